This is an optimization exercise on Yosys and OpenROAD, whose aim is small area, not a production implementation.
Only simulation tests tie the RTL to the original design; equivalence was not proved.
Order is by start time. A run may have started before the one above it ended, and the first run may already hold edits.
Not every run is shown, and edits may drop behaviour that the tests do not exercise.
Power and IR drop assume default switching activity. The clock port is modelled as an ideal driver; clocking choices that lean on that would not hold on a real chip.

## design.v

```verilog
module ram_responder #(
  parameter int LAT        = 2,
  parameter int DEPTH_BITS = 6
) (
  input  logic        CLK,
  input  logic        nRST,
  input  logic [31:0] ramaddr,
  input  logic [31:0] ramstore,
  input  logic        ramREN,
  input  logic        ramWEN,
  output logic [31:0] ramload,
  output logic [1:0]  ramstate,
  output logic [31:0] rd_count,
  output logic [31:0] wr_count
);
  localparam int NS = 64;    
  localparam int NP = 22;    
  localparam logic [1:0] S_IDLE = 2'd0;
  localparam logic [1:0] S_BUSY = 2'd1;
  localparam logic [1:0] S_ACC  = 2'd2;
  localparam logic [1:0] S_ERR  = 2'd3;
  logic [1:0]  state_reg;
  logic        cnt_reg;
  logic [5:0]  idx_reg;
  logic        rd_op_reg;
  logic [5:0]  rot;
  logic [31:0] rdat [NS];
  logic [NS-1:0] rval;
  logic [31:0] bdata;
  logic [5:0]  bidx;
  logic        bvalid;
  logic        bpend;
  logic [32:0] t1, t2;
  logic        req, bad, changed, accept;
  logic [5:0]  idx;
  logic        acc, cap;
  assign req     = ramREN | ramWEN;
  assign bad     = (ramREN & ramWEN)
                 | (ramaddr[1:0] != 2'b00)
                 | (ramaddr[31:8] != '0);
  assign idx     = ramaddr[7:2];
  assign changed = (idx != idx_reg) | (ramREN != rd_op_reg);
  assign acc     = (state_reg == S_ACC);
  assign cap     = acc & ~rd_op_reg;
  always_ff @(posedge CLK or negedge nRST) begin
    if (!nRST) begin
      state_reg <= S_IDLE;
      cnt_reg   <= 1'b0;
      idx_reg   <= '0;
      rd_op_reg <= 1'b0;
      rd_count  <= '0;
      wr_count  <= '0;
      rot       <= '0;
    end else begin
      rot      <= rot + 6'd1;
      rd_count <= rd_count + {31'd0, acc &  rd_op_reg};
      wr_count <= wr_count + {31'd0, acc & ~rd_op_reg};
      if (!req) begin
        state_reg <= S_IDLE;
      end else if (bad) begin
        state_reg <= S_ERR;
      end else if (state_reg != S_BUSY || changed) begin
        state_reg <= S_BUSY;
        idx_reg   <= idx;
        rd_op_reg <= ramREN;
        cnt_reg   <= 1'b1;
      end else if (!cnt_reg) begin
        state_reg <= S_ACC;
      end else begin
        cnt_reg <= 1'b0;
      end
    end
  end
  always_ff @(posedge CLK) begin
    if (cap) begin
      bdata <= ramstore;
      bidx  <= idx_reg;
    end
  end
  logic [5:0]  wslot;      
  logic [NS-1:0] wport;    
  assign wslot = bidx - rot;
  always_ff @(posedge CLK or negedge nRST) begin
    if (!nRST) begin
      bvalid <= 1'b0;
      bpend  <= 1'b0;
    end else begin
      if (cap) bvalid <= 1'b1;
      bpend <= cap | (bpend & ~(|wport));
    end
  end
  for (genvar s = 0; s < NS; s++) begin : g_slot
    localparam int NX = (s + 1) % NS;
    if (s % 3 == 0) begin : g_port
      assign wport[s] = bpend & (wslot == 6'(NX));
      always_ff @(posedge CLK)
        rdat[s] <= wport[s] ? bdata : rdat[NX];
      always_ff @(posedge CLK or negedge nRST)
        if (!nRST) rval[s] <= 1'b0;
        else       rval[s] <= wport[s] | rval[NX];
    end else begin : g_plain
      assign wport[s] = 1'b0;
      always_ff @(posedge CLK)
        rdat[s] <= rdat[NX];
      always_ff @(posedge CLK or negedge nRST)
        if (!nRST) rval[s] <= 1'b0;
        else       rval[s] <= rval[NX];
    end
  end
  logic [5:0]  rslot;
  logic [32:0] m;
  assign rslot = idx_reg - rot;
  always_comb begin
    m = '0;
    for (int j = 0; j < NP; j++)
      if (rslot == 6'(3 * j)) m = m | {rval[3 * j], rdat[3 * j]};
  end
  always_ff @(posedge CLK) begin
    t1 <= m;
    t2 <= t1;
  end
  logic [1:0]  rmod;
  logic [32:0] word;
  logic        byp;
  assign rmod = 2'(rslot % 6'd3);
  assign word = (rmod == 2'd0) ? m : (rmod == 2'd2) ? t1 : t2;
  assign byp  = bvalid & (bidx == idx_reg);
  always_comb begin
    ramload = '0;
    if (acc && rd_op_reg) begin
      if (byp)          ramload = bdata;
      else if (word[32]) ramload = word[31:0];
    end
  end
  assign ramstate = state_reg;
endmodule
```

## run.sh

```bash
#!/bin/bash
# synth_recipe.tcl (not shown) runs the flow's synth.tcl, then flattens the netlist and writes it again
# the make line also repeats each setting of config.mk as NAME=value (left out here)
make -C /OpenROAD-flow-scripts/flow DESIGN_CONFIG=/design/flow/config.mk WORK_HOME=/design/flow/orfs CLKGATE_MAP_FILE= SYNTH_SCRIPT=/design/flow/synth_recipe.tcl finish
```

## config.mk

```make
export PLATFORM = sky130hd
export DESIGN_NAME = ram_responder
export DESIGN_NICKNAME = ram_responder
export VERILOG_FILES = /design/flow/design.v
export SDC_FILE = /design/flow/constraint.sdc
export NUM_CORES = 4
export LEC_CHECK = 0
export ABC_AREA = 1
export CAP_MARGIN = 20
export CORE_MARGIN = 2
export CORE_UTILIZATION = 50
export SLEW_MARGIN = 20
```

## constraint.sdc

```tcl
create_clock -name core_clock -period 10.0 [get_ports {CLK}]
set_input_delay 2.0000 -clock core_clock [delete_from_list [all_inputs] [get_ports {CLK}]]
set_output_delay 2.0000 -clock core_clock [all_outputs]
set_load 0.01 [all_outputs]
```

==> results_dict.tcl, run 1 <==
set metrics [dict create \
    gr-total-overflow 0 \
    maxSlewViolCount 0 \
    worst_pin_slew_ns 1.185 \
    routabilityCongestion 0.8073 \
    antenna_found_initial 5 \
    clkSinkCount 2298 \
    cts_tree "built" \
    die_h_um 357.8 \
    ys.flop_type "dfxtp_1" \
    wl_per_cell_um 22.99 \
    grt_pass1_vias 37380 \
    async_flop_share_pct 6.353 \
    setup_violations 0 \
    synth_edf_count 38 \
    dieArea_mm2 0.1280 \
    vias_per_cell 5.287 \
    dieWidth_um 357.8 \
    yosysTopAreaCell "dfxtp_1" \
    cpMostUsedCell "nand2_1" \
    syn_nets 5563 \
    min_path_type "register to register" \
    slew_headroom_pct 21.01 \
    path_delay_family "simple AND/OR/NAND/NOR gates" \
    crit_path_end_kind "output port" \
    rows 129 \
    nets 5693 \
    top_regs "rdat: 2048 flops, rval: 64 flops" \
    syn_inst 5476 \
    ys_warn_count 2 \
    largest_reg_flops 2048 \
    startpoint_type "register" \
    crit_buf_inv 8 \
    coreArea_mm2 0.1240 \
    status "complete, no violations" \
    ant_nets 0 \
    place_hpwl_um 91700 \
    placed_area_mm2 0.06571 \
    ctsHoldBuffers 0 \
    rsz0062_at_grt "false" \
    dr.pass1.iters 6 \
    avgSynthCellArea_um2 11.43 \
    hold_violations 0 \
    crit_arrival_ns 6.98 \
    cpMaxStageDelayCell "clkdlybuf4s50_1" \
    layout_min_cycle_time_ns 8.980 \
    synth_area_leaders "dfxtp_1 (68%), nand2_1 (6.6%), dfrtp_1 (5.8%), o21ai_0 (5.7%), a22oi_1 (2.0%)" \
    grt_start_max_net_pins 76 \
    clkTransAtPathRegs_ns 0.06 \
    yosysSeqAreaShare_pct 75.29 \
    crit_path_max_incr_delay_ns 0.57 \
    required_ns 8.00 \
    worstSetupPathType "register to output port" \
    cts_made_buffers 211 \
    synth_area_mm2 0.06258 \
    drive_gt1_share_pct 8.131 \
    drc 0 \
    cts.path.max_buffers 3 \
    ys_seq_elements 2298 \
    dr_total_vias 39230 \
    dp_slack_ns 1.916 \
    finClkSkew_ns 0.01866 \
    drv_cap 0 \
    finalInstanceArea_mm2 0.07286 \
    grt_pass1_wl_um 248300 \
    synthToLayoutAreaGrowth_pct 16.43 \
    top_register "rdat" \
    cp_max_fo 52 \
    fin_setup_tns_ns 0 \
    drtIter0Drc 3810 \
    cts_setup_buffers 0 \
    htreeDepth 4 \
    ios 166 \
    root_buffer "clkbuf_16" \
    synth_cell_types 51 \
    clock_latency_ns 0.82 \
    start_util_pct 50.48 \
    utilization_pct 58.78 \
    layout_setup_ws_ns 1.020 \
    gr-usage-all-layers_pct 26.60 \
    fmax_ghz 0.1114 \
    synth_top_area_share_pct 67.63 \
    finalCritPeriodShare_pct 89.80 \
    wl_um 170500 \
    cts-resized-gates 0 \
    port_buffers 165 \
]
-- per-stage QoR --
step | hold slack, ns | cells
after floorplan | 0.3096 | 5476
after global placement | 0.3097 | 7029
after detailed placement | 0.3121 | 7029
after CTS | 0.3157 | 7416
after global routing | 0.3164 | 7417
final | 0.3148 | 7419
-- area by class of cell --
type                    instances  area [µm²]
fillers                     10290       51100
flip-flops and latches       2298       47120
multi-input cells            2718       13910
clock buffers                 321        6261
well taps                    1637        2048
repair buffers                214        2041
clock inverters                66       854.6
inverters                     163       626.9
diodes                          2       5.005
-- cell families after synthesis --
| kind of cell | count (synthesis) | synth area share (%) |
|---|---|---|
| simple gates | 1561 | 10.46 |
| buf+inv | 460 | 2.829 |
| fa+ha+maj | 19 | 0.4039 |
| flops | 2298 | 75.29 |
| xor+xnor | 71 | 0.9937 |
| compound gates | 1067 | 10.03 |
-- cell usage in the layout (no fill, tap or decap), types with 10 or more instances in the layout --
cell                n
clkbuf_1           60
clkbuf_8           44
nand2_4            11
a22o_1             69
o21ai_0           717
inv_2              12
nor3_1             38
dfxtp_1          2114
inv_1             139
a21oi_1            41
nor2_2             10
bufinv_16          17
nand4_1            69
nand2_1          1087
a22oi_1           169
buf_4              48
ha_1               17
xnor2_1            18
a221oi_1           57
clkdlybuf4s50_1   164
clkbuf_16         217
nor2_1            109
nor2_4             16
dfrtp_1           146
nand3_1           161
xor2_1             53
nor4_1             11
and3_1             10
edfxtp_1           38
or2_2              14
clkinv_2           39
-- layer usage --
metal | vias up | GRT usage [%] | part of all wire, %
met5 | - | 0 | 0.0047
met4 | 2 | 8.686 | 3.0
met3 | 298 | 5.089 | 6.8
met2 | 1316 | 40.50 | 44
met1 | 19190 | 38.28 | 46
li1 | 18430 | - | -
-- final timing paths --
kind / slack, ns / from / to / depth (start not counted)
hold / removal: 0.31 / rdat[38][16] / rdat[37][16] / 0
max in group asynchronous: 7.38 / nRST / bpend / 2
hold reg to reg: 0.31 / rdat[38][16] / rdat[37][16] / 0
setup reg to reg: 5.58 / idx_reg[0] / t1[14] / 14
min in group asynchronous: 1.20 / nRST / wr_count[17] / 1
setup / recovery: 1.02 / idx_reg[0] / ramload[30] / 32
-- Yosys cell counts (3+ instances only) --
cell      count
a22oi_1     169
buf_2         9
buf_6         3
a221oi_1     57
a21oi_1      41
nor2_2       10
o22ai_1       4
xnor2_1      18
inv_1       148
clkbuf_1    269
nor4_1       11
buf_1        14
nor3_1       39
nand3_1     164
nor2_1      124
nand2_4       3
o21ai_0     717
dfxtp_1    2114
nand2_2       5
nand2_1    1096
edfxtp_1     38
ha_1         17
and3_1       10
nand3_2       4
dfrtp_1     146
inv_2        13
a22o_1       69
xor2_1       53
or2_2        14
nand4_1      69
Power of run 1 is not shown: the default activity estimate is doubtful for this run.
==> run 2: changes to the inputs <==
==> design.v (replaced) <==
module ram_responder #(
  parameter int LAT        = 2,
  parameter int DEPTH_BITS = 6
) (
  input  logic        CLK,
  input  logic        nRST,
  input  logic [31:0] ramaddr,
  input  logic [31:0] ramstore,
  input  logic        ramREN,
  input  logic        ramWEN,
  output logic [31:0] ramload,
  output logic [1:0]  ramstate,
  output logic [31:0] rd_count,
  output logic [31:0] wr_count
);
  localparam int NS = 64;    
  localparam int NP = 22;    
  localparam logic [1:0] S_IDLE = 2'd0;
  localparam logic [1:0] S_BUSY = 2'd1;
  localparam logic [1:0] S_ACC  = 2'd2;
  localparam logic [1:0] S_ERR  = 2'd3;
  logic [1:0]  state_reg;
  logic        cnt_reg;
  logic [5:0]  idx_reg;
  logic        rd_op_reg;
  logic [5:0]  rot;
  logic        sweep;
  logic [31:0] rdat [NS];
  logic [31:0] bdata;
  logic [5:0]  bidx;
  logic        bpend;
  logic [31:0] t1, t2;
  logic        req, bad, changed;
  logic [5:0]  idx;
  logic        acc, cap;
  assign req     = ramREN | ramWEN;
  assign bad     = (ramREN & ramWEN)
                 | (ramaddr[1:0] != 2'b00)
                 | (ramaddr[31:8] != '0);
  assign idx     = ramaddr[7:2];
  assign changed = (idx != idx_reg) | (ramREN != rd_op_reg);
  assign acc     = (state_reg == S_ACC);
  assign cap     = acc & ~rd_op_reg;
  always_ff @(posedge CLK or negedge nRST) begin
    if (!nRST) begin
      state_reg <= S_IDLE;
      rd_count  <= '0;
      wr_count  <= '0;
      rot       <= '0;
      sweep     <= 1'b1;
    end else begin
      rot      <= rot + 6'd1;
      if (rot == 6'd2) sweep <= 1'b0;
      rd_count <= rd_count + {31'd0, acc &  rd_op_reg};
      wr_count <= wr_count + {31'd0, acc & ~rd_op_reg};
      if (!req) begin
        state_reg <= S_IDLE;
      end else if (bad) begin
        state_reg <= S_ERR;
      end else if (state_reg != S_BUSY || changed) begin
        state_reg <= S_BUSY;
      end else if (!cnt_reg) begin
        state_reg <= S_ACC;
      end
    end
  end
  always_ff @(posedge CLK) begin
    if (req && !bad && (state_reg != S_BUSY || changed)) begin
      idx_reg   <= idx;
      rd_op_reg <= ramREN;
      cnt_reg   <= 1'b1;
    end else if (state_reg == S_BUSY) begin
      cnt_reg   <= 1'b0;
    end
  end
  logic [31:0] wdata;
  logic [5:0]  widx;
  logic        wlive;
  logic [5:0]  wslot;
  logic [NS-1:0] wport;
  assign wdata = cap ? ramstore : bdata;
  assign widx  = cap ? idx_reg  : bidx;
  assign wlive = cap | bpend;
  assign wslot = widx - rot;
  logic [31:0] pdata;
  assign pdata = sweep ? 32'd0 : wdata;
  always_ff @(posedge CLK) begin
    bdata <= wdata;
    bidx  <= widx;
  end
  always_ff @(posedge CLK or negedge nRST) begin
    if (!nRST) bpend <= 1'b0;
    else       bpend <= wlive & ~(|wport);
  end
  for (genvar s = 0; s < NS; s++) begin : g_slot
    localparam int NX = (s + 1) % NS;
    if (s % 3 == 0) begin : g_port
      localparam logic INV = ((s / 3) % 2) == 1;
      logic load;
      assign wport[s] = wlive & (wslot == 6'(NX));
      assign load     = wport[s] | sweep;
      always_ff @(posedge CLK)
        rdat[s] <= load ? (pdata ^ {32{INV}}) : ~rdat[NX];
    end else begin : g_plain
      assign wport[s] = 1'b0;
      always_ff @(posedge CLK)
        rdat[s] <= rdat[NX];
    end
  end
  logic [5:0]  rslot;
  logic [31:0] m;
  assign rslot = idx_reg - rot;
  always_comb begin
    m = '0;
    for (int j = 0; j < NP; j++)
      if (rslot == 6'(3 * j)) m = m | (rdat[3 * j] ^ {32{j % 2 == 1}});
  end
  always_ff @(posedge CLK) begin
    t1 <= m;
    t2 <= t1;
  end
  logic [1:0]  rmod;
  assign rmod = 2'(rslot % 6'd3);
  always_comb begin
    ramload = '0;
    if (acc && rd_op_reg)
      ramload = (rmod == 2'd0) ? m : (rmod == 2'd2) ? t1 : t2;
  end
  assign ramstate = state_reg;
endmodule
--- a/config.mk
+++ b/config.mk
@@ -8,5 +8,7 @@
 export ABC_AREA = 1
 export CAP_MARGIN = 20
 export CORE_MARGIN = 2
-export CORE_UTILIZATION = 50
+export CORE_UTILIZATION = 60
+export CTS_CLUSTER_DIAMETER = 60
+export CTS_CLUSTER_SIZE = 30
 export SLEW_MARGIN = 20
==> results_dict.tcl, run 2 <==
set metrics [dict create \
    yosysTopAreaCell "dfxtp_1" \
    grt_start_max_net_pins 75 \
    rows 116 \
    antenna_found_initial 6 \
    largest_reg_flops 2048 \
    grt_pass1_vias 36430 \
    crit_buf_inv 6 \
    rrSetupSlack_ns 5.30 \
    drc 0 \
    grt_pass1_wl_um 246800 \
    slew_headroom_pct 19.09 \
    synth_edf_count 7 \
    rsz0062_at_grt "false" \
    crit_path_end_kind "output port" \
    crit_arrival_ns 6.22 \
    yosysMostFrequentCell "dfxtp_1" \
    ys_top_cells_by_count "dfxtp_1 (2,151), nand2_1 (1,161), o21ai_0 (802)" \
    clkTransAtPathRegs_ns 0.10 \
    top_register "rdat" \
    clock_latency_ns 0.78 \
    ant_nets 0 \
    gr-usage-all-layers_pct 32.90 \
    cp-startpoint "idx_reg[0]" \
    p_int_mw 14.41 \
    syn_nets 5638 \
    syn_inst 5550 \
    dr_total_vias 39100 \
    routabilityCongestion 0.8358 \
    fillers 7613 \
    cts-resized-gates 0 \
    leakage_nw 27.85 \
    dieWidth_um 322.4 \
    cpMostUsedCell "nand2_1" \
    clock_power_share_pct 33.1 \
    drv_cap 0 \
    worst_pin_slew_ns 1.214 \
    utilization_pct 68.20 \
    maxSlewViolCount 0 \
    ys_warn_count 2 \
    yosysSeqAreaShare_pct 74.18 \
    rr_endpoint "rdat[27][16]" \
    hold_violations 0 \
    vdd_drop_max_uv 192.9 \
    final_common_cell "dfxtp_1" \
    crit_path_max_incr_delay_ns 0.91 \
    dieArea_mm2 0.1040 \
    gr-total-overflow 0 \
    final_cell_mix "dfxtp_1 (2,151), nand2_1 (1,133), o21ai_0 (802)" \
    startpoint_type "register" \
    synth_top_area_share_pct 70.79 \
    synth_area_leaders "dfxtp_1 (71%), nand2_1 (7.2%), o21ai_0 (6.6%), dfrtp_1 (3.0%), clkbuf_1 (1.5%)" \
    power_frac_seq_pct 62.3 \
    place_hpwl_um 93780 \
    die_h_um 322.4 \
    cts.path.max_buffers 3 \
    clkSinkCount 2232 \
    finalCritPeriodShare_pct 82.24 \
    port_buffers 165 \
    cts_tree "built" \
    setup_violations 0 \
    cts_setup_buffers 0 \
    dr.pass1.iters 6 \
    path_depth 28 \
    worstSetupPathType "register to output port" \
    wl_per_cell_um 24.32 \
    wl_um 172000 \
    fmax_ghz 0.1216 \
    comb_power_share_pct 4.6 \
    switchingPower_mw 4.558 \
    ys_seq_elements 2232 \
    avgSynthCellArea_um2 10.96 \
    ctsHoldBuffers 0 \
    synthToLayoutAreaGrowth_pct 12.44 \
    netSwitchingFraction_pct 24.03 \
    synth_area_mm2 0.06083 \
    crit_end "ramload[19]" \
    cp_max_fo 65 \
    nets 5690 \
    required_ns 8.00 \
    powerDensity_mw_per_mm2 277.3 \
    fin_setup_tns_ns 0 \
    status "complete, no violations" \
    min_path_type "register to register" \
    r2r-start "state_reg[0]" \
    finClkSkew_ns 0.03930 \
    layout_min_cycle_time_ns 8.224 \
    ys.flop_type "dfxtp_1" \
    drtIter0Drc 3919 \
    cts_made_buffers 132 \
    synth_cell_types 59 \
    ios 166 \
    path_delay_family "simple AND/OR/NAND/NOR gates" \
    vias_per_cell 5.529 \
    htreeDepth 4 \
    async_flop_share_pct 3.315 \
    root_buffer "clkbuf_16" \
    start_util_pct 60.66 \
    cpMaxStageDelayCell "nand2_2" \
    coreArea_mm2 0.1003 \
    r2r_cells 19 \
    drive_gt1_share_pct 7.020 \
]
-- run 2: changes by cell type after synthesis, moves of 68 or more --
cell | before | now
a211oi_1 | 2 | 82
a22o_1 | 69 | 1
a22oi_1 | 169 | 23
dfrtp_1 | 146 | 73
nor2_1 | 124 | 235
o21ai_0 | 717 | 802
-- run 2: final cells by class --
type / instances / area, µm² / share of cell area, %
antenna: 2 / 5.005 / 0.007317
clock buffer: 154 / 3646 / 5.330
clock inverter: 90 / 1200 / 1.754
inverter: 184 / 693.2 / 1.013
multi-input combinational: 2840 / 14030 / 20.52
sequential: 2232 / 45120 / 65.97
tap: 1357 / 1698 / 2.482
timing repair buffer: 212 / 2002 / 2.927
-- run 2: worst min path at each step --
stage,from,to,cells past startpoint,slack (ns)
floorplan,rdat[11][0],rdat[10][0],0,0.31
global placement,rdat[8][23],rdat[7][23],0,0.31
detailed placement,rdat[11][7],rdat[10][7],0,0.31
CTS,rdat[8][30],rdat[7][30],0,0.30
global route,rdat[8][30],rdat[7][30],0,0.30
finish,rdat[8][30],rdat[7][30],0,0.30
-- run 2: layer usage --
layer	vias to the layer above	global-route usage [%]	part of all wire, %
met5	-	0	0.014
met4	4	9.896	2.8
met3	282	5.839	7.9
met2	1530	49.51	43
met1	19050	48.61	46
li1	18230	-	-
-- run 2: cell families (layout without fill, tap and decap cells) --
| kind of cell | Yosys count | count (layout) | share of synthesized area, % |
|---|---|---|---|
| adder cells (fa/ha/maj) | 20 | 20 | 0.4360 |
| AO/OA/AOI/OAI | 1120 | 1120 | 10.25 |
| XOR/XNOR | 66 | 66 | 0.9749 |
| AND/OR/NAND/NOR | 1634 | 1634 | 11.07 |
| buffers and inverters | 478 | 640 | 3.089 |
| other | 0 | 2 | 0 |
| flip-flops | 2232 | 2232 | 74.18 |
-- run 2: per-stage QoR --
stage | worst slack (ns) | hold WS, ns | total power [mW] | cells | area, µm²
finish | 1.776 | 0.2991 | 18.97 | 7071 | 68400
global route | 1.248 | 0.2980 | 19.62 | 7069 | 68400
CTS | 1.707 | 0.3018 | 18.99 | 7069 | 68400
detailed placement | 2.542 | 0.3121 | 12.81 | 6825 | 63550
global placement | 2.688 | 0.3095 | 12.77 | 6825 | 63550
floorplan | 4.500 | 0.3096 | 12.19 | 5550 | 60830
-- run 2: power by group through the flow --
stage	sequential, mW	combinational [mW]	clock [mW]
2_1_floorplan	11.6	0.550	0
3_3_place_gp	11.9	0.843	0
3_5_place_dp	11.9	0.867	0
4_1_cts	11.8	0.877	6.32
5_1_grt	12.0	0.978	6.67
6_report	11.8	0.879	6.27
==> run 3: changes to the inputs <==
--- a/design.v
+++ b/design.v
@@ -29,7 +29,7 @@
   logic [31:0] bdata;
   logic [5:0]  bidx;
   logic        bpend;
-  logic [31:0] t1, t2;
+  logic [31:0] tk;
   logic        req, bad, changed;
   logic [5:0]  idx;
   logic        acc, cap;
@@ -115,16 +115,16 @@
     for (int j = 0; j < NP; j++)
       if (rslot == 6'(3 * j)) m = m | (rdat[3 * j] ^ {32{j % 2 == 1}});
   end
-  always_ff @(posedge CLK) begin
-    t1 <= m;
-    t2 <= t1;
-  end
   logic [1:0]  rmod;
-  assign rmod = 2'(rslot % 6'd3);
+  logic        atport;
+  assign rmod   = 2'(rslot % 6'd3);
+  assign atport = (rmod == 2'd0);
+  always_ff @(posedge CLK)
+    if (atport) tk <= m;
   always_comb begin
     ramload = '0;
     if (acc && rd_op_reg)
-      ramload = (rmod == 2'd0) ? m : (rmod == 2'd2) ? t1 : t2;
+      ramload = atport ? m : tk;
   end
   assign ramstate = state_reg;
 endmodule
==> flow/run.sh (new file) <==
#!/bin/bash
# Layout: the standard layout (standard.sh) with three changes:
#  - synthesis is the standard flow's own script with ABC's area mapper (flow/area.script)
#    in place of ORFS's area script; everything else in it is unchanged;
#  - the port buffers are buf_1 cells;
#  - clock tree leaf clusters of at most 30 sinks within 100 um, without dummy loads.
set -euo pipefail
W=$(pwd)
F=$W/flow

# Synthesis script: ORFS's synth.tcl with the ABC script swapped, sourced from
# a copy of synth_recipe.tcl (which keeps -nofsm -noshare, flatten and rename).
sed "s#^source \$::env(SCRIPTS_DIR)/synth_preamble.tcl\$#&\nset abc_args [lreplace \$abc_args 1 1 $F/area.script]#" \
  "$FLOW_HOME/scripts/synth.tcl" > "$W/synth_core.tcl"
grep -q "area.script" "$W/synth_core.tcl"
sed "s#^source \$::env(SCRIPTS_DIR)/synth.tcl\$#source $W/synth_core.tcl#" \
  "$W/synth_recipe.tcl" > "$W/my_synth.tcl"
grep -q "synth_core.tcl" "$W/my_synth.tcl"

bash "$W/standard.sh" \
  "SYNTH_SCRIPT=$W/my_synth.tcl" \
  "BUFFER_PORTS_ARGS=-buffer_cell sky130_fd_sc_hd__buf_1" \
  "CTS_ARGS=-sink_clustering_enable -repair_clock_nets -sink_clustering_size 30 -sink_clustering_max_diameter 100 -dont_use_dummy_load" \
  finish > "$W/make.log" 2>&1
==> flow/area.script (new file) <==
strash
dch
amap
topo
==> standard.sh (new file) <==
#!/bin/bash
# synth_recipe.tcl (not shown) runs the flow's synth.tcl, then flattens the netlist and writes it again
# the make line also repeats each setting of config.mk as NAME=value (left out here)
make -C /OpenROAD-flow-scripts/flow DESIGN_CONFIG=/design/flow/config.mk WORK_HOME=/design/flow/orfs CLKGATE_MAP_FILE= SYNTH_SCRIPT=/design/flow/synth_recipe.tcl "${@:-finish}"
--- a/config.mk
+++ b/config.mk
@@ -9,6 +9,4 @@
 export CAP_MARGIN = 20
 export CORE_MARGIN = 2
 export CORE_UTILIZATION = 60
-export CTS_CLUSTER_DIAMETER = 60
-export CTS_CLUSTER_SIZE = 30
 export SLEW_MARGIN = 20
removed: run.sh
==> results_dict.tcl, run 3 <==
set metrics [dict create \
    crit_buf_inv 3 \
    ys.flop_type "dfxtp_1" \
    placed_area_mm2 0.06114 \
    wl_per_cell_um 22.08 \
    setup_violations 0 \
    worst_pin_slew_ns 1.131 \
    worstHoldEndpoint "rdat[56][6]" \
    fmax_ghz 0.1025 \
    maxSlewViolCount 0 \
    grt_pass1_vias 33660 \
    slew_headroom_pct 24.42 \
    clkTransAtPathRegs_ns 0.12 \
    async_flop_share_pct 3.364 \
    synth_edf_count 7 \
    synthToLayoutAreaGrowth_pct 9.353 \
    fillers 7607 \
    drive_gt1_share_pct 4.971 \
    antenna_found_initial 11 \
    layout_min_cycle_time_ns 9.754 \
    start_util_pct 60.31 \
    grt_pass1_wl_um 211600 \
    root_buffer "clkbuf_16" \
    r2r_cells 48 \
    largest_reg_flops 2048 \
    syn_inst 4849 \
    cpMostUsedCell "o21bai_1" \
    hold-worst-slack_ns 0.2940 \
    required_ns 8.00 \
    powerDensity_mw_per_mm2 254.1 \
    min_path_type "register to register" \
    crit_path_max_incr_delay_ns 0.43 \
    rsz0062_at_grt "true" \
    finalInstanceArea_mm2 0.06359 \
    drc 0 \
    top_register "rdat" \
    nets 5280 \
    clock_latency_ns 0.71 \
    min_path_cells 0 \
    yosysSeqAreaShare_pct 76.50 \
    worstSetupPathType "register to output port" \
    hold_violations 0 \
    synthAdderAreaFrac_pct 0.4561 \
    rows 114 \
    htreeDepth 3 \
    place_hpwl_um 88310 \
    drtIter0Drc 3153 \
    syn_nets 4937 \
    r2r-start "rot[1]" \
    cpMaxStageDelayCell "dfrtp_1" \
    synth_area_mm2 0.05815 \
    gr-usage-all-layers_pct 28.36 \
    yosysMostFrequentCell "dfxtp_1" \
    stdcell_count 6470 \
    synth_comb_area_leader "compound AO/OA/AOI/OAI gates" \
    placed_cells 6362 \
    min_from "rdat[57][6]" \
    cp_max_fo 4 \
    cts_tree "built" \
    synth_cell_types 54 \
    clkSinkCount 2200 \
    leakage_nw 25.21 \
    synth_top_area_share_pct 72.95 \
    drv_cap 0 \
    ys_seq_elements 2200 \
    synth-compound-area-share_pct 14.08 \
    final_cell_mix "dfxtp_1 (2,119), nor2_1 (654), a21oi_1 (555)" \
    finalCritPeriodShare_pct 97.54 \
    yosysTopAreaCell "dfxtp_1" \
    rr_endpoint "tk[14]" \
    yosys.area_share.xor_xnor_pct 0.04518 \
    ant_nets 0 \
    synth_area_leaders "dfxtp_1 (73%), a21oi_1 (4.8%), nor2_1 (4.4%), o22ai_1 (4.0%), dfrtp_1 (3.1%)" \
    port_buffers 165 \
    rrSetupSlack_ns 3.10 \
    ys_warn_count 2 \
    startpoint_type "register" \
    cts.path.max_buffers 3 \
    avgSynthCellArea_um2 11.99 \
    dieWidth_um 315.3 \
    die_h_um 315.3 \
    synth_mux_area_share_pct 0 \
    ys_top_cells_by_count "dfxtp_1 (2,119), nor2_1 (678), a21oi_1 (561)" \
    finClkSkew_ns 0.06552 \
    routabilityCongestion 0.8768 \
    synth_simple_gate_area_share_pct 7.699 \
    crit_arrival_ns 7.75 \
    gr-total-overflow 0 \
    dr_total_vias 36190 \
    dieArea_mm2 0.09942 \
    fin_setup_tns_ns 0 \
    coreArea_mm2 0.09642 \
    crit_path_end_kind "output port" \
    cts_made_buffers 83 \
    status "complete, no violations" \
    ios 166 \
    vdd_drop_max_uv 197.1 \
    grt_start_max_net_pins 75 \
    final_common_cell "dfxtp_1" \
    wl_um 142900 \
    dr.pass1.iters 7 \
    vias_per_cell 5.593 \
    path_delay_family "compound AO/OA/AOI/OAI gates" \
]
## run 3: changes by cell type after synthesis, sizes merged, moves of 121 or more
| cell | previous run | this run |
|---|---|---|
| nand2 | 1174 | 170 |
| o21ai | 808 | 169 |
| a21oi | 67 | 561 |
| nor2 | 236 | 678 |
| o22ai | 71 | 370 |
| clkbuf | 250 | 0 |
| clkinv | 1 | 190 |
| inv | 183 | 0 |
| nand3 | 133 | 12 |
## run 3: final cells by class
type	instances	area, µm²	share of cell area [%]
flip-flops and latches	2200	44480	69.95
multi-input cells	2459	13340	20.98
clock buffers	83	2077	3.266
well taps	1276	1597	2.511
repair buffers	258	1364	2.145
inverters	190	716.9	1.127
diodes	4	10.01	0.01574
## run 3: worst max path at each step
stage / from / end / cells after the start
2_1_floorplan: rot[2] / ramload[14] / 47
3_3_place_gp: rot[2] / ramload[21] / 37
3_5_place_dp: rot[2] / ramload[21] / 38
4_1_cts: rot[2] / ramload[14] / 46
5_1_grt: rot[1] / ramload[14] / 49
6_report: rot[1] / ramload[14] / 49
## run 3: where the power goes
| part | leakage, nW | total, mW | internal [mW] | switching [mW] |
|---|---|---|---|---|
| registers | 18.6 | 11.3 | 10.5 | 0.753 |
| clock network | 1.02 | 3.97 | 1.50 | 2.46 |
| logic | 5.54 | 0.944 | 0.376 | 0.567 |
| total | 25.2 | 16.2 | 12.4 | 3.78 |
## run 3: routing by layer
metal	wire [µm]	vias to the layer above	track usage, %	share of wire [%]
li1	-	17380	-	-
met1	68430	17740	42.20	48
met2	62390	886	43.53	44
met3	8883	178	4.763	6.2
met4	3166	0	6.570	2.2
met5	0	-	0	0
## run 3: cell families after synthesis
kind of cell,after synthesis
buffers and inverters,190
XOR/XNOR,3
AO/OA/AOI/OAI,1371
AND/OR/NAND/NOR,1065
adder cells (fa/ha/maj),20
flip-flops,2200
## run 3: repair_timing
action                                  4_1_cts  5_1_grt
endpoints found under the hold margin         0        0
hold buffers                                  0        0
endpoints found under the setup margin        1       32
setup buffers                                 0       18
pin swaps                                     0       17
resized for setup                             2       46
## run 3: worst register-to-register path, delay by kind of cell (launching register included)
family / cells / cell delay (ns)
adders and majority gates: 1 / 0.18
DFF: 1 / 0.43
and+or+nand+nor: 20 / 2.02
AOI/OAI and AO/OA: 24 / 3.85
buffers and inverters: 3 / 0.37
## run 3: per-stage QoR
step | utilization (%) | setup WS [ns] | total power [mW]
after detailed placement | 63.41 | 0.6620 | 12.34
final | 65.95 | 0.2456 | 16.16
after floorplan | - | 0.5183 | 11.71
after global routing | 65.94 | -0.4267 | 16.79
after CTS | 65.57 | 0.004424 | 16.20
after global placement | 63.40 | 0.6930 | 12.27
==> run 4: changes to the inputs <==
==> run.sh (new file) <==
#!/bin/bash
# synth_recipe.tcl (not shown) runs the flow's synth.tcl, then flattens the netlist and writes it again
# the make line also repeats each setting of config.mk as NAME=value (left out here)
make -C /OpenROAD-flow-scripts/flow DESIGN_CONFIG=/design/flow/config.mk WORK_HOME=/design/flow/orfs CLKGATE_MAP_FILE= SYNTH_SCRIPT=/design/flow/synth_recipe.tcl finish
--- a/config.mk
+++ b/config.mk
@@ -9,4 +9,6 @@
 export CAP_MARGIN = 20
 export CORE_MARGIN = 2
 export CORE_UTILIZATION = 60
+export CTS_CLUSTER_DIAMETER = 100
+export CTS_CLUSTER_SIZE = 30
 export SLEW_MARGIN = 20
removed: flow/run.sh
removed: flow/area.script
removed: standard.sh
==> results_dict.tcl, run 4 <==
set metrics [dict create \
    root_buffer "clkbuf_16" \
    coreArea_mm2 0.09871 \
    ys.flop_type "dfxtp_1" \
    ios 166 \
    worst_pin_slew_ns 1.157 \
    final_cell_mix "dfxtp_1 (2,119), nand2_1 (1,204), o21ai_0 (775)" \
    slew_headroom_pct 22.56 \
    grt_start_max_net_pins 75 \
    nets 5600 \
    cts-resized-gates 0 \
    grt_use_met2_pct 48.58 \
    synthToLayoutAreaGrowth_pct 8.334 \
    start_util_pct 60.67 \
    antennaDiodeCount 0 \
    use_met3_pct 4.293 \
    vdd_drop_max_uv 178.7 \
    clock_power_share_pct 24.8 \
    wl_um 162200 \
    p_int_mw 12.76 \
    dp_slack_ns 2.796 \
    ys_seq_elements 2200 \
    hold_violations 0 \
    utilization_pct 65.73 \
    wl_per_cell_um 23.81 \
    rsz0062_at_grt "false" \
    hold-worst-slack_ns 0.3210 \
    finClkSkew_ns 0.03477 \
    layout_min_cycle_time_ns 7.994 \
    status "complete, no violations" \
    required_ns 8.00 \
    gr-total-overflow 0 \
    switchingPower_mw 3.854 \
    setup_violations 0 \
    layout_setup_ws_ns 2.006 \
    startpoint_type "register" \
    comb_power_share_pct 5.1 \
    avgSynthCellArea_um2 10.88 \
    cp_max_fo 32 \
    crit_path_max_incr_delay_ns 0.59 \
    crit_arrival_ns 5.99 \
    cts_tree "built" \
    port_buffers 165 \
    dr_total_vias 37610 \
    power_frac_seq_pct 70.1 \
    grt_pass1_vias 35020 \
    yosysTopAreaCell "dfxtp_1" \
    powerDensity_mw_per_mm2 256.1 \
    cts_setup_buffers 0 \
    syn_nets 5594 \
    grt_pass1_wl_um 234900 \
    placed_cells 6713 \
    multi_input_area_mm2 0.01383 \
    synth_top_area_share_pct 70.84 \
    die_h_um 319.9 \
    dieWidth_um 319.9 \
    clock_latency_ns 0.71 \
    worstSetupPathType "register to output port" \
    drc 0 \
    crit_path_end_kind "output port" \
    yosysMostFrequentCell "dfxtp_1" \
    busiest_layer "met2" \
    yosysSeqAreaShare_pct 74.28 \
    rows 115 \
    routabilityCongestion 0.8614 \
    vias_per_cell 5.522 \
    clkTransAtPathRegs_ns 0.11 \
    dr.pass1.iters 10 \
    synth_area_mm2 0.05989 \
    drv_cap 0 \
    cts_made_buffers 83 \
    synth_edf_count 7 \
    ys_warn_count 2 \
    gr-usage-all-layers_pct 31.31 \
    fin_setup_tns_ns 0 \
    syn_inst 5506 \
    min_path_type "register to register" \
    worstPathCellList "inv_1 > ha_1 > inv_1 > fa_1 > nand3_1 > nand3_1 > nand2_2 > nand3_1 > o21ai_2 > nand2_2 > a21oi_1 > nor2_2 > ha_1 > a21oi_2 > nand3_1 > nand2_1 > ha_1 > or2_2 > nand2_2 > nand2_4 > nand2_1 > nand2_1 > nor2_1 > clkdlybuf4s50_1" \
    largest_reg_flops 2048 \
    ctsHoldBuffers 0 \
    place_hpwl_um 89160 \
    finalCritPeriodShare_pct 79.94 \
    netSwitchingFraction_pct 23.19 \
    dieArea_mm2 0.1024 \
    synth_area_leaders "dfxtp_1 (71%), nand2_1 (7.7%), o21ai_0 (6.5%), dfrtp_1 (3.1%), clkbuf_1 (1.6%)" \
    leakage_nw 26.32 \
    cpMostUsedCell "nand3_1" \
    cts.path.max_buffers 3 \
    synth_cell_types 57 \
    drtIter0Drc 3627 \
    register_area_mm2 0.04448 \
    stdcell_count 6810 \
    fillers 7810 \
    antenna_found_initial 3 \
    top_register "rdat" \
    ant_nets 0 \
    maxSlewViolCount 0 \
    ys_top_cells_by_count "dfxtp_1 (2,119), nand2_1 (1,226), o21ai_0 (775)" \
    cpMaxStageDelayCell "clkdlybuf4s50_1" \
    fmax_ghz 0.1251 \
    clkSinkCount 2200 \
    async_flop_share_pct 3.364 \
    final_common_cell "dfxtp_1" \
    htreeDepth 3 \
    drive_gt1_share_pct 4.038 \
    grt_use_met1_pct 46.07 \
]
==> run 4: changes by cell type after synthesis, sizes merged, moves of 39 or more <==
cell,change
clkinv,-190
xor2,+50
o21ai,+609
o22ai,-327
a21oi,-507
o21bai,-65
nand3,+82
buf,+39
inv,+190
clkbuf,+250
nor2b,-53
nand2,+1065
nor2,-452
==> run 4: path summary, 6_finish.rpt <==
check	startpoint	to	slack, ns	cells after the start
min reg2reg	rdat[2][1]	rdat[1][1]	0.32	0
max reg2reg	state_reg[0]	rdat[39][16]	5.13	16
max	idx_reg[0]	ramload[21]	2.01	24
min	rdat[2][1]	rdat[1][1]	0.32	0
max in group asynchronous	nRST	rd_count[12]	7.92	1
min in group asynchronous	nRST	wr_count[2]	1.42	1
==> run 4: logic make-up after synthesis <==
kind of cell | synth area share, %
buffers and inverters | 3.090
AO/OA/AOI/OAI | 9.830
flip-flops | 74.28
adder cells (fa/ha/maj) | 0.4429
XOR/XNOR | 1.036
AND/OR/NAND/NOR | 11.32
==> run 4: final cells by class <==
type | count | area share, %
Clock buffer | 93 | 3.390
Clock inverter | 3 | 0.05593
Inverter | 190 | 1.101
Multi-Input combinational cell | 2827 | 21.31
Sequential cell | 2200 | 68.57
Tap cell | 1287 | 2.482
Timing Repair Buffer | 210 | 3.093
==> run 4: worst max-delay path, delay by kind of cell (launching register included) <==
family	cells	cell delay, ns
and+or+nand+nor	14	2.48
adders and majority gates	4	1.05
buffers and inverters	3	0.77
AOI/OAI and AO/OA	3	0.55
DFF	1	0.43
==> run 4: per-stage QoR <==
stage / area [µm²] / power [mW]
final: 64880 / 16.62
after CTS: 64850 / 16.64
after global placement: 62610 / 12.60
after floorplan: 59890 / 12.03
after global routing: 64880 / 17.23
after detailed placement: 62610 / 12.64
==> run 4: power groups by stage <==
stage	logic, mW	clock network, mW	registers [mW]
2_1_floorplan	0.539	0	11.5
3_3_place_gp	0.816	0	11.8
3_5_place_dp	0.841	0	11.8
4_1_cts	0.848	4.16	11.6
5_1_grt	0.950	4.46	11.8
6_report	0.849	4.11	11.7
==> run 4: routing by layer <==
layer / wire [µm] / vias up / part of all wire, %
met2: 71020 / 1285 / 44
li1: - / 17780 / -
met5: 0 / - / 0
met4: 5032 / 0 / 3.1
met3: 11510 / 272 / 7.1
met1: 74610 / 18270 / 46
==> run 5: changes to the inputs <==
--- a/design.v
+++ b/design.v
@@ -24,10 +24,11 @@
   logic [5:0]  idx_reg;
   logic        rd_op_reg;
   logic [5:0]  rot;
+  logic [5:0]  rslot;
   logic        sweep;
   logic [31:0] rdat [NS];
   logic [31:0] bdata;
-  logic [5:0]  bidx;
+  logic [5:0]  bslot;     
   logic        bpend;
   logic [31:0] tk;
   logic        req, bad, changed;
@@ -69,24 +70,24 @@
       idx_reg   <= idx;
       rd_op_reg <= ramREN;
       cnt_reg   <= 1'b1;
-    end else if (state_reg == S_BUSY) begin
-      cnt_reg   <= 1'b0;
+      rslot     <= idx - rot - 6'd1;
+    end else begin
+      if (state_reg == S_BUSY) cnt_reg <= 1'b0;
+      rslot     <= rslot - 6'd1;
     end
   end
   logic [31:0] wdata;
-  logic [5:0]  widx;
   logic        wlive;
   logic [5:0]  wslot;
   logic [NS-1:0] wport;
   assign wdata = cap ? ramstore : bdata;
-  assign widx  = cap ? idx_reg  : bidx;
   assign wlive = cap | bpend;
-  assign wslot = widx - rot;
+  assign wslot = cap ? rslot : bslot;
   logic [31:0] pdata;
   assign pdata = sweep ? 32'd0 : wdata;
   always_ff @(posedge CLK) begin
     bdata <= wdata;
-    bidx  <= widx;
+    bslot <= wslot - 6'd1;
   end
   always_ff @(posedge CLK or negedge nRST) begin
     if (!nRST) bpend <= 1'b0;
@@ -107,9 +108,7 @@
         rdat[s] <= rdat[NX];
     end
   end
-  logic [5:0]  rslot;
   logic [31:0] m;
-  assign rslot = idx_reg - rot;
   always_comb begin
     m = '0;
     for (int j = 0; j < NP; j++)
==> flow/run.sh (new file) <==
#!/bin/bash
# Layout: the standard layout (standard.sh) with three changes:
#  - synthesis is the standard flow's own script with ABC's area mapper (flow/area.script)
#    in place of ORFS's area script; everything else in it is unchanged;
#  - the port buffers are buf_1 cells;
#  - clock tree leaf clusters of at most 28 sinks within 100 um, without dummy loads.
set -euo pipefail
W=$(pwd)
F=$W/flow

# Synthesis script: ORFS's synth.tcl with the ABC script swapped, sourced from
# a copy of synth_recipe.tcl (which keeps -nofsm -noshare, flatten and rename).
sed "s#^source \$::env(SCRIPTS_DIR)/synth_preamble.tcl\$#&\nset abc_args [lreplace \$abc_args 1 1 $F/area.script]#" \
  "$FLOW_HOME/scripts/synth.tcl" > "$W/synth_core.tcl"
grep -q "area.script" "$W/synth_core.tcl"
sed "s#^source \$::env(SCRIPTS_DIR)/synth.tcl\$#source $W/synth_core.tcl#" \
  "$W/synth_recipe.tcl" > "$W/my_synth.tcl"
grep -q "synth_core.tcl" "$W/my_synth.tcl"

bash "$W/standard.sh" \
  "SYNTH_SCRIPT=$W/my_synth.tcl" \
  "BUFFER_PORTS_ARGS=-buffer_cell sky130_fd_sc_hd__buf_1" \
  "CTS_ARGS=-sink_clustering_enable -repair_clock_nets -sink_clustering_size 28 -sink_clustering_max_diameter 100 -dont_use_dummy_load" \
  finish > "$W/make.log" 2>&1
==> flow/area.script (new file) <==
strash
dc2
dch -f
amap
topo
==> standard.sh (new file) <==
#!/bin/bash
# synth_recipe.tcl (not shown) runs the flow's synth.tcl, then flattens the netlist and writes it again
# the make line also repeats each setting of config.mk as NAME=value (left out here)
make -C /OpenROAD-flow-scripts/flow DESIGN_CONFIG=/design/flow/config.mk WORK_HOME=/design/flow/orfs CLKGATE_MAP_FILE= SYNTH_SCRIPT=/design/flow/synth_recipe.tcl "${@:-finish}"
--- a/config.mk
+++ b/config.mk
@@ -9,6 +9,4 @@
 export CAP_MARGIN = 20
 export CORE_MARGIN = 2
 export CORE_UTILIZATION = 60
-export CTS_CLUSTER_DIAMETER = 100
-export CTS_CLUSTER_SIZE = 30
 export SLEW_MARGIN = 20
removed: run.sh
==> results_dict.tcl, run 5 <==
set metrics [dict create \
    htreeDepth 3 \
    r2r-start "state_reg[1]" \
    die_h_um 312.0 \
    ios 166 \
    place_hpwl_um 90920 \
    hold_violations 0 \
    crit_path_end_kind "output port" \
    ant_nets 0 \
    cts.path.max_buffers 3 \
    ys.flop_type "dfxtp_1" \
    routabilityCongestion 0.8180 \
    synth_edf_count 7 \
    placed_cells 6008 \
    port_buffers 165 \
    ys_warn_count 2 \
    worstHoldEndpoint "rdat[13][3]" \
    dieArea_mm2 0.09734 \
    largest_reg_flops 2048 \
    yosysSeqAreaShare_pct 78.37 \
    drv_cap 0 \
    fin_setup_tns_ns 0 \
    dr_total_vias 36810 \
    synth_comb_area_leader "compound AO/OA/AOI/OAI gates" \
    cts-resized-gates 0 \
    grt_pass1_vias 33600 \
    syn_inst 4510 \
    synth_area_mm2 0.05692 \
    min_path_cells 0 \
    ys_top_cells_by_count "dfxtp_1 (2,125), nor2_1 (601), a21oi_1 (435)" \
    layout_min_cycle_time_ns 7.641 \
    wl_um 171900 \
    grt_start_max_net_pins 75 \
    fillers 7261 \
    nets 4936 \
    finalCritPeriodShare_pct 76.41 \
    synthAdderAreaFrac_pct 0.5408 \
    dr.pass1.iters 6 \
    wl_per_cell_um 28.19 \
    clock_latency_ns 0.71 \
    ys_seq_elements 2206 \
    synth_mux_area_share_pct 0 \
    gr-usage-all-layers_pct 34.51 \
    min_path_type "register to register" \
    drive_gt1_share_pct 4.647 \
    drtIter0Drc 4381 \
    yosysMostFrequentCell "dfxtp_1" \
    cts_made_buffers 88 \
    cts_tree "built" \
    min_from "rdat[14][3]" \
    rrSetupSlack_ns 4.90 \
    synth_area_leaders "dfxtp_1 (75%), o22ai_1 (4.6%), nor2_1 (4.0%), a21oi_1 (3.8%), dfrtp_1 (3.2%)" \
    setup_violations 0 \
    slew_headroom_pct 18.02 \
    vdd_drop_max_uv 189.2 \
    powerDensity_mw_per_mm2 279.2 \
    finClkSkew_ns 0.03383 \
    fmax_ghz 0.1309 \
    rr_endpoint "rdat[54][30]" \
    crit_arrival_ns 5.64 \
    clkSinkCount 2206 \
    leakage_nw 24.84 \
    synth_simple_gate_area_share_pct 6.876 \
    syn_nets 4602 \
    worst_pin_slew_ns 1.230 \
    top_register "rdat" \
    dieWidth_um 312.0 \
    required_ns 8.00 \
    rows 112 \
    maxSlewViolCount 0 \
    antenna_found_initial 5 \
    cp_max_fo 30 \
    synth-compound-area-share_pct 13.33 \
    avgSynthCellArea_um2 12.62 \
    ctsHoldBuffers 0 \
    coreArea_mm2 0.09361 \
    drc 0 \
    totalPowerFinal_mw 17.34 \
    root_buffer "clkbuf_16" \
    rsz0062_at_grt "false" \
    worstSetupPathType "register to output port" \
    final_common_cell "dfxtp_1" \
    synthToLayoutAreaGrowth_pct 9.123 \
    r2r_cells 14 \
    clkTransAtPathRegs_ns 0.11 \
    gr-total-overflow 0 \
    async_flop_share_pct 3.354 \
    yosysTopAreaCell "dfxtp_1" \
    start_util_pct 60.80 \
    startpoint_type "register" \
    stdcell_count 6098 \
    final_cell_mix "dfxtp_1 (2,125), nor2_1 (590), a21oi_1 (435)" \
    grt_pass1_wl_um 241700 \
    cts_setup_buffers 0 \
    yosys.area_share.xor_xnor_pct 0.09233 \
    status "complete, no violations" \
    synth_cell_types 52 \
    vias_per_cell 6.036 \
    synth_top_area_share_pct 74.74 \
]
-- run 5: critical path, cell delays in order, from the launching register on --
cell and delay (ns):
dfxtp_1 0.45, clkinv_1 0.12, nor2_1 0.26, clkinv_1 0.23, nor3_2 0.22, nor2_1 0.07
o32a_1 0.18, o221ai_1 0.31, clkinv_1 0.14, ha_1 0.21, nor2_1 0.13, o21ai_0 0.17
clkinv_1 0.10, o22ai_1 0.12, ha_1 0.22, a2111o_1 0.43, o32ai_4 0.24, buf_4 0.69
nor2_1 0.08, a31oi_1 0.20, nor2b_1 0.16, buf_1 0.16
-- run 5: layout make-up --
type                       count  area [µm²]  area share [%]
inverter                     120       450.4          0.7252
clock buffer                  88        2202           3.546
multi-input combinational   2184       12060           19.42
sequential                  2206       44600           71.82
timing repair buffer         244        1216           1.958
antenna                        2       5.005        0.008058
tap                         1254        1569           2.526
-- run 5: logic make-up (layout without fill, tap and decap cells) --
kind of cell	count (synthesis)	count (layout)
DFF	2206	2206
AOI/OAI and AO/OA	1209	1209
and+or+nand+nor	945	945
buffers and inverters	120	452
adders and majority gates	24	24
xor gates and xnor gates	6	6
other	0	2
-- run 5: per-layer routing --
metal  vias to the layer above  routed length (µm)  part of all wire (%)  track usage [%]
li1                      16500                   -                     -                -
met1                     18390               75850                    44            50.87
met2                      1663               77170                    45            53.71
met3                       259               14060                   8.2            4.804
met4                         0                4803                   2.8            9.473
met5                         -                   0                     0                0
-- run 5: worst max-delay path by stage --
stage / cells past startpoint / slack (ns) / to / start
after global routing: 21 / 1.82 / ramload[18] / rslot[4]
final: 21 / 2.36 / ramload[21] / rslot[4]
after floorplan: 19 / 0.99 / ramload[14] / rslot[4]
after CTS: 21 / 2.45 / ramload[21] / rslot[4]
after detailed placement: 21 / 3.22 / ramload[21] / rslot[0]
after global placement: 21 / 3.37 / ramload[21] / rslot[0]
-- run 5: through the flow --
stage | area (µm²) | hold slack, ns | setup WS, ns | util (%)
final | 62110 | 0.3016 | 2.359 | 66.35
after global placement | 59900 | 0.3095 | 3.375 | 63.99
after CTS | 62100 | 0.3046 | 2.455 | 66.34
after floorplan | 56920 | 0.3096 | 0.9885 | -
after global routing | 62100 | 0.3127 | 1.817 | 66.34
after detailed placement | 59900 | 0.3121 | 3.218 | 63.99
-- run 5: report_power, final --
part	switching [mW]	internal (mW)	leakage, nW
Clock	2.54	1.59	1.08
Sequential	0.953	11.2	18.7
Combinational	0.629	0.401	5.08
Total	4.12	13.2	24.8
==> run 6: changes to the inputs <==
--- a/design.v
+++ b/design.v
@@ -83,10 +83,11 @@
   assign wdata = cap ? ramstore : bdata;
   assign wlive = cap | bpend;
   assign wslot = cap ? rslot : bslot;
-  logic [31:0] pdata;
-  assign pdata = sweep ? 32'd0 : wdata;
+  always_ff @(posedge CLK or negedge nRST) begin
+    if (!nRST) bdata <= '0;
+    else       bdata <= wdata;
+  end
   always_ff @(posedge CLK) begin
-    bdata <= wdata;
     bslot <= wslot - 6'd1;
   end
   always_ff @(posedge CLK or negedge nRST) begin
@@ -101,7 +102,7 @@
       assign wport[s] = wlive & (wslot == 6'(NX));
       assign load     = wport[s] | sweep;
       always_ff @(posedge CLK)
-        rdat[s] <= load ? (pdata ^ {32{INV}}) : ~rdat[NX];
+        rdat[s] <= load ? (wdata ^ {32{INV}}) : ~rdat[NX];
     end else begin : g_plain
       assign wport[s] = 1'b0;
       always_ff @(posedge CLK)
==> results_dict.tcl, run 6 <==
set metrics [dict create \
    ys_warn_count 2 \
    synth_edf_count 7 \
    placed_cells 5713 \
    yosys.area_share.xor_xnor_pct 0.07801 \
    wl_um 185800 \
    cts.path.max_buffers 3 \
    comb_power_share_pct 7.2 \
    worstSetupPathType "register to output port" \
    largest_reg_flops 2048 \
    yosysMostFrequentCell "dfxtp_1" \
    dr_total_vias 36980 \
    netSwitchingFraction_pct 24.18 \
    cts_setup_buffers 0 \
    ant_nets 0 \
    dieWidth_um 309.9 \
    start_util_pct 60.33 \
    crit_buf_inv 8 \
    gr-usage-all-layers_pct 38.11 \
    clkSinkCount 2206 \
    rsz0062_at_grt "false" \
    maxSlewViolCount 0 \
    dieArea_mm2 0.09603 \
    root_buffer "clkbuf_16" \
    r2r-start "rslot[0]" \
    synth_top_area_share_pct 74.64 \
    setup_violations 0 \
    synth_mux_area_share_pct 0 \
    async_flop_share_pct 4.805 \
    gr-total-overflow 0 \
    htreeDepth 3 \
    crit_arrival_ns 6.41 \
    power_frac_seq_pct 70.3 \
    crit_path_end_kind "output port" \
    ios 166 \
    powerDensity_mw_per_mm2 298.0 \
    startpoint_type "register" \
    synth_area_leaders "dfxtp_1 (75%), o22ai_1 (8.9%), dfrtp_1 (4.7%), nor2_1 (1.8%), clkinv_1 (1.1%)" \
    status "complete, no violations" \
    drive_gt1_share_pct 6.179 \
    ys.flop_type "dfxtp_1" \
    stdcell_count 5804 \
    ctsHoldBuffers 0 \
    drtIter0Drc 4796 \
    layout_min_cycle_time_ns 8.410 \
    crit_path_max_incr_delay_ns 0.61 \
    cts_tree "built" \
    required_ns 8.00 \
    clock_latency_ns 0.71 \
    cts_made_buffers 88 \
    worst_pin_slew_ns 1.127 \
    fillers 7086 \
    cpMostUsedCell "clkinv_1" \
    synth_cell_types 53 \
    synth-compound-area-share_pct 14.11 \
    wl_per_cell_um 32.02 \
    synthToLayoutAreaGrowth_pct 9.945 \
    worstPathCellList "clkinv_1 > ha_1 > clkinv_1 > nor3_2 > nor2_1 > o32a_1 > o221ai_1 > clkinv_1 > ha_1 > nor2_1 > o21ai_0 > clkinv_1 > o22ai_1 > ha_1 > a2111o_1 > o32ai_4 > buf_4 > inv_2 > buf_4 > o32ai_1 > nor2_1 > buf_1" \
    drc 0 \
    top_register "rdat" \
    ys_top_cells_by_count "dfxtp_1 (2,093), o22ai_1 (800), nor2_1 (264)" \
    fmax_ghz 0.1189 \
    min_path_type "register to register" \
    slew_headroom_pct 24.84 \
    synth_area_mm2 0.05614 \
    min_from "rdat[23][4]" \
    coreArea_mm2 0.09305 \
    grt_pass1_vias 33910 \
    antenna_found_initial 3 \
    drv_cap 0 \
    synth_simple_gate_area_share_pct 4.424 \
    final_common_cell "dfxtp_1" \
    port_buffers 165 \
    cp_max_fo 33 \
    grt_pass1_wl_um 255000 \
    finClkSkew_ns 0.03713 \
    synthAdderAreaFrac_pct 0.5483 \
    totalPowerFinal_mw 18.39 \
    cp-startpoint "rslot[0]" \
    vdd_drop_max_uv 185.1 \
    clkTransAtPathRegs_ns 0.11 \
    p_int_mw 13.95 \
    cpMaxStageDelayCell "buf_4" \
    finalCritPeriodShare_pct 84.10 \
    nets 4642 \
    avgSynthCellArea_um2 13.45 \
    hold_violations 0 \
    vias_per_cell 6.371 \
    cts-resized-gates 0 \
    leakage_nw 24.51 \
    dr.pass1.iters 7 \
    final_cell_mix "dfxtp_1 (2,093), o22ai_1 (797), nor2_1 (242)" \
    clock_power_share_pct 22.5 \
    place_hpwl_um 97230 \
    synth_comb_area_leader "compound AO/OA/AOI/OAI gates" \
    die_h_um 309.9 \
    fin_setup_tns_ns 0 \
    rows 112 \
    yosysSeqAreaShare_pct 79.74 \
    routabilityCongestion 0.8401 \
    yosysTopAreaCell "dfxtp_1" \
    syn_nets 4265 \
    switchingPower_mw 4.448 \
    syn_inst 4173 \
    grt_start_max_net_pins 60 \
    path_delay_family "buffers and inverters" \
    ys_seq_elements 2206 \
]
## run 6: changes by cell type after synthesis, moves of 6 or more
cell / change
o22ai_1: +383
dfrtp_1: +32
a22o_1: -33
nand4_1: -6
nor2b_1: -6
nor2_1: -337
dfxtp_1: -32
o221ai_1: +8
a21oi_1: -352
clkinv_1: +44
nand2_1: -36
## run 6: per-stage QoR
stage | hold WS, ns | utilization, % | worst slack [ns] | instance area (µm²)
floorplan | 0.3096 | - | 0.9128 | 56150
global placement | 0.3096 | 63.93 | 2.566 | 59480
detailed placement | 0.3121 | 63.93 | 2.373 | 59490
CTS | 0.3151 | 66.30 | 1.595 | 61690
global route | 0.3176 | 66.33 | 1.241 | 61720
finish | 0.3135 | 66.33 | 1.590 | 61720
## run 6: worst paths after layout
kind | endpoint | slack [ns] | cells after the start
max | ramload[16] | 1.59 | 22
min reg2reg | rdat[22][4] | 0.31 | 0
max reg2reg | tk[5] | 4.34 | 21
min in group asynchronous | bdata[25] | 1.21 | 1
max in group asynchronous | bdata[31] | 6.88 | 3
min | rdat[22][4] | 0.31 | 0
## run 6: cells by family (layout without fill, tap and decap cells)
| group | after synthesis | count (layout) |
|---|---|---|
| AO/OA/AOI/OAI | 1208 | 1208 |
| flip-flops | 2206 | 2206 |
| XOR/XNOR | 5 | 5 |
| AND/OR/NAND/NOR | 566 | 566 |
| other | 0 | 2 |
| adder cells (fa/ha/maj) | 24 | 24 |
| buffers and inverters | 164 | 539 |
## run 6: metal layers
metal	track usage (%)	vias up	wire length [µm]
met1	54.49	18500	78350
met5	0	-	0
met3	7.460	385	18510
met4	13.05	0	6878
li1	-	15920	-
met2	58.30	2169	82100
## run 6: cell type report
type	count	area, µm²	area share (%)
Inverter	164	615.6	0.9974
Multi-Input combinational cell	1803	11030	17.87
Tap cell	1254	1569	2.542
Clock buffer	88	2202	3.568
Timing Repair Buffer	287	1536	2.489
Sequential cell	2206	44760	72.53
Antenna cell	2	5.005	0.008109
## run 6: power groups by stage
stage / Combinational, mW / Sequential (mW) / Clock [mW]
2_1_floorplan: 0.861 / 12.6 / 0
3_3_place_gp: 1.25 / 13.0 / 0
3_5_place_dp: 1.29 / 13.0 / 0
4_1_cts: 1.30 / 12.9 / 4.13
5_1_grt: 1.44 / 13.2 / 4.44
6_report: 1.33 / 12.9 / 4.13
==> run 7: changes to the inputs <==
--- a/flow/run.sh
+++ b/flow/run.sh
@@ -3,7 +3,7 @@
 #  - synthesis is the standard flow's own script with ABC's area mapper (flow/area.script)
 #    in place of ORFS's area script; everything else in it is unchanged;
 #  - the port buffers are buf_1 cells;
-#  - clock tree leaf clusters of at most 28 sinks within 100 um, without dummy loads.
+#  - clock tree leaf clusters of at most 31 sinks within 100 um, without dummy loads.
 set -euo pipefail
 W=$(pwd)
 F=$W/flow
@@ -20,5 +20,5 @@
 bash "$W/standard.sh" \
   "SYNTH_SCRIPT=$W/my_synth.tcl" \
   "BUFFER_PORTS_ARGS=-buffer_cell sky130_fd_sc_hd__buf_1" \
-  "CTS_ARGS=-sink_clustering_enable -repair_clock_nets -sink_clustering_size 28 -sink_clustering_max_diameter 100 -dont_use_dummy_load" \
+  "CTS_ARGS=-sink_clustering_enable -repair_clock_nets -sink_clustering_size 31 -sink_clustering_max_diameter 100 -dont_use_dummy_load" \
   finish > "$W/make.log" 2>&1
--- a/config.mk
+++ b/config.mk
@@ -8,5 +8,5 @@
 export ABC_AREA = 1
 export CAP_MARGIN = 20
 export CORE_MARGIN = 2
-export CORE_UTILIZATION = 60
+export CORE_UTILIZATION = 75
 export SLEW_MARGIN = 20
==> results_dict.tcl, run 7 <==
set metrics [dict create \
    status "complete, no violations" \
    largest_reg_flops 2048 \
    grt_pass1_vias 35930 \
    dieArea_mm2 0.07705 \
    switchingPower_mw 4.491 \
    min_path_cells 0 \
    worstHoldEndpoint "rdat[58][10]" \
    rr_endpoint "tk[30]" \
    r2r-start "rslot[0]" \
    layout_min_cycle_time_ns 8.061 \
    rows 100 \
    drv_cap 0 \
    htreeDepth 3 \
    utilization_pct 82.17 \
    r2r_cells 20 \
    start_util_pct 75.53 \
    cts.path.max_buffers 3 \
    placed_cells 5408 \
    crit_arrival_ns 6.06 \
    final_common_cell "dfxtp_1" \
    syn_inst 4173 \
    grt_start_max_net_pins 58 \
    finClkSkew_ns 0.06843 \
    finalCritPeriodShare_pct 80.61 \
    synth_top_area_share_pct 74.64 \
    antenna_found_initial 0 \
    required_ns 8.00 \
    min_path_type "register to register" \
    worst_pin_slew_ns 1.260 \
    async_flop_share_pct 4.805 \
    top_register "rdat" \
    finalInstanceArea_mm2 0.06107 \
    cts_setup_buffers 0 \
    maxSlewViolCount 0 \
    nets 4614 \
    coreArea_mm2 0.07432 \
    vias_per_cell 6.994 \
    netSwitchingFraction_pct 24.52 \
    dieWidth_um 277.6 \
    rrSetupSlack_ns 4.62 \
    synth_cell_types 53 \
    wl_um 178200 \
    power_frac_seq_pct 71.0 \
    fin_setup_tns_ns 0 \
    placed_area_mm2 0.05900 \
    synth_area_mm2 0.05614 \
    gr-usage-all-layers_pct 45.33 \
    worstSetupPathType "register to output port" \
    cp_max_fo 32 \
    cts_made_buffers 81 \
    stdcell_count 5491 \
    drc 0 \
    powerDensity_mw_per_mm2 299.9 \
    dr_total_vias 38410 \
    clock_power_share_pct 21.6 \
    synth_area_leaders "dfxtp_1 (75%), o22ai_1 (8.9%), dfrtp_1 (4.7%), nor2_1 (1.8%), clkinv_1 (1.1%)" \
    p_int_mw 13.82 \
    die_h_um 277.6 \
    syn_nets 4265 \
    yosysSeqAreaShare_pct 79.74 \
    yosysMostFrequentCell "dfxtp_1" \
    comb_power_share_pct 7.4 \
    clock_latency_ns 0.69 \
    ys_warn_count 2 \
    hold_violations 0 \
    crit_path_end_kind "output port" \
    grt_pass1_wl_um 249500 \
    slew_headroom_pct 15.86 \
    drtIter0Drc 5736 \
    ant_nets 0 \
    fillers 4089 \
    leakage_nw 24.34 \
    cts_tree "built" \
    final_cell_mix "dfxtp_1 (2,093), o22ai_1 (793), nor2_1 (242)" \
    cts-resized-gates 0 \
    port_buffers 165 \
    synth_edf_count 7 \
    routabilityCongestion 0.8743 \
    avgSynthCellArea_um2 13.45 \
    hold-worst-slack_ns 0.2894 \
    gr-total-overflow 0 \
    ios 166 \
    vdd_drop_max_uv 224.7 \
    startpoint_type "register" \
    drive_gt1_share_pct 5.686 \
    clkSinkCount 2206 \
    synthToLayoutAreaGrowth_pct 8.788 \
    root_buffer "clkbuf_16" \
    ys_seq_elements 2206 \
    place_hpwl_um 91610 \
    yosysTopAreaCell "dfxtp_1" \
    setup_violations 0 \
    wl_per_cell_um 32.46 \
    rsz0062_at_grt "false" \
    min_from "rdat[59][10]" \
    ys_top_cells_by_count "dfxtp_1 (2,093), o22ai_1 (800), nor2_1 (264)" \
    ys.flop_type "dfxtp_1" \
    dr.pass1.iters 9 \
    fmax_ghz 0.1241 \
    clkTransAtPathRegs_ns 0.12 \
    ctsHoldBuffers 0 \
]
[run 7: cell count changes in the layout (fill, tap and decap cells not counted), sizes merged]
| cell | previous run | this run |
|---|---|---|
| clkbuf | 90 | 82 |
| buf | 285 | 265 |
[run 7: critical path, stage by stage, from the launching register on]
cell	delay (ns)
dfxtp_1	0.45
clkinv_1	0.14
ha_1	0.15
clkinv_1	0.22
nor3_2	0.28
nor2_1	0.06
o32a_1	0.19
o221ai_1	0.31
clkinv_1	0.12
ha_1	0.22
nor2_1	0.14
o21ai_0	0.16
clkinv_1	0.10
o22ai_1	0.12
ha_1	0.22
a2111o_1	0.44
nand2_1	0.13
o32ai_4	0.09
buf_4	0.25
inv_2	0.88
o22ai_1	0.27
nor2_1	0.18
buf_1	0.19
[run 7: metrics by stage]
| step | power, mW | setup slack (ns) |
|---|---|---|
| 4_1_cts | 18.12 | 2.078 |
| 5_1_grt | 18.81 | 1.631 |
| 6_report | 18.31 | 1.939 |
| 3_3_place_gp | 14.18 | 3.041 |
| 3_5_place_dp | 14.32 | 2.786 |
| 2_1_floorplan | 13.49 | 0.9128 |
[run 7: logic make-up after synthesis]
kind of cell	count (synthesis)	synth area share [%]
adder cells (fa/ha/maj)	24	0.5483
AO/OA/AOI/OAI	1208	14.11
AND/OR/NAND/NOR	566	4.424
buffers and inverters	164	1.097
XOR/XNOR	5	0.07800
flip-flops	2206	79.74
[run 7: routing by layer]
metal	vias up	global-route usage (%)	wire length, µm
met5	-	0	0
met4	0	24.92	11410
met3	762	12.37	25050
met2	3218	65.27	74760
met1	18580	62.92	67030
li1	15840	-	-
[run 7: area by class of cell]
type / instances / area (µm²) / share of cell area [%]
tap: 969 / 1212 / 1.985
inverter: 164 / 615.6 / 1.008
multi-input combinational: 1803 / 11050 / 18.10
clock buffer: 81 / 2027 / 3.319
antenna: 2 / 5.005 / 0.008195
sequential: 2206 / 44760 / 73.30
timing repair buffer: 266 / 1394 / 2.282
[run 7: how the worst max path moves through the flow]
stage	from	endpoint	slack (ns)
floorplan	rslot[4]	ramload[23]	0.91
global placement	rslot[4]	ramload[31]	3.04
detailed placement	rslot[0]	ramload[31]	2.79
CTS	rslot[0]	ramload[3]	2.08
global route	rslot[4]	ramload[13]	1.63
finish	rslot[0]	ramload[9]	1.94
[run 7: power groups by stage]
| stage | combinational, mW | sequential (mW) | clock, mW |
|---|---|---|---|
| 6_report | 1.35 | 13.0 | 3.96 |
| 5_1_grt | 1.44 | 13.2 | 4.19 |
| 4_1_cts | 1.30 | 12.9 | 3.90 |
| 3_5_place_dp | 1.28 | 13.0 | 0 |
| 3_3_place_gp | 1.21 | 13.0 | 0 |
| 2_1_floorplan | 0.861 | 12.6 | 0 |
==> run 8: changes to the inputs <==
--- a/design.v
+++ b/design.v
@@ -21,7 +21,6 @@
   localparam logic [1:0] S_ERR  = 2'd3;
   logic [1:0]  state_reg;
   logic        cnt_reg;
-  logic [5:0]  idx_reg;
   logic        rd_op_reg;
   logic [5:0]  rot;
   logic [5:0]  rslot;
@@ -39,7 +38,10 @@
                  | (ramaddr[1:0] != 2'b00)
                  | (ramaddr[31:8] != '0);
   assign idx     = ramaddr[7:2];
-  assign changed = (idx != idx_reg) | (ramREN != rd_op_reg);
+  logic [5:0]  islot, rnext;
+  assign islot   = idx - rot - 6'd1;
+  assign rnext   = rslot - 6'd1;
+  assign changed = (islot != rnext) | (ramREN != rd_op_reg);
   assign acc     = (state_reg == S_ACC);
   assign cap     = acc & ~rd_op_reg;
   always_ff @(posedge CLK or negedge nRST) begin
@@ -67,13 +69,12 @@
   end
   always_ff @(posedge CLK) begin
     if (req && !bad && (state_reg != S_BUSY || changed)) begin
-      idx_reg   <= idx;
       rd_op_reg <= ramREN;
       cnt_reg   <= 1'b1;
-      rslot     <= idx - rot - 6'd1;
+      rslot     <= islot;
     end else begin
       if (state_reg == S_BUSY) cnt_reg <= 1'b0;
-      rslot     <= rslot - 6'd1;
+      rslot     <= rnext;
     end
   end
   logic [31:0] wdata;
==> results_dict.tcl, run 8 <==
set metrics [dict create \
    fmax_ghz 0.1289 \
    clkSinkCount 2200 \
    fin_setup_tns_ns 0 \
    routabilityCongestion 0.9070 \
    ys_seq_elements 2200 \
    layout_min_cycle_time_ns 7.757 \
    grt_pass1_wl_um 249500 \
    drc 0 \
    drv_cap 0 \
    root_buffer "clkbuf_16" \
    wl_per_cell_um 32.58 \
    placed_area_mm2 0.05886 \
    clock_latency_ns 0.69 \
    drtIter0Drc 5713 \
    grt_start_max_net_pins 62 \
    switchingPower_mw 4.467 \
    cts.path.max_buffers 3 \
    status "complete, no violations" \
    p_int_mw 13.62 \
    dp_slack_ns 3.143 \
    hold-worst-slack_ns 0.3233 \
    dieWidth_um 277.4 \
    synthToLayoutAreaGrowth_pct 8.601 \
    ys_top_cells_by_count "dfxtp_1 (2,093), o22ai_1 (802), nor2_1 (279)" \
    rows 100 \
    netSwitchingFraction_pct 24.70 \
    nets 4614 \
    dr.pass1.iters 8 \
    crit_path_end_kind "output port" \
    gr-usage-all-layers_pct 45.32 \
    layout_setup_ws_ns 2.243 \
    totalPowerFinal_mw 18.08 \
    worstSetupPathType "register to output port" \
    avgSynthCellArea_um2 13.43 \
    synth_area_mm2 0.05608 \
    required_ns 8.00 \
    ctsHoldBuffers 0 \
    dr_total_vias 38430 \
    final_common_cell "dfxtp_1" \
    hold_violations 0 \
    startpoint_type "register" \
    syn_inst 4176 \
    clock_power_share_pct 21.7 \
    start_util_pct 75.58 \
    placed_cells 5405 \
    rsz0062_at_grt "false" \
    top_register "rdat" \
    path_depth 20 \
    leakage_nw 24.27 \
    utilization_pct 82.08 \
    finClkSkew_ns 0.03428 \
    largest_reg_flops 2048 \
    worstPathCellList "clkinv_1 > nor2_1 > a211o_1 > nor2_1 > nor3_1 > a21oi_1 > ha_1 > a2111o_1 > nor2_1 > a21oi_1 > ha_1 > nor3_1 > o211ai_1 > nand2_1 > o32ai_4 > inv_2 > a21oi_1 > a21oi_1 > nor2_1 > buf_1" \
    fillers 4171 \
    ys_warn_count 2 \
    clkTransAtPathRegs_ns 0.11 \
    synth_top_area_share_pct 74.71 \
    final_cell_mix "dfxtp_1 (2,093), o22ai_1 (795), nor2_1 (257)" \
    yosysTopAreaCell "dfxtp_1" \
    setup_violations 0 \
    cp-startpoint "rslot[3]" \
    die_h_um 277.4 \
    r2r-start "state_reg[1]" \
    r2r_cells 16 \
    rrSetupSlack_ns 4.07 \
    cpMaxStageDelayCell "inv_2" \
    path_delay_family "compound AO/OA/AOI/OAI gates" \
    vias_per_cell 7.005 \
    register_area_mm2 0.04458 \
    ios 166 \
    comb_power_share_pct 7.5 \
    htreeDepth 3 \
    crit_buf_inv 3 \
    maxSlewViolCount 0 \
    coreArea_mm2 0.07420 \
    drive_gt1_share_pct 5.536 \
    crit_path_max_incr_delay_ns 0.73 \
    grt_pass1_vias 36390 \
    slew_headroom_pct 19.48 \
    crit_end "ramload[12]" \
    vdd_drop_max_uv 221.0 \
    worst_pin_slew_ns 1.206 \
    cts_tree "built" \
    async_flop_share_pct 4.818 \
    rr_endpoint "rdat[18][7]" \
    power_frac_seq_pct 70.8 \
    antenna_found_initial 2 \
    ant_nets 0 \
    synth_cell_types 52 \
    cts_setup_buffers 0 \
    place_hpwl_um 92710 \
    finalInstanceArea_mm2 0.06090 \
    cp_max_fo 29 \
    synth_area_leaders "dfxtp_1 (75%), o22ai_1 (8.9%), dfrtp_1 (4.7%), nor2_1 (1.9%), clkinv_1 (1.2%)" \
    ys.flop_type "dfxtp_1" \
    yosysSeqAreaShare_pct 79.50 \
    gr-total-overflow 0 \
    min_path_type "register to register" \
    yosysMostFrequentCell "dfxtp_1" \
    crit_arrival_ns 5.76 \
    cts-resized-gates 0 \
    stdcell_count 5486 \
    powerDensity_mw_per_mm2 296.9 \
    finalCritPeriodShare_pct 77.57 \
    min_path_cells 0 \
    wl_um 178700 \
    syn_nets 4272 \
    dieArea_mm2 0.07698 \
    synth_edf_count 1 \
    port_buffers 165 \
    cts_made_buffers 80 \
    multi_input_area_mm2 0.01110 \
]
[run 8: changes by cell type after synthesis, moves of 7 or more]
cell	previous run	this run
nand2_1	132	107
o21ai_0	69	47
nor2_1	264	279
clkinv_1	164	178
nor2b_1	13	27
a22oi_1	30	20
nand3_1	25	35
o221a_1	4	14
o221ai_1	25	16
a222oi_1	9	17
nand4_1	24	31
[run 8: how the worst min path moves through the flow]
stage                         to    startpoint
floorplan            rdat[10][0]   rdat[11][0]
global placement    rdat[19][12]  rdat[20][12]
detailed placement   rdat[1][27]   rdat[2][27]
CTS                  rdat[16][8]   rdat[17][8]
global route         rdat[25][4]   rdat[26][4]
finish                rdat[1][9]    rdat[2][9]
[run 8: metal layers]
metal	share of wire (%)	global-route usage, %	wire length (µm)	vias up
met5	0	0	0	-
met4	6.4	23.62	11490	0
met3	14	12.67	24710	786
met2	43	67.37	77160	3122
met1	37	61.26	65370	18640
li1	-	-	-	15880
[run 8: cell families (layout without fill, tap and decap cells)]
logic type | count (synthesis) | in the layout | share of synthesized area, %
flip-flops | 2200 | 2200 | 79.50
AO/OA/AOI/OAI | 1196 | 1196 | 14.15
AND/OR/NAND/NOR | 572 | 572 | 4.487
buffers and inverters | 178 | 518 | 1.191
adder cells (fa/ha/maj) | 28 | 28 | 0.6381
XOR/XNOR | 2 | 2 | 0.03124
other | 0 | 1 | 0
[run 8: power groups by stage]
stage / clock [mW] / combinational [mW] / sequential, mW
finish: 3.93 / 1.35 / 12.8
floorplan: 0 / 0.865 / 12.4
global route: 4.16 / 1.44 / 13.0
CTS: 3.88 / 1.30 / 12.7
global placement: 0 / 1.21 / 12.8
detailed placement: 0 / 1.28 / 12.8
[run 8: cell type report]
cell class	instances	area share [%]
repair buffers	260	2.194
flip-flops and latches	2200	73.20
well taps	969	1.991
multi-input cells	1798	18.22
diodes	1	0.004109
inverters	178	1.101
clock buffers	80	3.287
==> run 9: changes to the inputs <==
--- a/design.v
+++ b/design.v
@@ -47,15 +47,11 @@
   always_ff @(posedge CLK or negedge nRST) begin
     if (!nRST) begin
       state_reg <= S_IDLE;
-      rd_count  <= '0;
-      wr_count  <= '0;
       rot       <= '0;
       sweep     <= 1'b1;
     end else begin
       rot      <= rot + 6'd1;
       if (rot == 6'd2) sweep <= 1'b0;
-      rd_count <= rd_count + {31'd0, acc &  rd_op_reg};
-      wr_count <= wr_count + {31'd0, acc & ~rd_op_reg};
       if (!req) begin
         state_reg <= S_IDLE;
       end else if (bad) begin
@@ -66,6 +62,13 @@
         state_reg <= S_ACC;
       end
     end
+  end
+  logic [31:0] rd_q, wr_q;
+  assign rd_count = sweep ? 32'd0 : rd_q;
+  assign wr_count = sweep ? 32'd0 : wr_q;
+  always_ff @(posedge CLK) begin
+    rd_q <= rd_count + {31'd0, acc &  rd_op_reg};
+    wr_q <= wr_count + {31'd0, acc & ~rd_op_reg};
   end
   always_ff @(posedge CLK) begin
     if (req && !bad && (state_reg != S_BUSY || changed)) begin
==> results_dict.tcl, run 9 <==
set metrics [dict create \
    status "complete, no violations" \
    yosysSeqAreaShare_pct 79.02 \
    coreArea_mm2 0.07420 \
    place_hpwl_um 91860 \
    dieWidth_um 277.3 \
    netSwitchingFraction_pct 24.93 \
    setup_violations 0 \
    yosysTopAreaCell "dfxtp_1" \
    synth_top_area_share_pct 77.09 \
    cts_made_buffers 80 \
    syn_inst 4250 \
    grt_start_max_net_pins 43 \
    drv_cap 0 \
    grt_pass1_wl_um 250700 \
    vdd_drop_max_uv 225.8 \
    synth_cell_types 43 \
    fillers 4090 \
    p_int_mw 13.70 \
    wl_um 180000 \
    ys.flop_type "dfxtp_1" \
    synth_edf_count 1 \
    port_buffers 165 \
    dr_total_vias 38650 \
    hold-worst-slack_ns 0.3171 \
    final_common_cell "dfxtp_1" \
    ctsHoldBuffers 0 \
    rsz0062_at_grt "false" \
    drive_gt1_share_pct 5.545 \
    min_path_cells 0 \
    finClkSkew_ns 0.04842 \
    clock_power_share_pct 21.5 \
    final_cell_mix "dfxtp_1 (2,157), o22ai_1 (800), nor2_1 (284)" \
    syn_nets 4346 \
    gr-total-overflow 0 \
    crit_arrival_ns 6.02 \
    cts.path.max_buffers 3 \
    multi_input_area_mm2 0.01127 \
    synth_area_leaders "dfxtp_1 (77%), o22ai_1 (9.0%), nor2_1 (2.1%), dfrtp_1 (1.8%), clkinv_1 (1.3%)" \
    rows 100 \
    r2r_cells 29 \
    cp_max_fo 30 \
    clkSinkCount 2200 \
    comb_power_share_pct 8.3 \
    clock_latency_ns 0.68 \
    fmax_ghz 0.1247 \
    worstSetupPathType "register to output port" \
    die_h_um 277.3 \
    wl_per_cell_um 32.32 \
    drtIter0Drc 5968 \
    async_flop_share_pct 1.909 \
    clkTransAtPathRegs_ns 0.11 \
    min_path_type "register to register" \
    register_area_mm2 0.04427 \
    drc 0 \
    largest_reg_flops 2048 \
    synthToLayoutAreaGrowth_pct 8.738 \
    power_frac_seq_pct 70.2 \
    synth_area_mm2 0.05602 \
    nets 4697 \
    powerDensity_mw_per_mm2 299.6 \
    required_ns 8.00 \
    routabilityCongestion 0.8926 \
    leakage_nw 24.19 \
    yosysMostFrequentCell "dfxtp_1" \
    ys_warn_count 2 \
    worst_pin_slew_ns 1.174 \
    finalCritPeriodShare_pct 80.18 \
    vias_per_cell 6.939 \
    htreeDepth 3 \
    cts_tree "built" \
    avgSynthCellArea_um2 13.18 \
    switchingPower_mw 4.550 \
    gr-usage-all-layers_pct 45.66 \
    crit_path_end_kind "output port" \
    cts-resized-gates 0 \
    start_util_pct 75.50 \
    top_register "rdat" \
    layout_min_cycle_time_ns 8.018 \
    root_buffer "clkbuf_16" \
    dieArea_mm2 0.07689 \
    ys_seq_elements 2200 \
    ios 166 \
    slew_headroom_pct 21.74 \
    ys_top_cells_by_count "dfxtp_1 (2,157), o22ai_1 (803), nor2_1 (306)" \
    cts_setup_buffers 0 \
    hold_violations 0 \
    dr.pass1.iters 6 \
    fin_setup_tns_ns 0 \
    grt_pass1_vias 36100 \
    ant_nets 0 \
    antenna_found_initial 5 \
    maxSlewViolCount 0 \
    startpoint_type "register" \
]
run 9: changes by cell type after synthesis, moves of 10 or more:
cell,previous run,this run
dfrtp_1,105,41
dfxtp_1,2093,2157
nor2_1,279,306
clkinv_1,178,201
nand2_1,107,127
o21ai_0,47,60
a211oi_1,17,5
nor3_1,59,69
run 9: cell families (layout without fill, tap and decap cells):
kind of cell             count (synthesis)  after routing  share of synthesized area (%)
AO/OA/AOI/OAI                         1199           1199                          14.15
other                                    0              2                              0
AND/OR/NAND/NOR                        617            617                          4.764
adder cells (fa/ha/maj)                 28             28                         0.6388
buffers and inverters                  201            550                          1.347
flip-flops                            2200           2200                          79.02
XOR/XNOR                                 5              5                        0.07817
run 9: worst max-delay path, stage by stage, from the launching register on:
cell and delay (ns):
dfxtp_1 0.72, clkinv_1 0.29, nor2_1 0.29, clkinv_1 0.15
nand2_1 0.10, nor2_1 0.05, nor3_1 0.24, a21oi_1 0.15
ha_1 0.23, nor2_1 0.15, nand2_1 0.09, a21oi_1 0.23
o22ai_1 0.15, ha_1 0.21, a21oi_1 0.12, o2111ai_1 0.23
nor3_1 0.34, a21oi_4 0.05, inv_2 0.82, nor2_1 0.11
a41oi_1 0.26, nor2b_1 0.17, buf_1 0.17
run 9: routing by layer:
metal	share of wire, %	routed length (µm)	GRT usage [%]	vias to the layer above
li1	-	-	-	16070
met1	38	67920	63.18	18750
met2	42	75510	65.37	3073
met3	14	24820	13.58	750
met4	6.5	11660	24.28	10
met5	0.061	109	0	-
run 9: final cells by class:
cell class                 count  share of cell area (%)
antenna                        2                0.008217
multi-input combinational   1849                   18.50
clock buffer                  80                   3.287
inverter                     201                   1.239
tap                          969                   1.990
timing repair buffer         269                   2.301
sequential                  2200                   72.68
run 9: power groups by stage:
stage	Clock [mW]	Combinational, mW	Sequential (mW)
2_1_floorplan	0	0.969	12.4
3_3_place_gp	0	1.37	12.8
3_5_place_dp	0	1.44	12.8
4_1_cts	3.88	1.46	12.7
5_1_grt	4.16	1.60	13.0
6_report	3.93	1.51	12.8
run 9: stage by stage:
step | utilization [%] | std cells | total power [mW] | setup WS, ns | instance area (µm²)
global placement | 79.35 | 5486 | 14.14 | 3.152 | 58870
detailed placement | 79.36 | 5488 | 14.28 | 2.869 | 58890
floorplan | - | 4250 | 13.40 | 1.717 | 56020
global route | 82.09 | 5568 | 18.74 | 1.524 | 60910
CTS | 82.06 | 5568 | 18.06 | 2.101 | 60890
finish | 82.09 | 5570 | 18.25 | 1.982 | 60910
run 9: final timing paths:
path	to	slack (ns)	startpoint
min in group asynchronous	rot[5]	1.65	nRST
setup / recovery	ramload[5]	1.98	rslot[3]
max in group asynchronous	bdata[0]	7.64	nRST
hold / removal	rdat[7][11]	0.32	rdat[8][11]
setup reg to reg	rd_q[31]	3.99	state_reg[1]
hold reg to reg	rdat[7][11]	0.32	rdat[8][11]

port drivers added, routing unchanged:
No port has a modelled driver above. Below, the same layouts with a new extraction and two added sets of constraints.
Step 1: set_driving_cell puts a clkbuf_16 on CLK and a buf_2 on each other input, an assumption about the parent block.
Step 2, shift: input delay + t, output delay - t, t = (earliest + latest rising clock arrival at the registers) / 2. This alone moves slack from input paths to output paths.
Slacks: no drivers / after step 1 / after step 2; pairs: no drivers / after step 1.
run | t, ns | slack for setup (ns) | hold slack, ns | worst setup path at the end | worst register clock-pin slew, ns
run 1 | 0.879 | 1.020 / 0.949 / 1.828 | 0.315 / 0.315 / 0.315 | register to output | 0.07 / 0.07
run 2 | 0.841 | 1.776 / 1.698 / 2.539 | 0.299 / 0.299 / 0.299 | register to output | 0.11 / 0.11
run 3 | 0.748 | 0.246 / 0.175 / 0.923 | 0.294 / 0.294 / 0.294 | register to output | 0.12 / 0.12
run 4 | 0.772 | 2.006 / 1.932 / 2.703 | 0.321 / 0.321 / 0.321 | register to output | 0.12 / 0.12
run 5 | 0.766 | 2.359 / 2.285 / 3.051 | 0.302 / 0.302 / 0.302 | register to output | 0.11 / 0.11
run 6 | 0.758 | 1.590 / 1.521 / 2.279 | 0.314 / 0.314 / 0.314 | register to output | 0.11 / 0.11
run 7 | 0.730 | 1.939 / 1.870 / 2.600 | 0.289 / 0.289 / 0.289 | register to output | 0.12 / 0.12
run 8 | 0.744 | 2.243 / 2.173 / 2.917 | 0.323 / 0.323 / 0.323 | register to output | 0.12 / 0.12
run 9 | 0.732 | 1.982 / 1.912 / 2.644 | 0.317 / 0.317 / 0.317 | register to output | 0.12 / 0.12
After both steps every run listed still meets setup and hold.
